From an optimization exercise on the open Yosys and OpenROAD flow, aimed at small area and a short achievable clock period; shortcuts taken in it are not production practice.
The RTL was checked by simulation tests, not by an equivalence proof against the original design.
The runs stand in the order in which they began. Some may have run side by side, so a run need not build on the results above it, and the first need not be the original design.
The series may have gaps, and a smaller design here may also do less where the tests do not look.

`config.mk`:
```
export PLATFORM = sky130hd
export DESIGN_NAME = mips
export DESIGN_NICKNAME = mips
export VERILOG_FILES = /design/flow/design.v
export SDC_FILE = /design/flow/constraint.sdc
export NUM_CORES = 4
export LEC_CHECK = 0
export CAP_MARGIN = 20
export CORE_MARGIN = 2
export CORE_UTILIZATION = 25
export PLACE_DENSITY = 0.4
export SLEW_MARGIN = 20
```
`constraint.sdc`:
```
create_clock -name core_clock -period 14.0 [get_ports {clock}]
set_input_delay 2.8000 -clock core_clock [delete_from_list [all_inputs] [get_ports {clock}]]
set_output_delay 2.8000 -clock core_clock [all_outputs]
set_load 0.01 [all_outputs]
```
`design.v`:
```
package mips_pkg;
	typedef struct packed {
		logic [5:0] opcode;
		logic [4:0] rs;
		logic [4:0] rt;
		logic [4:0] rd;
		logic [4:0] shamt;  
		logic [5:0] funct;
	} r_fmt_t;
	typedef struct packed {
		logic [5:0]  opcode;
		logic [4:0]  rs;
		logic [4:0]  rt;
		logic [15:0] imm;
	} i_fmt_t;
	typedef union packed {
		r_fmt_t r;
		i_fmt_t i;
	} instr_t;
	typedef enum logic [3:0] {
		ALU_AND = 4'b0000,
		ALU_OR  = 4'b0001,
		ALU_ADD = 4'b0010,
		ALU_SUB = 4'b0110,
		ALU_SLT = 4'b0111
	} alu_op_t;
	typedef enum logic [1:0] {
		CLS_ADD   = 2'b00,  
		CLS_SUB   = 2'b01,  
		CLS_FUNCT = 2'b10   
	} alu_class_t;
	typedef struct packed {
		logic    reg_dst;     
		logic    branch;      
		logic    mem_read;
		logic    mem_to_reg;  
		logic    mem_write;
		logic    alu_src;     
		logic    reg_write;
		alu_op_t alu_op;
	} ctrl_t;
endpackage
module alu (
	input  logic [32-1:0] a,
	input  logic [32-1:0] b,
	input  mips_pkg::ctrl_t                     cs,
	output logic [32-1:0] result,
	output logic                   zero
);
	logic [32-1:0] sum;
	logic [32-1:0] diff;
	logic                   less;  
	assign sum  = a + b;
	assign diff = a - b;
	assign less = $signed(a) < $signed(b);
	always_comb begin
		case (cs.alu_op)
			mips_pkg::ALU_AND: result = a & b;
			mips_pkg::ALU_OR:  result = a | b;
			mips_pkg::ALU_ADD: result = sum;
			mips_pkg::ALU_SUB: result = diff;
			mips_pkg::ALU_SLT: result = {{(32-1){1'b0}}, less};
			default:           result = '0;
		endcase
	end
	assign zero = (result == '0);
endmodule
module control (
	input  mips_pkg::instr_t instr,
	output mips_pkg::ctrl_t             cs
);
	mips_pkg::alu_class_t alu_class;
	always_comb begin
		cs.reg_dst    = 1'b0;
		cs.branch     = 1'b0;
		cs.mem_read   = 1'b0;
		cs.mem_to_reg = 1'b0;
		cs.mem_write  = 1'b0;
		cs.alu_src    = 1'b0;
		cs.reg_write  = 1'b0;  
		alu_class     = mips_pkg::CLS_ADD;
		case (instr.i.opcode)
			6'b000000: begin
				cs.reg_dst   = 1'b1;
				cs.reg_write = 1'b1;
				alu_class    = mips_pkg::CLS_FUNCT;
			end
			6'b100011: begin
				cs.mem_read   = 1'b1;
				cs.mem_to_reg = 1'b1;
				cs.alu_src    = 1'b1;  
				cs.reg_write  = 1'b1;
			end
			6'b101011: begin
				cs.mem_write = 1'b1;
				cs.alu_src   = 1'b1;
			end
			6'b000100: begin
				cs.branch = 1'b1;
				alu_class = mips_pkg::CLS_SUB;  
			end
			6'b001000: begin
				cs.alu_src   = 1'b1;
				cs.reg_write = 1'b1;
			end
			default: ;
		endcase
	end
	always_comb begin
		case (alu_class)
			mips_pkg::CLS_SUB: cs.alu_op = mips_pkg::ALU_SUB;
			mips_pkg::CLS_FUNCT: begin
				case (instr.r.funct)
					6'b100000: cs.alu_op = mips_pkg::ALU_ADD;
					6'b100010: cs.alu_op = mips_pkg::ALU_SUB;
					6'b100100: cs.alu_op = mips_pkg::ALU_AND;
					6'b100101:  cs.alu_op = mips_pkg::ALU_OR;
					6'b101010: cs.alu_op = mips_pkg::ALU_SLT;
					default: cs.alu_op = mips_pkg::ALU_ADD;
				endcase
			end
			default: cs.alu_op = mips_pkg::ALU_ADD;  
		endcase
	end
endmodule
module pc_unit (
	input  logic                   clock,
	input  logic                   rst_n,
	input  logic                   branch_taken,
	input  logic [15:0]            imm,
	output logic [32-1:0] pc
);
	logic [32-1:0] pc_plus4;
	logic [32-1:0] br_offset;
	logic [32-1:0] br_target;
	logic [32-1:0] pc_next;
	assign pc_plus4 = pc + 32'd4;
	assign br_offset = {{(32-18){imm[15]}}, imm, 2'b00};
	assign br_target = pc_plus4 + br_offset;  
	assign pc_next = branch_taken ? br_target : pc_plus4;
	always_ff @(posedge clock) begin
		if (!rst_n) begin
			pc <= '0;  
		end else begin
			pc <= pc_next;
		end
	end
endmodule
module regfile (
	input  logic                       clock,
	input  logic                       rst_n,
	input  logic [5-1:0] rs,
	input  logic [5-1:0] rt,
	input  logic [5-1:0] wr_addr,
	input  logic [32-1:0]     wr_data,
	input  mips_pkg::ctrl_t                         cs,
	output logic [32-1:0]     rd1,
	output logic [32-1:0]     rd2
);
	localparam int NUM_REGS = 1 << 5;
	logic [32-1:0] regs [NUM_REGS];
	always_ff @(posedge clock) begin
		if (!rst_n) begin
			for (int i = 0; i < NUM_REGS; i++) begin
				regs[i] <= '0;
			end
		end else if (cs.reg_write && (wr_addr != '0)) begin
			regs[wr_addr] <= wr_data;  
		end
	end
	assign rd1 = (rs == '0) ? '0 : regs[rs];
	assign rd2 = (rt == '0) ? '0 : regs[rt];
endmodule
module i_mem #(
	parameter int DEPTH = 64
) (
	input  logic                     clock,
	input  logic                     rst_n,
	input  logic                     we,
	input  logic [$clog2(DEPTH)-1:0] waddr,  
	input  logic [32-1:0]   wdata,
	input  logic [32-1:0]   pc,
	output mips_pkg::instr_t         instr
);
	localparam int AW = $clog2(DEPTH);
	logic [32-1:0] mem [DEPTH];
	always_ff @(posedge clock) begin
		if (!rst_n && we) begin
			mem[waddr] <= wdata;
		end
	end
	assign instr = mem[pc[AW+1:2]];  
endmodule
module d_mem #(
	parameter int DEPTH = 64
) (
	input  logic                   clock,
	input  logic                   rst_n,
	input  logic [32-1:0] addr,   
	input  logic [32-1:0] wdata,
	input  mips_pkg::ctrl_t                     cs,
	output logic [32-1:0] rdata
);
	localparam int AW = $clog2(DEPTH);
	logic [32-1:0] mem [DEPTH];
	logic [AW-1:0]          idx;
	assign idx = addr[AW+1:2];
	always_ff @(posedge clock) begin
		if (rst_n && cs.mem_write) begin
			mem[idx] <= wdata;
		end
	end
	assign rdata = cs.mem_read ? mem[idx] : '0;
endmodule
module mips (
	input  logic                           clock,
	input  logic                           rst_n,
	input  logic                           imem_we,     
	input  logic [$clog2(64)-1:0] imem_addr,   
	input  logic [32-1:0]         imem_wdata,
	output logic [32-1:0]         pc,
	output logic [32-1:0]         alu_result,
	output logic [32-1:0]         data_mem
);
	mips_pkg::instr_t instr;
	logic [32-1:0]     rd1;
	logic [32-1:0]     rd2;
	logic [32-1:0]     imm_ext;  
	logic [32-1:0]     alu_b;
	logic [32-1:0]     wb_data;
	logic [5-1:0] wr_addr;
	logic                       zero;
	logic                       branch_taken;
	mips_pkg::ctrl_t cs;
	pc_unit mips_pc (
		.clock        (clock),
		.rst_n        (rst_n),
		.branch_taken (branch_taken),
		.imm          (instr.i.imm),
		.pc           (pc)
	);
	i_mem #(.DEPTH(64)) mips_i_mem (
		.clock (clock),
		.rst_n (rst_n),
		.we    (imem_we),
		.waddr (imem_addr),
		.wdata (imem_wdata),
		.pc    (pc),
		.instr (instr)
	);
	control mips_control (
		.instr (instr),
		.cs    (cs)
	);
	assign wr_addr = cs.reg_dst ? instr.r.rd : instr.i.rt;  
	assign wb_data = cs.mem_to_reg ? data_mem : alu_result;  
	regfile mips_regfile (
		.clock   (clock),
		.rst_n   (rst_n),
		.rs      (instr.r.rs),
		.rt      (instr.r.rt),
		.wr_addr (wr_addr),
		.wr_data (wb_data),
		.cs      (cs),
		.rd1     (rd1),
		.rd2     (rd2)
	);
	assign imm_ext = {{(32-16){instr.i.imm[15]}}, instr.i.imm};
	assign alu_b   = cs.alu_src ? imm_ext : rd2;
	alu mips_alu (
		.a      (rd1),
		.b      (alu_b),
		.cs     (cs),
		.result (alu_result),
		.zero   (zero)
	);
	assign branch_taken = cs.branch & zero;  
	d_mem #(.DEPTH(64)) mips_d_mem (
		.clock (clock),
		.rst_n (rst_n),
		.addr  (alu_result),
		.wdata (rd2),  
		.cs    (cs),
		.rdata (data_mem)
	);
endmodule
```
`run.sh`:
```
#!/bin/bash
# synth_recipe.tcl (not shown) runs the flow's synth.tcl, then flattens the netlist and writes it again
# the make line also repeats each setting of config.mk as NAME=value (left out here)
make -C /OpenROAD-flow-scripts/flow DESIGN_CONFIG=/design/flow/config.mk WORK_HOME=/design/flow/orfs CLKGATE_MAP_FILE= SYNTH_SCRIPT=/design/flow/synth_recipe.tcl finish
```
==> flow_summary_export.csv, run 1 <==
group,metric,value,unit
synth,ys_ff_latch,5150,
clocking,clkTransAtPathRegs,0.06,ns
cells_and_area,seq_area,154400,um^2
sta,fmax,0.07201,GHz
global_route,grt_pass1_vias,126800,
sta,worstMarginPinSlew,1.234,ns
global_route,antenna_found_initial,80,
floorplan,core,866900,um^2
synth,ys_top_cells_by_area,"edfxtp_1 (71%), mux4_2 (13%), nor2_1 (2.3%)",
clocking,cts_tree,"done",
clocking,root_buffer,"clkbuf_16",
cells_and_area,instances_no_fill,25080,
critical_path,endpoint_kind,"output pin",
sta,slew_headroom,17.53,%
global_route,grt_use_total,19.15,%
critical_path,cp_max_fo,47,
sta,min_period,13.89,ns
floorplan,rows,342,
routing,route.met3.wl,61.69,mm
sta,post-route-period-util,99.20,%
routing,dr_wl_met2,394.1,mm
clocking,clk_latency,1.11,ns
clocking,numCtsBuffers,581,
clocking,clock_sinks,5150,
cells_and_area,fill_cells,85410,
floorplan,dieArea,877000,um^2
routing,firstDrtPassIters,6,
placed_design,dp_hpwl,510.8,mm
synth,yosysTopAreaCellShare,70.73,%
clocking,htreeDepth,6,
sta,rsz0062_at_grt,"yes",
floorplan,start_util,25.07,%
routing,first_iter_violations,15160,
routing,highest_layer,"met5",
critical_path,crit_path_start_kind,"flop",
floorplan,die_w,936.5,um
placed_design,numPortBuffers,134,
routing,viasPerCell,5.098,
routing,postRouteAntennaNets,0,
cells_and_area,drive_gt1_share,25.83,%
routing,wl,868.3,mm
routing,wl_per_cell,34.62,um
sta,finalMaxSlewViolations,0,
cells_and_area,multi_input_area,61390,um^2
synth,seq_area_frac_synth,71.00,%
synth,syn_avg_cell_area,17.49,um^2
clocking,holdBufCountCts,0,
floorplan,die_h,936.5,um
synth,async_flop_share,0,%
sta,hold_viol,0,
run_status,status,"timing/DRC/antenna clean",
sta,skew,0.09532,ns
synth,synth_area,217400,um^2
job,drv_cap,0,
synth,yosysUniqueCellTypes,94,
sta,setup_viol,0,
synth,synth_top_area_cell,"edfxtp_1",
critical_path,critical_path_arrival,11.09,ns
routing,vias,127800,
synth,postSynthCellCount,12430,
worst_hold_path,hold_class,"reg2reg",
clocking,clock_path_buffers,4,
sta,hold_slack,0.6972,ns
global_route,grt_max_degree,103,
global_route,gr-total-overflow,0,
placed_design,place.gp.congestion,0.8055,
critical_path,critPathKind,"reg2out",
critical_path,slowest_stage,"mux4_4",
synth,yosys_warnings,6,
routing,met1_length,387.4,mm
synth,synth_edf_count,5120,
cells_and_area,syn_to_final_growth,18.55,%
critical_path,cpPeakStageDelay,0.78,ns
critical_path,cp.required,11.20,ns
floorplan,io_pins,137,
cells_and_area,fin_nets,13250,
synth,yosys_most_used_dff,"edfxtp_1",
placed_design,dp.cells,23940,
global_route,grt_pass1_wl,1162,mm
routing,drc,0,
## layout by cell type (no fill, tap or decap), drive strengths merged, types with 30 or more instances in the layout
cell type      instances
and3                  57
buf                  827
nand3                192
clkinv               255
nor3                  65
ha                   128
mux4                1258
nor2b                 56
a31oi                 52
o21ai                170
mux2i                344
a21oi                260
xnor2                 46
o221ai                38
conb                  34
o22ai                 52
edfxtp              5120
or2                   47
nand2                783
a22o                  43
o2bb2ai               47
a221o                 50
mux2                 204
o211ai                95
a211oi                71
clkdlybuf4s50        100
nor2                1354
dfxtp                 30
a222oi                39
a21o                  30
inv                  174
a22oi                145
a221oi               168
clkbuf               727
## per-layer routing
layer,vias up,track usage (%)
met1,69930,27.54
met2,5328,29.89
met5,-,0
met3,1055,3.539
met4,28,4.789
li1,51500,-
## cells in the mapped netlist (all sizes together) (168+ instances only)
cell type	instances
a221oi	168
nand3	192
mux4	1252
edfxtp	5120
nor2	1354
buf	340
o21ai	170
clkbuf	566
mux2i	344
a21oi	260
nand2	783
mux2	204
## worst max-delay path: cells and delay by family, from the launching register on
kind	cells	cell delay (ns)
flip-flops	1	0.45
buffers and inverters	9	2.33
AO/OA/AOI/OAI	7	1.70
adder cells (fa/ha/maj)	2	0.78
AND/OR/NAND/NOR	2	0.55
XOR/XNOR	1	0.30
multiplexers	7	3.45
## area by class of cell
type	count	share of cell area [%]
well taps	11520	5.595
clock inverters	308	1.083
repair inverters	1	0.003399
diodes	24	0.02331
repair buffers	932	3.383
inverters	158	0.2656
multi-input cells	6257	23.82
clock buffers	723	5.923
flip-flops and latches	5150	59.90
## final timing paths
kind	startpoint	endpoint	slack, ns	cells after the start
setup / recovery	mips_pc.pc[2]$_SDFF_PN0_	data_mem[16]	0.11	28
hold / removal	mips_pc.pc[30]$_SDFF_PN0_	mips_pc.pc[30]$_SDFF_PN0_	0.70	3
setup reg to reg	mips_pc.pc[2]$_SDFF_PN0_	mips_pc.pc[3]$_SDFF_PN0_	2.81	29
hold reg to reg	mips_pc.pc[30]$_SDFF_PN0_	mips_pc.pc[30]$_SDFF_PN0_	0.70	3
## repair_timing
action,in CTS,in global routing
cloned,8,4
pin swaps,11,14
resized for setup,49,47
endpoints found under the hold margin,0,0
setup buffers,41,30
setup endpoints to repair,44,40
## cell families after synthesis
kind of cell    synth area share, %
compound gates                5.161
xor+xnor                     0.2740
other cells                0.001725
simple gates                  5.212
buf+inv                       1.971
flops                         71.00
mux                           15.61
fa+ha+maj                    0.7644
## metrics by stage
stage	worst slack, ns	setup TNS, ns	instance area (um^2)	utilization (%)
floorplan	0.3654	0	217500	-
global placement	-0.6104	-2.850	237800	27.42
detailed placement	-0.4093	-2.177	238000	27.45
CTS	-0.05331	-0.1520	256900	29.63
global route	-0.03456	-0.07400	257700	29.72
finish	0.1121	0	257700	29.73
## registers in the layout, indices dropped and copies added, names as in the netlist
signal and flops:
mips_pc.pc 30, mips_i_mem.mem 2048, mips_regfile.regs 1024, mips_d_mem.mem 2048
Power of run 1 is not shown: the default activity estimate is doubtful for this run.
==> run 2: changes to the inputs <==
==> design.v (replaced) <==
package mips_pkg;
	typedef struct packed {
		logic [5:0] opcode;
		logic [4:0] rs;
		logic [4:0] rt;
		logic [4:0] rd;
		logic [4:0] shamt;  
		logic [5:0] funct;
	} r_fmt_t;
	typedef struct packed {
		logic [5:0]  opcode;
		logic [4:0]  rs;
		logic [4:0]  rt;
		logic [15:0] imm;
	} i_fmt_t;
	typedef union packed {
		r_fmt_t r;
		i_fmt_t i;
	} instr_t;
	typedef enum logic [3:0] {
		ALU_AND = 4'b0000,
		ALU_OR  = 4'b0001,
		ALU_ADD = 4'b0010,
		ALU_SUB = 4'b0110,
		ALU_SLT = 4'b0111
	} alu_op_t;
	typedef enum logic [1:0] {
		CLS_ADD   = 2'b00,  
		CLS_SUB   = 2'b01,  
		CLS_FUNCT = 2'b10   
	} alu_class_t;
	typedef struct packed {
		logic    reg_dst;     
		logic    branch;      
		logic    mem_read;
		logic    mem_to_reg;  
		logic    mem_write;
		logic    alu_src;     
		logic    reg_write;
		alu_op_t alu_op;
	} ctrl_t;
endpackage
module alu (
	input  logic [31:0] a,
	input  logic [31:0] b,        
	input  logic [31:0] x,        
	input  logic        sub,      
	input  logic        sel_and,
	input  logic        sel_or,
	input  logic        sel_slt,
	output logic [31:0] result
);
	logic [32:0] sum33;
	logic [31:0] sum;
	logic        less;
	assign sum33 = {a, 1'b1} + {x, sub};
	assign sum   = sum33[32:1];
	assign less  = (a[31] ^ b[31]) ? a[31] : sum[31];
	always_comb begin
		if (sel_and)      result = a & b;
		else if (sel_or)  result = a | b;
		else if (sel_slt) result = {31'b0, less};
		else              result = sum;
	end
endmodule
module control (
	input  logic [31:0] instr,
	output logic [28:0] pinstr
);
	logic [5:0] opcode;
	logic [5:0] funct;
	logic [2:0] cls;
	logic [2:0] op;
	logic [15:0] f;
	assign opcode = instr[31:26];
	assign funct  = instr[5:0];
	always_comb begin
		case (funct)
			6'b100010: op = 3'd1;
			6'b100100: op = 3'd2;
			6'b100101:  op = 3'd3;
			6'b101010: op = 3'd4;
			default: op = 3'd0;
		endcase
	end
	assign cls = (opcode == 6'b001000) ? 3'd1 :
	             (opcode == 6'b100011)   ? 3'd2 :
	             (opcode == 6'b101011)   ? 3'd3 :
	             (opcode == 6'b000100)  ? 3'd4 : 3'd0;
	assign f   = (opcode == 6'b000000) ? {instr[15:11], 8'b0, op} :
	             (cls == 3'd0)         ? 16'b0 : instr[15:0];
	assign pinstr = {cls, instr[25:16], f};
endmodule
module pc_unit (
	input  logic [29:0] pcw,
	input  logic [63:0] poh,       
	input  logic        taken,
	input  logic [15:0] imm,
	output logic [29:0] pcw_next,
	output logic [63:0] poh_next
);
	logic [29:0] seq;
	logic [29:0] tgt;
	logic [5:0]  tgt_idx;
	assign seq      = pcw + 30'd1;
	assign tgt      = seq + {{14{imm[15]}}, imm};
	assign pcw_next = taken ? tgt : seq;
	assign tgt_idx  = pcw[5:0] + 6'd1 + imm[5:0];
	assign poh_next = taken ? (64'd1 << tgt_idx) : {poh[62:0], poh[63]};
endmodule
module i_mem #(
	parameter int W = 29,
	parameter int N = 64
) (
	input  logic [N-1:0][W-1:0] words,
	input  logic [N-1:0]        sel,    
	output logic [W-1:0]        q
);
	logic [W-1:0] t [1:2*N-1];
	generate
		for (genvar i = 0; i < N; i++) begin : g_leaf
			assign t[N + i] = words[i] & {W{sel[i]}};
		end
		for (genvar k = 1; k < N; k++) begin : g_node
			assign t[k] = t[2 * k] | t[2 * k + 1];
		end
	endgenerate
	assign q = t[1];
endmodule
module mips (
	input  logic                           clock,
	input  logic                           rst_n,
	input  logic                           imem_we,     
	input  logic [$clog2(64)-1:0] imem_addr,   
	input  logic [32-1:0]         imem_wdata,
	output logic [32-1:0]         pc,
	output logic [32-1:0]         alu_result,
	output logic [32-1:0]         data_mem
);
	logic [63:0][28:0] imem;
	logic [63:0][31:0] dmem;
	logic [31:0][31:0] regs;    
	logic [31:1]       valid;
	logic [29:0] pcw;
	logic [63:0] poh;
	logic [15:0] ir_imm;
	logic [4:0]  ir_wa;
	logic        ir_wen;
	logic        ir_lw;
	logic        ir_sw;
	logic        ir_beq;
	logic        ir_sub;
	logic        ir_and;
	logic        ir_or;
	logic        ir_slt;
	logic [31:0] opa;
	logic [31:0] opb;
	logic [31:0] opx;
	logic [63:0] dsel;
	logic        taken;
	logic [29:0] pcw_next;
	logic [63:0] poh_next;
	assign taken = ir_beq & (opa == opb);
	pc_unit mips_pc (
		.pcw      (pcw),
		.poh      (poh),
		.taken    (taken),
		.imm      (ir_imm),
		.pcw_next (pcw_next),
		.poh_next (poh_next)
	);
	always_ff @(posedge clock) begin
		if (!rst_n) begin
			pcw <= '0;
			poh <= 64'd1;
		end else begin
			pcw <= pcw_next;
			poh <= poh_next;
		end
	end
	assign pc = {pcw, 2'b00};
	logic [28:0] wr_pinstr;
	control mips_control (
		.instr  (imem_wdata),
		.pinstr (wr_pinstr)
	);
	always_ff @(posedge clock) begin
		for (int i = 0; i < 64; i++) begin
			if (!rst_n && imem_we && imem_addr == 6'(i)) begin
				imem[i] <= wr_pinstr;
			end
		end
	end
	logic [28:0] nx_pinstr;
	i_mem #(.W(29), .N(64)) mips_i_mem (
		.words (imem),
		.sel   (poh_next),
		.q     (nx_pinstr)
	);
	logic [28:0] p;
	assign p = rst_n ? nx_pinstr :
	           (imem_we && imem_addr == 6'd0) ? wr_pinstr : imem[0];
	logic       d_r;
	logic [4:0] d_wa;
	logic       d_alu_src;
	logic       d_sub;
	assign d_r       = p[28:26] == 3'd0;
	assign d_wa      = d_r ? p[15:11] : p[20:16];
	assign d_alu_src = p[28:26] == 3'd1 || p[28:26] == 3'd2 || p[28:26] == 3'd3;
	assign d_sub     = p[28:26] == 3'd4 || (d_r && (p[2:0] == 3'd1 || p[2:0] == 3'd4));
	always_ff @(posedge clock) begin
		ir_imm <= p[15:0];
		ir_wa  <= d_wa;
		ir_wen <= (p[28:26] <= 3'd2) && (d_wa != 5'd0);
		ir_lw  <= p[28:26] == 3'd2;
		ir_sw  <= p[28:26] == 3'd3;
		ir_beq <= p[28:26] == 3'd4;
		ir_sub <= d_sub;
		ir_and <= d_r && p[2:0] == 3'd2;
		ir_or  <= d_r && p[2:0] == 3'd3;
		ir_slt <= d_r && p[2:0] == 3'd4;
	end
	alu mips_alu (
		.a       (opa),
		.b       (opb),
		.x       (opx),
		.sub     (ir_sub),
		.sel_and (ir_and),
		.sel_or  (ir_or),
		.sel_slt (ir_slt),
		.result  (alu_result)
	);
	logic [31:0] dm_rdata;
	always_ff @(posedge clock) begin
		for (int i = 0; i < 64; i++) begin
			if (rst_n && ir_sw && dsel[i]) begin
				dmem[i] <= opb;
			end
		end
	end
	i_mem #(.W(32), .N(64)) mips_d_mem (
		.words (dmem),
		.sel   (dsel),
		.q     (dm_rdata)
	);
	assign data_mem = ir_lw ? dm_rdata : '0;
	logic [31:0] wb_data;
	assign wb_data = ir_lw ? dm_rdata : alu_result;
	always_ff @(posedge clock) begin
		for (int i = 1; i < 32; i++) begin
			if (rst_n && ir_wen && ir_wa == 5'(i)) begin
				regs[i] <= wb_data;
			end
		end
	end
	always_ff @(posedge clock) begin
		for (int i = 1; i < 32; i++) begin
			if (!rst_n) begin
				valid[i] <= 1'b0;
			end else if (ir_wen && ir_wa == 5'(i)) begin
				valid[i] <= 1'b1;
			end
		end
	end
	logic [4:0]  rs_n;
	logic [4:0]  rt_n;
	logic [31:0] rsel1;
	logic [31:0] rsel2;
	logic [31:0] rf_rd1;
	logic [31:0] rf_rd2;
	assign rs_n  = nx_pinstr[25:21];
	assign rt_n  = nx_pinstr[20:16];
	assign rsel1 = (32'd1 << rs_n) & {valid, 1'b0};
	assign rsel2 = (32'd1 << rt_n) & {valid, 1'b0};
	i_mem #(.W(32), .N(32)) mips_rf_rd1 (
		.words (regs),
		.sel   (rsel1),
		.q     (rf_rd1)
	);
	i_mem #(.W(32), .N(32)) mips_rf_rd2 (
		.words (regs),
		.sel   (rsel2),
		.q     (rf_rd2)
	);
	logic [31:0] a_nx;
	logic [31:0] b_nx;
	logic [31:0] x_nx;
	logic [7:0]  da_nx;
	assign a_nx  = !rst_n ? '0 : (ir_wen && ir_wa == rs_n) ? wb_data : rf_rd1;
	assign b_nx  = !rst_n ? '0 : (ir_wen && ir_wa == rt_n) ? wb_data : rf_rd2;
	assign x_nx  = (d_alu_src ? {{16{p[15]}}, p[15:0]} : b_nx) ^ {32{d_sub}};
	assign da_nx = a_nx[7:0] + p[7:0];
	always_ff @(posedge clock) begin
		opa  <= a_nx;
		opb  <= b_nx;
		opx  <= x_nx;
		dsel <= 64'd1 << da_nx[7:2];
	end
endmodule
==> flow/run.sh (new file) <==
#!/bin/bash
set -uo pipefail
bash standard.sh SETUP_SLACK_MARGIN=7 finish > make_finish.log 2>&1
==> standard.sh (new file) <==
#!/bin/bash
# synth_recipe.tcl (not shown) runs the flow's synth.tcl, then flattens the netlist and writes it again
# the make line also repeats each setting of config.mk as NAME=value (left out here)
make -C /OpenROAD-flow-scripts/flow DESIGN_CONFIG=/design/flow/config.mk WORK_HOME=/design/flow/orfs CLKGATE_MAP_FILE= SYNTH_SCRIPT=/design/flow/synth_recipe.tcl "${@:-finish}"
--- a/config.mk
+++ b/config.mk
@@ -7,6 +7,7 @@
 export LEC_CHECK = 0
 export CAP_MARGIN = 20
 export CORE_MARGIN = 2
-export CORE_UTILIZATION = 25
-export PLACE_DENSITY = 0.4
+export CORE_UTILIZATION = 50
+export PLACE_DENSITY = 0.65
 export SLEW_MARGIN = 20
+export SYNTH_HIERARCHICAL = 1
removed: run.sh
==> run 2 against run 1 <==
Effect of this change: clock skew shrank 0.031 ns; fmax increased by 75%; area after synthesis decreased by 8.5%; count of clock-buffer cells in the layout down 41.
==> flow_summary_export.csv, run 2 <==
group,metric,value,unit
run_status,status,"timing/DRC/antenna clean",
global_route,grt_use_total,32.41,%
placed_design,dp_hpwl,392.8,mm
routing,vias,126600,
synth,ys_top_cells_by_area,"edfxtp_1 (74%), a221oi_1 (4.3%), a22o_1 (4.3%)",
synth,async_flop_share,0,%
synth,synth_comb_area_leader,"compound AO/OA/AOI/OAI gates",
critical_path,critPathTopFamily,"simple AND/OR/NAND/NOR gates",
synth,yosysMostFrequentCell,"edfxtp_1",
synth,syn_avg_cell_area,17.35,um^2
critical_path,worst-path-buf-inv,6,
routing,wl_per_cell,38.05,um
sta,finalMaxSlewViolations,0,
floorplan,rows,231,
cells_and_area,layout_common_cells,"edfxtp_1 (4,896), a22o_1 (972), a22oi_1 (922)",
sta,post-route-period-util,56.74,%
routing,postRouteAntennaNets,0,
synth,synthAdderAreaFrac,0.5389,%
routing,viasPerCell,7.053,
clocking,cts_tree,"done",
clocking,clkTransAtPathRegs,0.06,ns
floorplan,die_h,634.9,um
global_route,antenna_found_initial,70,
synth,yosys.area_share.simple,4.741,%
critical_path,critical_path_arrival,8.88,ns
cells_and_area,top_register,"dmem",
synth,postSynthCellCount,11470,
worst_hold_path,hold_class,"reg2reg",
sta,rsz0062_at_grt,"yes",
clocking,clock_path_buffers,4,
clocking,holdBufCountCts,0,
routing,firstDrtPassIters,10,
synth,synth_area,199000,um^2
synth,yosysTopAreaCellShare,73.88,%
floorplan,die_w,634.9,um
synth,synth_edf_count,4896,
cells_and_area,final_common_cell,"edfxtp_1",
critical_path,crit_path_start_kind,"flop",
synth,yosys_warnings,79,
clocking,htreeDepth,6,
critical_path,endpoint_kind,"flop",
synth,synth_top_area_cell,"edfxtp_1",
synth,seq_area_frac_synth,77.04,%
sta,worstMarginPinSlew,1.182,ns
floorplan,start_util,50.25,%
sta,slew_headroom,20.70,%
floorplan,io_pins,137,
global_route,grt_max_degree,92,
global_route,gr-total-overflow,0,
job,drv_cap,0,
synth,synth_compound_area_share,14.25,%
synth,synthMuxAreaShare,0.5867,%
critical_path,cpMostUsedCell,"buf_4",
cells_and_area,fin_nets,12380,
critical_path,slowest_stage,"fa_2",
synth,synth_top_cells_by_count,"edfxtp_1 (4,896), a22oi_1 (1,025), a221oi_1 (982)",
critical_path,cpPeakStageDelay,0.74,ns
routing,drc,0,
synth,yosysUniqueCellTypes,112,
floorplan,core,396000,um^2
cells_and_area,largest_reg_flops,2048,
sta,setup_tns,0,ns
floorplan,dieArea,403000,um^2
synth,synth-xor-area-share,0.7464,%
sta,hold_viol,0,
clocking,root_buffer,"clkbuf_16",
sta,skew,0.06386,ns
clocking,clock_sinks,5210,
critical_path,cp.required,14.93,ns
cells_and_area,biggestRegsByFlops,"dmem (2048), imem (1856), regs (992)",
cells_and_area,drive_gt1_share,19.25,%
synth,yosys_most_used_dff,"edfxtp_1",
placed_design,numPortBuffers,134,
placed_design,place.gp.congestion,0.9579,
global_route,grt_pass1_wl,929.0,mm
critical_path,critPathKind,"reg2reg",
routing,wl,683.1,mm
global_route,grt_pass1_vias,118700,
sta,min_period,7.943,ns
critical_path,cp_max_fo,30,
clocking,numCtsBuffers,533,
cells_and_area,syn_to_final_growth,17.48,%
clocking,clk_latency,1.07,ns
sta,fmax,0.1259,GHz
sta,setup_viol,0,
synth,ys_ff_latch,5210,
routing,first_iter_violations,22250,
[run 2: changes by cell type after synthesis, sizes merged, moves of 262 or more]
cell / change
nand4: +496
a22o: +933
dfxtp: +284
nor2: -1132
a221oi: +817
nand2: -587
a22oi: +880
mux2i: -262
mux4: -1252
[run 2: area by class of cell]
type	count	area, um^2
timing repair buffer	894	10160
clock inverter	275	2729
inverter	56	229.0
tap	5242	6559
sequential	5210	153500
fill	28550	162200
clock buffer	682	14300
antenna	36	90.09
multi-input combinational	5556	46220
timing repair inverter	2	20.02
[run 2: worst register-to-register path, delay by kind of cell (launching register included)]
kind	cells	cell delay, ns
buf+inv	6	1.17
fa+ha+maj	3	1.21
flops	1	0.37
simple gates	11	3.41
compound gates	9	1.70
[run 2: worst paths after layout]
check	from	cells after the start	slack, ns	end
setup / recovery	pcw[0]$_SDFF_PN0_	29	6.06	dsel[53]$_SDFF_PN0_
hold / removal	valid[20]$_SDFFE_PN0P_	1	0.48	valid[20]$_SDFFE_PN0P_
hold reg to reg	valid[20]$_SDFFE_PN0P_	1	0.48	valid[20]$_SDFFE_PN0P_
setup reg to reg	pcw[0]$_SDFF_PN0_	29	6.06	dsel[53]$_SDFF_PN0_
[run 2: layer usage]
layer / share of wire (%) / up-vias / GRT usage, %
li1: - / 50480 / -
met1: 36 / 64570 / 43.39
met2: 45 / 9786 / 48.88
met3: 14 / 1745 / 9.101
met4: 6.0 / 38 / 15.96
met5: 0.036 / - / 0
[run 2: repair_timing]
item                                    4_1_cts  5_1_grt
gates cloned                                 27       23
pin swaps                                   184      176
endpoints found under the setup margin      246      161
setup buffers                               175      106
gates resized for setup                     672      450
hold endpoints to repair                      0        0
[run 2: logic make-up (layout without fill, tap and decap cells)]
kind of cell,count (synthesis),after routing
DFF,5210,5210
and+or+nand+nor,1645,1650
AOI/OAI and AO/OA,3471,3472
muxes,111,111
adders and majority gates,84,84
buffers and inverters,787,1909
other,1,112
xor gates and xnor gates,163,163
[run 2: through the flow]
stage | cell area, um^2 | cells | hold slack, ns | utilization [%] | setup slack, ns
3_3_place_gp | 207600 | 16620 | 0.4575 | 52.43 | 2.634
5_1_grt | 233700 | 17920 | 0.4976 | 59.02 | 5.959
4_1_cts | 230200 | 17780 | 0.4747 | 58.13 | 6.344
6_report | 233800 | 17950 | 0.4834 | 59.04 | 6.057
3_5_place_dp | 207600 | 16620 | 0.4605 | 52.44 | 2.507
2_1_floorplan | 199500 | 11550 | 0.4323 | - | 7.003
[run 2: per-module statistics from Yosys (local to each module, per instance), a selection]
module	times used	cell area [um^2]	flops+latches
alu	1	2655	0
pc_unit	1	3675	0
control	1	344.1	0
mips	1	160300	5210
Power of run 2 is not shown: the default activity estimate is doubtful for this run.
==> run 3: changes to the inputs <==
--- a/design.v
+++ b/design.v
@@ -40,6 +40,54 @@
 		alu_op_t alu_op;
 	} ctrl_t;
 endpackage
+module g_and2 (input logic a, b, output logic y);
+	assign y = a & b;
+endmodule
+module g_ao21 (input logic a1, a2, b1, output logic y);
+	assign y = (a1 & a2) | b1;
+endmodule
+module ks_add #(
+	parameter int N = 32
+) (
+	input  logic [N-1:0] a,
+	input  logic [N-1:0] b,
+	input  logic         cin,
+	output logic [N-1:0] s,
+	output logic [N-1:0] c
+);
+	localparam int L = $clog2(N);
+	logic [N-1:0] p;
+	logic [N-1:0] g0;
+	logic [N-1:0] gg [L+1];    
+	logic [N-1:0] pp [L+1];    
+	generate
+		for (genvar i = 0; i < N; i++) begin : g_pg
+			g_xor2 u_p (.a(a[i]), .b(b[i]), .y(p[i]));
+			g_and2 u_g (.a(a[i]), .b(b[i]), .y(g0[i]));
+		end
+		g_ao21 u_g0 (.a1(p[0]), .a2(cin), .b1(g0[0]), .y(gg[0][0]));
+		assign gg[0][N-1:1] = g0[N-1:1];
+		assign pp[0] = p;
+		for (genvar k = 0; k < L; k++) begin : g_lv
+			for (genvar i = 0; i < N; i++) begin : g_node
+				if (i >= (1 << k)) begin : g_comb
+					g_ao21 u_g (.a1(pp[k][i]), .a2(gg[k][i - (1 << k)]), .b1(gg[k][i]), .y(gg[k+1][i]));
+					g_and2 u_p (.a(pp[k][i]), .b(pp[k][i - (1 << k)]), .y(pp[k+1][i]));
+				end else begin : g_pass
+					assign gg[k+1][i] = gg[k][i];
+					assign pp[k+1][i] = pp[k][i];
+				end
+			end
+		end
+		assign c[0] = cin;
+		for (genvar i = 1; i < N; i++) begin : g_c
+			assign c[i] = gg[L][i-1];
+		end
+		for (genvar i = 0; i < N; i++) begin : g_s
+			g_xor2 u_s (.a(p[i]), .b(c[i]), .y(s[i]));
+		end
+	endgenerate
+endmodule
 module alu (
 	input  logic [31:0] a,
 	input  logic [31:0] b,        
@@ -50,12 +98,17 @@
 	input  logic        sel_slt,
 	output logic [31:0] result
 );
-	logic [32:0] sum33;
 	logic [31:0] sum;
+	logic [31:0] carry;
 	logic        less;
-	assign sum33 = {a, 1'b1} + {x, sub};
-	assign sum   = sum33[32:1];
-	assign less  = (a[31] ^ b[31]) ? a[31] : sum[31];
+	ks_add #(.N(32)) u_add (
+		.a   (a),
+		.b   (x),
+		.cin (sub),
+		.s   (sum),
+		.c   (carry)
+	);
+	assign less = (a[31] ^ b[31]) ? a[31] : sum[31];
 	always_comb begin
 		if (sel_and)      result = a & b;
 		else if (sel_or)  result = a | b;
@@ -65,48 +118,62 @@
 endmodule
 module control (
 	input  logic [31:0] instr,
+	input  logic [5:0]  waddr,
 	output logic [28:0] pinstr
 );
-	logic [5:0] opcode;
-	logic [5:0] funct;
-	logic [2:0] cls;
-	logic [2:0] op;
+	logic [5:0]  opcode;
+	logic [5:0]  funct;
+	logic [2:0]  cls;
+	logic [2:0]  op;
 	logic [15:0] f;
+	logic [6:0]  tgt;
 	assign opcode = instr[31:26];
 	assign funct  = instr[5:0];
-	always_comb begin
-		case (funct)
-			6'b100010: op = 3'd1;
-			6'b100100: op = 3'd2;
-			6'b100101:  op = 3'd3;
-			6'b101010: op = 3'd4;
-			default: op = 3'd0;
-		endcase
-	end
+	assign op = (funct == 6'b100010) ? 3'd1 :
+	            (funct == 6'b100100) ? 3'd2 :
+	            (funct == 6'b100101)  ? 3'd3 :
+	            (funct == 6'b101010) ? 3'd4 : 3'd0;
+	assign tgt = {1'b0, waddr} + 7'd1 + {1'b0, instr[5:0]};
 	assign cls = (opcode == 6'b001000) ? 3'd1 :
 	             (opcode == 6'b100011)   ? 3'd2 :
 	             (opcode == 6'b101011)   ? 3'd3 :
-	             (opcode == 6'b000100)  ? 3'd4 : 3'd0;
+	             (opcode == 6'b000100)  ? (tgt[6] ? 3'd5 : 3'd4) : 3'd0;
 	assign f   = (opcode == 6'b000000) ? {instr[15:11], 8'b0, op} :
+	             (opcode == 6'b000100)   ? {instr[15:6], tgt[5:0]} :
 	             (cls == 3'd0)         ? 16'b0 : instr[15:0];
 	assign pinstr = {cls, instr[25:16], f};
 endmodule
 module pc_unit (
 	input  logic [29:0] pcw,
-	input  logic [63:0] poh,       
 	input  logic        taken,
-	input  logic [15:0] imm,
-	output logic [29:0] pcw_next,
-	output logic [63:0] poh_next
+	input  logic [15:0] bimm,
+	input  logic        bc,
+	output logic [29:0] pcw_next
 );
 	logic [29:0] seq;
 	logic [29:0] tgt;
-	logic [5:0]  tgt_idx;
-	assign seq      = pcw + 30'd1;
-	assign tgt      = seq + {{14{imm[15]}}, imm};
-	assign pcw_next = taken ? tgt : seq;
-	assign tgt_idx  = pcw[5:0] + 6'd1 + imm[5:0];
-	assign poh_next = taken ? (64'd1 << tgt_idx) : {poh[62:0], poh[63]};
+	assign seq       = pcw + 30'd1;
+	assign tgt[5:0]  = bimm[5:0];
+	assign tgt[29:6] = pcw[29:6] + {{14{bimm[15]}}, bimm[15:6]} + {23'd0, bc};
+	assign pcw_next  = taken ? tgt : seq;
+endmodule
+module g_aoi22 (input logic a1, a2, b1, b2, output logic y);
+	assign y = ~((a1 & a2) | (b1 & b2));
+endmodule
+module g_nand2 (input logic a, b, output logic y);
+	assign y = ~(a & b);
+endmodule
+module g_nor2 (input logic a, b, output logic y);
+	assign y = ~(a | b);
+endmodule
+module g_xor2 (input logic a, b, output logic y);
+	assign y = a ^ b;
+endmodule
+module g_inv (input logic a, output logic y);
+	assign y = ~a;
+endmodule
+module g_ao44 (input logic [3:0] a, input logic [3:0] s, output logic y);
+	assign y = (a[0] & s[0]) | (a[1] & s[1]) | (a[2] & s[2]) | (a[3] & s[3]);
 endmodule
 module i_mem #(
 	parameter int W = 29,
@@ -116,16 +183,90 @@
 	input  logic [N-1:0]        sel,    
 	output logic [W-1:0]        q
 );
-	logic [W-1:0] t [1:2*N-1];
+	localparam int L = $clog2(N) - 1;
+	logic [W-1:0] node [L][N/4];
+	generate
+		for (genvar j = 0; j < N / 4; j++) begin : g_l0
+			for (genvar b = 0; b < W; b++) begin : g_bit
+				g_ao44 u (
+					.a ({words[4*j+3][b], words[4*j+2][b], words[4*j+1][b], words[4*j][b]}),
+					.s (sel[4*j+3:4*j]),
+					.y (node[0][j][b])
+				);
+			end
+		end
+		for (genvar l = 1; l < L; l++) begin : g_lv
+			for (genvar j = 0; j < (N >> (l + 2)); j++) begin : g_node
+				for (genvar b = 0; b < W; b++) begin : g_bit
+					if (l % 2 == 1) begin : g_nor
+						g_nor2 u (.a(node[l-1][2*j][b]), .b(node[l-1][2*j+1][b]), .y(node[l][j][b]));
+					end else begin : g_nand
+						g_nand2 u (.a(node[l-1][2*j][b]), .b(node[l-1][2*j+1][b]), .y(node[l][j][b]));
+					end
+				end
+			end
+		end
+		if ((L - 1) % 2 == 0) begin : g_out_hi
+			assign q = node[L-1][0];
+		end else begin : g_out_lo
+			for (genvar b = 0; b < W; b++) begin : g_bit
+				g_inv u (.a(node[L-1][0][b]), .y(q[b]));
+			end
+		end
+	endgenerate
+endmodule
+module eq32 (
+	input  logic [31:0] a,
+	input  logic [31:0] b,
+	output logic        eq
+);
+	logic [31:0] d;    
+	logic [15:0] e1;   
+	logic [7:0]  e2;   
+	logic [3:0]  e3;
+	logic [1:0]  e4;
 	generate
-		for (genvar i = 0; i < N; i++) begin : g_leaf
-			assign t[N + i] = words[i] & {W{sel[i]}};
+		for (genvar i = 0; i < 32; i++) begin : g_x
+			g_xor2 u (.a(a[i]), .b(b[i]), .y(d[i]));
+		end
+		for (genvar i = 0; i < 16; i++) begin : g_1
+			g_nor2 u (.a(d[2*i]), .b(d[2*i+1]), .y(e1[i]));
+		end
+		for (genvar i = 0; i < 8; i++) begin : g_2
+			g_nand2 u (.a(e1[2*i]), .b(e1[2*i+1]), .y(e2[i]));
+		end
+		for (genvar i = 0; i < 4; i++) begin : g_3
+			g_nor2 u (.a(e2[2*i]), .b(e2[2*i+1]), .y(e3[i]));
 		end
-		for (genvar k = 1; k < N; k++) begin : g_node
-			assign t[k] = t[2 * k] | t[2 * k + 1];
+		for (genvar i = 0; i < 2; i++) begin : g_4
+			g_nand2 u (.a(e3[2*i]), .b(e3[2*i+1]), .y(e4[i]));
 		end
 	endgenerate
-	assign q = t[1];
+	g_nor2 u_5 (.a(e4[0]), .b(e4[1]), .y(eq));
+endmodule
+module d_mem (
+	input  logic [7:0]  a,
+	input  logic [7:0]  imm,
+	output logic [63:0] sel
+);
+	logic [7:0] addr;
+	logic [7:0] carry;
+	logic [7:0] lo;
+	logic [7:0] hi;
+	ks_add #(.N(8)) u_add (
+		.a   (a),
+		.b   (imm),
+		.cin (1'b0),
+		.s   (addr),
+		.c   (carry)
+	);
+	assign lo = 8'd1 << addr[4:2];
+	assign hi = 8'd1 << addr[7:5];
+	always_comb begin
+		for (int i = 0; i < 64; i++) begin
+			sel[i] = hi[i / 8] & lo[i % 8];
+		end
+	end
 endmodule
 module mips (
 	input  logic                           clock,
@@ -149,6 +290,8 @@
 	logic        ir_lw;
 	logic        ir_sw;
 	logic        ir_beq;
+	logic        ir_bc;
+	logic [63:0] ir_toh;    
 	logic        ir_sub;
 	logic        ir_and;
 	logic        ir_or;
@@ -160,15 +303,25 @@
 	logic        taken;
 	logic [29:0] pcw_next;
 	logic [63:0] poh_next;
-	assign taken = ir_beq & (opa == opb);
+	logic [63:0] seq_oh;
+	logic [63:0] tgt_oh;
+	logic ab_eq;
+	eq32 mips_eq (
+		.a  (opa),
+		.b  (opb),
+		.eq (ab_eq)
+	);
+	assign taken = ir_beq & ab_eq;
 	pc_unit mips_pc (
 		.pcw      (pcw),
-		.poh      (poh),
 		.taken    (taken),
-		.imm      (ir_imm),
-		.pcw_next (pcw_next),
-		.poh_next (poh_next)
+		.bimm     (ir_imm),
+		.bc       (ir_bc),
+		.pcw_next (pcw_next)
 	);
+	assign seq_oh = {poh[62:0], poh[63]};
+	assign tgt_oh = ir_toh;
+	assign poh_next = taken ? tgt_oh : seq_oh;
 	always_ff @(posedge clock) begin
 		if (!rst_n) begin
 			pcw <= '0;
@@ -182,6 +335,7 @@
 	logic [28:0] wr_pinstr;
 	control mips_control (
 		.instr  (imem_wdata),
+		.waddr  (imem_addr),
 		.pinstr (wr_pinstr)
 	);
 	always_ff @(posedge clock) begin
@@ -191,12 +345,20 @@
 			end
 		end
 	end
+	logic [28:0] seq_pinstr;
+	logic [28:0] tgt_pinstr;
 	logic [28:0] nx_pinstr;
-	i_mem #(.W(29), .N(64)) mips_i_mem (
+	i_mem #(.W(29), .N(64)) mips_i_mem_seq (
 		.words (imem),
-		.sel   (poh_next),
-		.q     (nx_pinstr)
+		.sel   (seq_oh),
+		.q     (seq_pinstr)
 	);
+	i_mem #(.W(29), .N(64)) mips_i_mem_tgt (
+		.words (imem),
+		.sel   (tgt_oh),
+		.q     (tgt_pinstr)
+	);
+	assign nx_pinstr = taken ? tgt_pinstr : seq_pinstr;
 	logic [28:0] p;
 	assign p = rst_n ? nx_pinstr :
 	           (imem_we && imem_addr == 6'd0) ? wr_pinstr : imem[0];
@@ -207,14 +369,16 @@
 	assign d_r       = p[28:26] == 3'd0;
 	assign d_wa      = d_r ? p[15:11] : p[20:16];
 	assign d_alu_src = p[28:26] == 3'd1 || p[28:26] == 3'd2 || p[28:26] == 3'd3;
-	assign d_sub     = p[28:26] == 3'd4 || (d_r && (p[2:0] == 3'd1 || p[2:0] == 3'd4));
+	assign d_sub     = p[28:27] == 2'b10 || (d_r && (p[2:0] == 3'd1 || p[2:0] == 3'd4));
 	always_ff @(posedge clock) begin
 		ir_imm <= p[15:0];
 		ir_wa  <= d_wa;
 		ir_wen <= (p[28:26] <= 3'd2) && (d_wa != 5'd0);
 		ir_lw  <= p[28:26] == 3'd2;
 		ir_sw  <= p[28:26] == 3'd3;
-		ir_beq <= p[28:26] == 3'd4;
+		ir_beq <= p[28:27] == 2'b10;
+		ir_bc  <= p[26];
+		ir_toh <= 64'd1 << p[5:0];
 		ir_sub <= d_sub;
 		ir_and <= d_r && p[2:0] == 3'd2;
 		ir_or  <= d_r && p[2:0] == 3'd3;
@@ -285,15 +449,19 @@
 	logic [31:0] a_nx;
 	logic [31:0] b_nx;
 	logic [31:0] x_nx;
-	logic [7:0]  da_nx;
+	logic [63:0] dsel_nx;
+	d_mem mips_d_sel (
+		.a   (a_nx[7:0]),
+		.imm (p[7:0]),
+		.sel (dsel_nx)
+	);
 	assign a_nx  = !rst_n ? '0 : (ir_wen && ir_wa == rs_n) ? wb_data : rf_rd1;
 	assign b_nx  = !rst_n ? '0 : (ir_wen && ir_wa == rt_n) ? wb_data : rf_rd2;
 	assign x_nx  = (d_alu_src ? {{16{p[15]}}, p[15:0]} : b_nx) ^ {32{d_sub}};
-	assign da_nx = a_nx[7:0] + p[7:0];
 	always_ff @(posedge clock) begin
 		opa  <= a_nx;
 		opb  <= b_nx;
 		opx  <= x_nx;
-		dsel <= 64'd1 << da_nx[7:2];
+		dsel <= dsel_nx;
 	end
 endmodule
==> flow/run.sh (replaced) <==
#!/bin/bash
set -uo pipefail
bash standard.sh SETUP_SLACK_MARGIN=8 \
  "BUFFER_PORTS_ARGS=-buffer_cell sky130_fd_sc_hd__buf_4" \
  finish > make_finish.log 2>&1
--- a/config.mk
+++ b/config.mk
@@ -8,6 +8,8 @@
 export CAP_MARGIN = 20
 export CORE_MARGIN = 2
 export CORE_UTILIZATION = 50
+export CTS_CLUSTER_DIAMETER = 100
+export CTS_CLUSTER_SIZE = 30
 export PLACE_DENSITY = 0.65
 export SLEW_MARGIN = 20
 export SYNTH_HIERARCHICAL = 1
==> run 3 against run 2 <==
Effect of this change: still clean; area after synthesis grew 7.0%; routed wire length grew 11%; sequential share of layout area fell by 0.53 points; via count rose by 19%; critical endpoint is now alu_result[24]; largest cell class unchanged.
==> flow_summary_export.csv, run 3 <==
group,metric,value,unit
cells_and_area,biggestRegsByFlops,"dmem (2048), imem (1856), regs (992)",
global_route,antenna_found_initial,57,
floorplan,die_h,656.5,um
floorplan,io_pins,137,
clocking,clock_sinks,5275,
job,drv_cap,0,
sta,setup_viol,0,
worst_hold_path,hold_class,"reg2reg",
critical_path,crit_path_start_kind,"flop",
clocking,holdBufCountCts,0,
floorplan,core,423700,um^2
global_route,gr-total-overflow,0,
global_route,grt_use_total,33.97,%
synth,postSynthCellCount,15360,
run_status,status,"timing/DRC/antenna clean",
routing,wl,760.2,mm
sta,hold_viol,0,
critical_path,critical_path_arrival,3.61,ns
sta,rsz0062_at_grt,"yes",
synth,yosys_warnings,89,
cells_and_area,layout_common_cells,"edfxtp_1 (4,896), a22oi_1 (3,897), nand2_1 (2,722)",
clocking,cts_tree,"done",
floorplan,start_util,50.24,%
global_route,grt_pass1_wl,1047,mm
placed_design,numPortBuffers,134,
cells_and_area,fill_cells,33650,
clocking,clkTransAtPathRegs,0.12,ns
cells_and_area,final_common_cell,"edfxtp_1",
cells_and_area,fin_nets,16420,
routing,wl_per_cell,34.27,um
global_route,grt_pass1_vias,138000,
critical_path,cp_max_fo,3,
routing,postRouteAntennaNets,0,
floorplan,die_w,656.5,um
critical_path,cp.required,11.20,ns
cells_and_area,largest_reg_flops,2048,
routing,drc,0,
sta,fmax,0.1560,GHz
placed_design,place.gp.congestion,0.9397,
sta,finalMaxSlewViolations,0,
routing,firstDrtPassIters,7,
critical_path,critPathKind,"reg2out",
sta,slew_headroom,13.64,%
clocking,clk_latency,1.06,ns
clocking,root_buffer,"clkbuf_16",
sta,setup_tns,0,ns
floorplan,rows,239,
clocking,clock_path_buffers,4,
cells_and_area,drive_gt1_share,10.70,%
sta,min_period,6.412,ns
sta,skew,0.1321,ns
synth,synth_area,212900,um^2
global_route,grt_max_degree,86,
routing,first_iter_violations,25810,
clocking,numCtsBuffers,204,
routing,viasPerCell,6.771,
cells_and_area,top_register,"dmem",
floorplan,dieArea,431000,um^2
routing,vias,150200,
clocking,htreeDepth,4,
sta,worstMarginPinSlew,1.292,ns
synth,syn_avg_cell_area,13.86,um^2
placed_design,dp_hpwl,435.7,mm
cells_and_area,final_util,56.16,%
critical_path,endpoint_kind,"output pin",
cells_and_area,syn_to_final_growth,11.77,%
sta,post-route-period-util,45.80,%
## run 3: area by class of cell
| type | count | area (um^2) | area share, % |
|---|---|---|---|
| Clock inverter | 27 | 357.8 | 0.1504 |
| Sequential cell | 5275 | 154900 | 65.11 |
| Tap cell | 5663 | 7086 | 2.978 |
| Clock buffer | 317 | 5644 | 2.372 |
| Inverter | 89 | 361.6 | 0.1520 |
| Multi-Input combinational cell | 9945 | 60910 | 25.60 |
| Antenna cell | 30 | 75.07 | 0.03155 |
| Timing Repair Buffer | 833 | 8579 | 3.605 |
## run 3: path summary, 6_finish.rpt
check / start / end / slack [ns] / depth (start not counted)
worst max-delay path: opx[0]$_DFF_P_ / alu_result[24] / 7.59 / 11
worst min-delay path: valid[26]$_SDFFE_PN0P_ / valid[26]$_SDFFE_PN0P_ / 0.48 / 1
worst max register to register: poh[40]$_SDFF_PN0_ / dsel[12]$_DFF_P_ / 7.96 / 27
worst min register to register: valid[26]$_SDFFE_PN0P_ / valid[26]$_SDFFE_PN0P_ / 0.48 / 1
## run 3: through the flow
step / setup slack [ns] / std cells / instance area (um^2) / hold slack, ns
3_5_place_dp: 5.737 / 21580 / 225400 / 0.4491
5_1_grt: 7.523 / 22160 / 237900 / 0.4951
3_3_place_gp: 5.682 / 21580 / 225300 / 0.4455
2_1_floorplan: 6.918 / 15490 / 213800 / 0.4323
6_report: 7.588 / 22180 / 238000 / 0.4790
4_1_cts: 7.580 / 22090 / 236200 / 0.4761
## run 3: critical path, cell delays in order (launching register included)
cell	delay, ns
dfxtp_4	0.38
xor2_2	0.17
a21o_1	0.22
a21o_4	0.24
a21o_4	0.23
a21o_1	0.22
a21o_1	0.23
xor2_1	0.21
a21oi_1	0.11
a221oi_1	0.23
buf_4	0.25
buf_6	0.13
## run 3: metal layers
metal | share of wire [%] | routed length, um | GRT usage [%] | up-vias
met5 | 0.019 | 141 | 0 | -
met4 | 6.6 | 49970 | 18.48 | 24
met3 | 13 | 99000 | 7.782 | 1674
met2 | 44 | 336000 | 51.16 | 11040
met1 | 36 | 275100 | 45.99 | 75210
li1 | - | - | - | 62210
## run 3: repair_timing
action,CTS,global route
setup buffers,156,43
gates cloned,9,5
pin swaps,74,90
gates resized for setup,506,229
endpoints found under the setup margin,225,177
Power of run 3 is not shown: the default activity estimate is doubtful for this run.
==> run 4: changes to the inputs <==
--- a/design.v
+++ b/design.v
@@ -43,6 +43,12 @@
 module g_and2 (input logic a, b, output logic y);
 	assign y = a & b;
 endmodule
+module g_a21oi (input logic a1, a2, b1, output logic y);
+	assign y = ~((a1 & a2) | b1);
+endmodule
+module g_o21ai (input logic a1, a2, b1, output logic y);
+	assign y = ~((a1 | a2) & b1);
+endmodule
 module g_ao21 (input logic a1, a2, b1, output logic y);
 	assign y = (a1 & a2) | b1;
 endmodule
@@ -52,14 +58,13 @@
 	input  logic [N-1:0] a,
 	input  logic [N-1:0] b,
 	input  logic         cin,
-	output logic [N-1:0] s,
-	output logic [N-1:0] c
+	output logic [N-1:0] p,
+	output logic [N-1:0] cn
 );
 	localparam int L = $clog2(N);
-	logic [N-1:0] p;
 	logic [N-1:0] g0;
-	logic [N-1:0] gg [L+1];    
-	logic [N-1:0] pp [L+1];    
+	logic [N-1:0] gg [L+1];
+	logic [N-1:0] pp [L+1];
 	generate
 		for (genvar i = 0; i < N; i++) begin : g_pg
 			g_xor2 u_p (.a(a[i]), .b(b[i]), .y(p[i]));
@@ -71,20 +76,30 @@
 		for (genvar k = 0; k < L; k++) begin : g_lv
 			for (genvar i = 0; i < N; i++) begin : g_node
 				if (i >= (1 << k)) begin : g_comb
-					g_ao21 u_g (.a1(pp[k][i]), .a2(gg[k][i - (1 << k)]), .b1(gg[k][i]), .y(gg[k+1][i]));
-					g_and2 u_p (.a(pp[k][i]), .b(pp[k][i - (1 << k)]), .y(pp[k+1][i]));
+					if (k % 2 == 0) begin : g_aoi
+						g_a21oi u_g (.a1(pp[k][i]), .a2(gg[k][i - (1 << k)]), .b1(gg[k][i]), .y(gg[k+1][i]));
+						if (i >= (2 << k)) begin : g_p
+							g_nand2 u_p (.a(pp[k][i]), .b(pp[k][i - (1 << k)]), .y(pp[k+1][i]));
+						end else begin : g_np
+							assign pp[k+1][i] = 1'b0;
+						end
+					end else begin : g_oai
+						g_o21ai u_g (.a1(pp[k][i]), .a2(gg[k][i - (1 << k)]), .b1(gg[k][i]), .y(gg[k+1][i]));
+						if (i >= (2 << k)) begin : g_p
+							g_nor2 u_p (.a(pp[k][i]), .b(pp[k][i - (1 << k)]), .y(pp[k+1][i]));
+						end else begin : g_np
+							assign pp[k+1][i] = 1'b0;
+						end
+					end
 				end else begin : g_pass
-					assign gg[k+1][i] = gg[k][i];
-					assign pp[k+1][i] = pp[k][i];
+					g_inv u_g (.a(gg[k][i]), .y(gg[k+1][i]));
+					assign pp[k+1][i] = 1'b0;
 				end
 			end
 		end
-		assign c[0] = cin;
+		g_inv u_c0 (.a(cin), .y(cn[0]));
 		for (genvar i = 1; i < N; i++) begin : g_c
-			assign c[i] = gg[L][i-1];
-		end
-		for (genvar i = 0; i < N; i++) begin : g_s
-			g_xor2 u_s (.a(p[i]), .b(c[i]), .y(s[i]));
+			assign cn[i] = gg[L][i-1];
 		end
 	endgenerate
 endmodule
@@ -93,28 +108,29 @@
 	input  logic [31:0] b,        
 	input  logic [31:0] x,        
 	input  logic        sub,      
+	input  logic        sel_sum,  
 	input  logic        sel_and,
 	input  logic        sel_or,
 	input  logic        sel_slt,
 	output logic [31:0] result
 );
+	logic [31:0] p;
+	logic [31:0] cn;
 	logic [31:0] sum;
-	logic [31:0] carry;
 	logic        less;
+	logic [31:0] other;
 	ks_add #(.N(32)) u_add (
 		.a   (a),
 		.b   (x),
 		.cin (sub),
-		.s   (sum),
-		.c   (carry)
+		.p   (p),
+		.cn  (cn)
 	);
+	assign sum  = p ~^ cn;
 	assign less = (a[31] ^ b[31]) ? a[31] : sum[31];
-	always_comb begin
-		if (sel_and)      result = a & b;
-		else if (sel_or)  result = a | b;
-		else if (sel_slt) result = {31'b0, less};
-		else              result = sum;
-	end
+	assign other  = ({32{sel_and}} & (a & b)) | ({32{sel_or}} & (a | b)) |
+	                {31'b0, sel_slt & less};
+	assign result = ({32{sel_sum}} & sum) | other;
 endmodule
 module control (
 	input  logic [31:0] instr,
@@ -244,29 +260,62 @@
 	endgenerate
 	g_nor2 u_5 (.a(e4[0]), .b(e4[1]), .y(eq));
 endmodule
+module g_and3 (input logic a, b, c, output logic y);
+	assign y = a & b & c;
+endmodule
+module g_xnor2 (input logic a, b, output logic y);
+	assign y = ~(a ^ b);
+endmodule
+module g_and4 (input logic a, b, c, d, output logic y);
+	assign y = a & b & c & d;
+endmodule
 module d_mem (
 	input  logic [7:0]  a,
 	input  logic [7:0]  imm,
-	output logic [63:0] sel
+	input  logic        rd,
+	input  logic        wr,
+	output logic [63:0] rsel,
+	output logic [63:0] wsel
 );
-	logic [7:0] addr;
-	logic [7:0] carry;
+	logic [7:0] p;
+	logic [7:0] cn;
+	logic [7:2] ad;     
+	logic [7:2] adn;    
+	logic [7:0] lit [6];
 	logic [7:0] lo;
-	logic [7:0] hi;
+	logic [7:0] hi_r;
+	logic [7:0] hi_w;
 	ks_add #(.N(8)) u_add (
 		.a   (a),
 		.b   (imm),
 		.cin (1'b0),
-		.s   (addr),
-		.c   (carry)
+		.p   (p),
+		.cn  (cn)
 	);
-	assign lo = 8'd1 << addr[4:2];
-	assign hi = 8'd1 << addr[7:5];
-	always_comb begin
-		for (int i = 0; i < 64; i++) begin
-			sel[i] = hi[i / 8] & lo[i % 8];
+	generate
+		for (genvar i = 2; i < 8; i++) begin : g_ad
+			g_xnor2 u_t (.a(p[i]), .b(cn[i]), .y(ad[i]));
+			g_xor2  u_f (.a(p[i]), .b(cn[i]), .y(adn[i]));
+		end
+		for (genvar j = 0; j < 6; j++) begin : g_lit
+			for (genvar v = 0; v < 8; v++) begin : g_v
+				if (((v >> (j % 3)) & 1) == 1) begin : g_t
+					assign lit[j][v] = ad[j + 2];
+				end else begin : g_f
+					assign lit[j][v] = adn[j + 2];
+				end
+			end
 		end
-	end
+		for (genvar v = 0; v < 8; v++) begin : g_pre
+			g_and3 u_lo (.a(lit[0][v]), .b(lit[1][v]), .c(lit[2][v]), .y(lo[v]));
+			g_and4 u_hr (.a(lit[3][v]), .b(lit[4][v]), .c(lit[5][v]), .d(rd), .y(hi_r[v]));
+			g_and4 u_hw (.a(lit[3][v]), .b(lit[4][v]), .c(lit[5][v]), .d(wr), .y(hi_w[v]));
+		end
+		for (genvar i = 0; i < 64; i++) begin : g_sel
+			g_and2 u_r (.a(hi_r[i / 8]), .b(lo[i % 8]), .y(rsel[i]));
+			g_and2 u_w (.a(hi_w[i / 8]), .b(lo[i % 8]), .y(wsel[i]));
+		end
+	endgenerate
 endmodule
 module mips (
 	input  logic                           clock,
@@ -293,13 +342,15 @@
 	logic        ir_bc;
 	logic [63:0] ir_toh;    
 	logic        ir_sub;
+	logic        ir_sum;
 	logic        ir_and;
 	logic        ir_or;
 	logic        ir_slt;
 	logic [31:0] opa;
 	logic [31:0] opb;
 	logic [31:0] opx;
-	logic [63:0] dsel;
+	logic [63:0] drsel;
+	logic [63:0] dwsel;
 	logic        taken;
 	logic [29:0] pcw_next;
 	logic [63:0] poh_next;
@@ -380,6 +431,7 @@
 		ir_bc  <= p[26];
 		ir_toh <= 64'd1 << p[5:0];
 		ir_sub <= d_sub;
+		ir_sum <= !(d_r && (p[2:0] == 3'd2 || p[2:0] == 3'd3 || p[2:0] == 3'd4));
 		ir_and <= d_r && p[2:0] == 3'd2;
 		ir_or  <= d_r && p[2:0] == 3'd3;
 		ir_slt <= d_r && p[2:0] == 3'd4;
@@ -389,6 +441,7 @@
 		.b       (opb),
 		.x       (opx),
 		.sub     (ir_sub),
+		.sel_sum (ir_sum),
 		.sel_and (ir_and),
 		.sel_or  (ir_or),
 		.sel_slt (ir_slt),
@@ -397,17 +450,17 @@
 	logic [31:0] dm_rdata;
 	always_ff @(posedge clock) begin
 		for (int i = 0; i < 64; i++) begin
-			if (rst_n && ir_sw && dsel[i]) begin
+			if (rst_n && dwsel[i]) begin
 				dmem[i] <= opb;
 			end
 		end
 	end
 	i_mem #(.W(32), .N(64)) mips_d_mem (
 		.words (dmem),
-		.sel   (dsel),
+		.sel   (drsel),
 		.q     (dm_rdata)
 	);
-	assign data_mem = ir_lw ? dm_rdata : '0;
+	assign data_mem = dm_rdata;    
 	logic [31:0] wb_data;
 	assign wb_data = ir_lw ? dm_rdata : alu_result;
 	always_ff @(posedge clock) begin
@@ -434,8 +487,12 @@
 	logic [31:0] rf_rd2;
 	assign rs_n  = nx_pinstr[25:21];
 	assign rt_n  = nx_pinstr[20:16];
-	assign rsel1 = (32'd1 << rs_n) & {valid, 1'b0};
-	assign rsel2 = (32'd1 << rt_n) & {valid, 1'b0};
+	logic [31:1] rvalid;
+	assign rvalid = valid & {31{rst_n}};
+	assign rsel1 = taken ? ((32'd1 << tgt_pinstr[25:21]) & {rvalid, 1'b0})
+	                     : ((32'd1 << seq_pinstr[25:21]) & {rvalid, 1'b0});
+	assign rsel2 = taken ? ((32'd1 << tgt_pinstr[20:16]) & {rvalid, 1'b0})
+	                     : ((32'd1 << seq_pinstr[20:16]) & {rvalid, 1'b0});
 	i_mem #(.W(32), .N(32)) mips_rf_rd1 (
 		.words (regs),
 		.sel   (rsel1),
@@ -449,19 +506,24 @@
 	logic [31:0] a_nx;
 	logic [31:0] b_nx;
 	logic [31:0] x_nx;
-	logic [63:0] dsel_nx;
+	logic [63:0] drsel_nx;
+	logic [63:0] dwsel_nx;
 	d_mem mips_d_sel (
 		.a   (a_nx[7:0]),
 		.imm (p[7:0]),
-		.sel (dsel_nx)
+		.rd   (p[28:26] == 3'd2),
+		.wr   (p[28:26] == 3'd3),
+		.rsel (drsel_nx),
+		.wsel (dwsel_nx)
 	);
-	assign a_nx  = !rst_n ? '0 : (ir_wen && ir_wa == rs_n) ? wb_data : rf_rd1;
-	assign b_nx  = !rst_n ? '0 : (ir_wen && ir_wa == rt_n) ? wb_data : rf_rd2;
+	assign a_nx  = (rst_n && ir_wen && ir_wa == rs_n) ? wb_data : rf_rd1;
+	assign b_nx  = (rst_n && ir_wen && ir_wa == rt_n) ? wb_data : rf_rd2;
 	assign x_nx  = (d_alu_src ? {{16{p[15]}}, p[15:0]} : b_nx) ^ {32{d_sub}};
 	always_ff @(posedge clock) begin
 		opa  <= a_nx;
 		opb  <= b_nx;
 		opx  <= x_nx;
-		dsel <= dsel_nx;
+		drsel <= drsel_nx;
+		dwsel <= dwsel_nx;
 	end
 endmodule
--- a/config.mk
+++ b/config.mk
@@ -7,9 +7,9 @@
 export LEC_CHECK = 0
 export CAP_MARGIN = 20
 export CORE_MARGIN = 2
-export CORE_UTILIZATION = 50
+export CORE_UTILIZATION = 62
 export CTS_CLUSTER_DIAMETER = 100
-export CTS_CLUSTER_SIZE = 30
-export PLACE_DENSITY = 0.65
+export CTS_CLUSTER_SIZE = 24
+export PLACE_DENSITY = 0.75
 export SLEW_MARGIN = 20
 export SYNTH_HIERARCHICAL = 1
==> run 4 against run 3 <==
Effect of this change: clock skew decreased by 0.052 ns; non-clock buffer count decreased by 76; final cell count decreased by 4.5%; count of clock-buffer cells in the layout increased by 68; critical endpoint is now opx[25]$_DFF_P_; sequential cell count increased by 64; global-route usage increased by 7.3 points; routed wire length decreased by 2.7%; hold slack improved by 0.0040 ns; synthesized cell count increased by 0.55%; highest routed layer unchanged; fmax increased by 3.9%.
==> flow_summary_export.csv, run 4 <==
group,metric,value,unit
synth,yosys_warnings,90,
floorplan,io_pins,137,
placed_design,dpl_worst_slack,6.332,ns
clocking,htreeDepth,5,
routing,route.met3.wl,126.9,mm
floorplan,start_util,62.26,%
cells_and_area,fin_nets,16530,
placed_design,placed_cell_area,225600,um^2
placed_design,dp.cells,20590,
critical_path,reg2reg_depth,20,
floorplan,die_h,590.9,um
synth,synth_area,213500,um^2
sta,hold_viol,0,
routing,met1_length,236.0,mm
global_route,grt_pass1_vias,142700,
routing,vias,152200,
clocking,clkTransAtPathRegs,0.11,ns
routing,drc,0,
global_route,antenna_found_initial,40,
global_route,grt_pass1_wl,1021,mm
critical_path,slowest_stage,"nor2_1",
global_route,grt_use_total,41.24,%
routing,first_iter_violations,28330,
critical_path,r2r-end,"opx[25]$_DFF_P_",
routing,wl_per_cell,34.94,um
routing,dr_wl_met2,313.2,mm
cells_and_area,final_common_cell,"edfxtp_1",
floorplan,rows,215,
synth,postSynthCellCount,15450,
cells_and_area,multi_input_area,60610,um^2
cells_and_area,seq_area,156100,um^2
run_status,status,"timing/DRC/antenna clean",
critical_path,cpPeakStageDelay,0.81,ns
cells_and_area,instances_no_fill,21180,
critical_path,cpMostUsedCell,"nand2_1",
clocking,numCtsBuffers,263,
critical_path,reg2reg_from,"poh[36]$_SDFF_PN0_",
routing,postRouteAntennaNets,0,
cells_and_area,top_register,"dmem",
critical_path,critical_path_arrival,7.02,ns
floorplan,die_w,590.9,um
job,drv_cap,0,
placed_design,dp_hpwl,416.0,mm
worst_hold_path,hp-start,"poh[52]$_SDFF_PN0_",
worst_hold_path,hold_path_depth,2,
global_route,grt_max_degree,82,
cells_and_area,layout_common_cells,"edfxtp_1 (4,896), a22oi_1 (3,904), nand2_1 (2,836)",
critical_path,cp.required,14.85,ns
sta,fin_ws,7.828,ns
critical_path,cp_max_fo,32,
worst_hold_path,holdPathEnd,"poh[53]$_SDFF_PN0_",
critical_path,critPathKind,"reg2reg",
sta,slew_headroom,7.524,%
floorplan,core,343000,um^2
cells_and_area,syn_to_final_growth,11.26,%
critical_path,crit_path_start_kind,"flop",
sta,fmax,0.1620,GHz
routing,viasPerCell,7.188,
placed_design,numPortBuffers,134,
sta,min_period,6.172,ns
worst_hold_path,hold_class,"reg2reg",
sta,worstMarginPinSlew,1.383,ns
critical_path,endpoint_kind,"flop",
floorplan,dieArea,349100,um^2
clocking,clock_sinks,5339,
placed_design,place.gp.congestion,1.018,
routing,firstDrtPassIters,10,
sta,rsz0062_at_grt,"yes",
routing,highest_layer,"met5",
clocking,cts_tree,"done",
sta,setup_viol,0,
critical_path,worst-path-buf-inv,3,
clocking,clk_latency,1.02,ns
cells_and_area,largest_reg_flops,2048,
cells_and_area,fill_cells,22600,
clocking,holdBufCountCts,0,
sta,skew,0.08031,ns
cells_and_area,biggestRegsByFlops,"dmem (2048), imem (1856), regs (992)",
sta,post-route-period-util,44.08,%
routing,wl,739.8,mm
critical_path,critPathTopFamily,"simple AND/OR/NAND/NOR gates",
cells_and_area,fin_area,237600,um^2
critical_path,rrSetupSlack,7.83,ns
global_route,gr-total-overflow,0,
clocking,clock_path_buffers,4,
cells_and_area,drive_gt1_share,10.97,%
clocking,root_buffer,"clkbuf_16",
sta,setup_tns,0,ns
critical_path,crit_chain,"buf_6, a22oi_1, nand2_1, nor2_1, nand2_1, nor2_1, nand2_1, mux2i_1, nand2b_2, nor3_4, buf_4, a22oi_1, nand2_1, nor2_1, nand2_1, nor2_1, inv_1, a31oi_1, o31ai_1, xnor2_1",
sta,finalMaxSlewViolations,0,
synth,syn_avg_cell_area,13.82,um^2
-- run 4: changes by cell type in the layout (fill, tap and decap cells not counted), moves of 63 or more --
| cell | before | now |
|---|---|---|
| dfxtp_1 | 254 | 328 |
| and2_1 | 187 | 250 |
| a21o_1 | 180 | 8 |
| clkbuf_16 | 211 | 275 |
| nand2_1 | 2722 | 2836 |
| and3_1 | 151 | 36 |
-- run 4: through the flow --
| stage | hold WS, ns | util, % |
|---|---|---|
| after floorplan | 0.4664 | - |
| after global placement | 0.4646 | 65.74 |
| after detailed placement | 0.4625 | 65.78 |
| after CTS | 0.4797 | 68.81 |
| after global routing | 0.5127 | 69.26 |
| final | 0.4830 | 69.27 |
-- run 4: timing repair --
| item | CTS | global route |
|---|---|---|
| setup buffers | 101 | 38 |
| gates cloned | 3 | 9 |
| endpoints found under the setup margin | 272 | 205 |
| gates resized for setup | 307 | 214 |
| pin swaps | 39 | 71 |
-- run 4: final cells by class --
class,instances,area share [%]
tap,4557,2.400
inverter,130,0.2201
clock inverter,22,0.1327
multi-input combinational,9963,25.51
timing repair buffer,757,2.950
clock buffer,385,3.056
antenna,22,0.02317
sequential,5339,65.71
-- run 4: how the worst max path moves through the flow --
stage,cells after the start,from,end,slack [ns]
finish,20,poh[36]$_SDFF_PN0_,opx[25]$_DFF_P_,7.83
global route,11,opa[10]$_DFF_P_,alu_result[0],7.86
floorplan,16,imem_wdata[27],drsel[0]$_DFF_P_,7.10
CTS,11,opa[10]$_DFF_P_,alu_result[0],7.99
detailed placement,19,rst_n,drsel[61]$_DFF_P_,6.33
global placement,19,rst_n,drsel[34]$_DFF_P_,6.38
-- run 4: metal layers --
metal	vias up	global-route usage [%]
li1	62380	-
met1	73680	52.48
met2	13650	59.61
met3	2461	14.92
met4	36	27.85
met5	-	0.2029
-- run 4: tightest hold or removal path, cell delays in order, from the launching register on --
cell and delay (ns):
dfxtp_1 0.34, nand2_1 0.07, a21oi_1 0.06
Power of run 4 is not shown: the default activity estimate is doubtful for this run.
==> run 5: changes to the inputs <==
--- a/design.v
+++ b/design.v
@@ -103,6 +103,9 @@
 		end
 	endgenerate
 endmodule
+module g_mux2i (input logic s, a0, a1, output logic y);
+	assign y = ~(s ? a1 : a0);
+endmodule
 module alu (
 	input  logic [31:0] a,
 	input  logic [31:0] b,        
@@ -112,13 +115,15 @@
 	input  logic        sel_and,
 	input  logic        sel_or,
 	input  logic        sel_slt,
-	output logic [31:0] result
+	output logic [31:0] result,      
+	output logic [31:0] result_wb    
 );
 	logic [31:0] p;
-	logic [31:0] cn;
-	logic [31:0] sum;
-	logic        less;
+	logic [31:0] cn;      
 	logic [31:0] other;
+	logic [31:0] r_c0;    
+	logic [31:0] r_c1;    
+	logic [31:0] csel;
 	ks_add #(.N(32)) u_add (
 		.a   (a),
 		.b   (x),
@@ -126,11 +131,21 @@
 		.p   (p),
 		.cn  (cn)
 	);
-	assign sum  = p ~^ cn;
-	assign less = (a[31] ^ b[31]) ? a[31] : sum[31];
-	assign other  = ({32{sel_and}} & (a & b)) | ({32{sel_or}} & (a | b)) |
-	                {31'b0, sel_slt & less};
-	assign result = ({32{sel_sum}} & sum) | other;
+	assign other = ({32{sel_and}} & (a & b)) | ({32{sel_or}} & (a | b));
+	assign r_c0[31:1] = ({31{sel_sum}} & p[31:1])  | other[31:1];
+	assign r_c1[31:1] = ({31{sel_sum}} & ~p[31:1]) | other[31:1];
+	assign csel[31:1] = cn[31:1];
+	logic r0_base;
+	assign r0_base = (sel_sum & (p[0] ^ sub)) | other[0];
+	assign r_c0[0] = r0_base | (sel_slt & ((a[31] ^ b[31]) ? a[31] :  p[31]));
+	assign r_c1[0] = r0_base | (sel_slt & ((a[31] ^ b[31]) ? a[31] : ~p[31]));
+	assign csel[0] = cn[31];
+	generate
+		for (genvar i = 0; i < 32; i++) begin : g_res
+			g_mux2i u (.s(csel[i]), .a0(~r_c1[i]), .a1(~r_c0[i]), .y(result[i]));
+			g_mux2i u_wb (.s(csel[i]), .a0(~r_c1[i]), .a1(~r_c0[i]), .y(result_wb[i]));
+		end
+	endgenerate
 endmodule
 module control (
 	input  logic [31:0] instr,
@@ -436,6 +451,7 @@
 		ir_or  <= d_r && p[2:0] == 3'd3;
 		ir_slt <= d_r && p[2:0] == 3'd4;
 	end
+	logic [31:0] alu_wb;
 	alu mips_alu (
 		.a       (opa),
 		.b       (opb),
@@ -445,7 +461,8 @@
 		.sel_and (ir_and),
 		.sel_or  (ir_or),
 		.sel_slt (ir_slt),
-		.result  (alu_result)
+		.result    (alu_result),
+		.result_wb (alu_wb)
 	);
 	logic [31:0] dm_rdata;
 	always_ff @(posedge clock) begin
@@ -462,7 +479,7 @@
 	);
 	assign data_mem = dm_rdata;    
 	logic [31:0] wb_data;
-	assign wb_data = ir_lw ? dm_rdata : alu_result;
+	assign wb_data = ir_lw ? dm_rdata : alu_wb;
 	always_ff @(posedge clock) begin
 		for (int i = 1; i < 32; i++) begin
 			if (rst_n && ir_wen && ir_wa == 5'(i)) begin
@@ -493,13 +510,15 @@
 	                     : ((32'd1 << seq_pinstr[25:21]) & {rvalid, 1'b0});
 	assign rsel2 = taken ? ((32'd1 << tgt_pinstr[20:16]) & {rvalid, 1'b0})
 	                     : ((32'd1 << seq_pinstr[20:16]) & {rvalid, 1'b0});
+	logic [31:0][31:0] rf_words;
+	assign rf_words = {regs[31:1], regs[1]};
 	i_mem #(.W(32), .N(32)) mips_rf_rd1 (
-		.words (regs),
+		.words (rf_words),
 		.sel   (rsel1),
 		.q     (rf_rd1)
 	);
 	i_mem #(.W(32), .N(32)) mips_rf_rd2 (
-		.words (regs),
+		.words (rf_words),
 		.sel   (rsel2),
 		.q     (rf_rd2)
 	);
==> run 5 against run 4 <==
Effect of this change: still clean; count of clock-buffer cells in the layout down 2; first-iteration DRC count increased by 5.5%; die area rose by 0.31%; critical endpoint is now opx[27]$_DFF_P_; highest routed layer unchanged.
==> flow_summary_export.csv, run 5 <==
group,metric,value,unit
run_status,status,"timing/DRC/antenna clean",
sta,finalMaxSlewViolations,0,
sta,rsz0062_at_grt,"yes",
cells_and_area,fill_cells,22720,
critical_path,worstSetupStartpoint,"ir_toh[60]$_SDFF_PN0_",
critical_path,worst-path-buf-inv,3,
sta,fmax,0.1592,GHz
cells_and_area,fin_nets,16530,
clocking,holdBufCountCts,0,
synth,syn_avg_cell_area,13.78,um^2
routing,vias,153300,
placed_design,dp_hpwl,441.1,mm
placed_design,numPortBuffers,134,
routing,wl,756.0,mm
global_route,grt_pass1_wl,1035,mm
critical_path,endpoint_kind,"flop",
routing,postRouteAntennaNets,0,
clocking,root_buffer,"clkbuf_16",
cells_and_area,multi_input_area,61160,um^2
routing,first_iter_violations,29880,
critical_path,slowest_stage,"nand3b_1",
synth,yosys_warnings,26,
global_route,grt_max_degree,81,
sta,worstMarginPinSlew,1.282,ns
cells_and_area,layout_common_cells,"edfxtp_1 (4,896), a22oi_1 (3,903), nand2_1 (2,822)",
critical_path,cpPeakStageDelay,0.55,ns
floorplan,io_pins,137,
floorplan,core,343500,um^2
floorplan,die_h,591.8,um
critical_path,cp_max_fo,32,
routing,firstDrtPassIters,9,
critical_path,critPathKind,"reg2reg",
cells_and_area,largest_reg_flops,2048,
global_route,antenna_found_initial,50,
critical_path,cpMostUsedCell,"nand2_1",
routing,drc,0,
worst_hold_path,hp-start,"ir_imm[5]$_DFF_P_",
clocking,htreeDepth,5,
cells_and_area,final_util,69.35,%
clocking,clock_path_buffers,4,
sta,skew,0.06929,ns
global_route,grt_use_total,41.93,%
critical_path,critPathTopFamily,"simple AND/OR/NAND/NOR gates",
sta,setup_tns,0,ns
global_route,grt_pass1_vias,142300,
routing,viasPerCell,7.240,
sta,hold_slack,0.5509,ns
synth,postSynthCellCount,15540,
cells_and_area,seq_area,156100,um^2
cells_and_area,drive_gt1_share,11.01,%
cells_and_area,biggestRegsByFlops,"dmem (2048), imem (1856), regs (992)",
clocking,clkTransAtPathRegs,0.09,ns
synth,synth_area,214200,um^2
floorplan,rows,215,
clocking,clk_latency,1.03,ns
critical_path,reg2reg_from,"ir_toh[60]$_SDFF_PN0_",
floorplan,die_w,591.8,um
clocking,cts_tree,"done",
global_route,gr-total-overflow,0,
sta,post-route-period-util,44.86,%
cells_and_area,top_register,"dmem",
critical_path,crit_chain,"buf_4, a22oi_1, nand2_1, nor2_1, nand2_1, nor2_2, nand2_1, and3_1, a21oi_2, nand3b_1, nor3_4, buf_4, a22oi_1, nand2_1, nor2_1, nand2_1, nor2_1, inv_1, a31oi_1, o31ai_1, xnor2_1",
critical_path,critical_path_arrival,7.15,ns
critical_path,cp.required,14.87,ns
sta,setup_viol,0,
cells_and_area,final_common_cell,"edfxtp_1",
sta,slew_headroom,14.13,%
cells_and_area,syn_to_final_growth,11.22,%
critical_path,rrSetupSlack,7.72,ns
critical_path,crit_path_start_kind,"flop",
sta,min_period,6.281,ns
placed_design,place.gp.congestion,1.036,
routing,wl_per_cell,35.70,um
worst_hold_path,hold_class,"reg2reg",
cells_and_area,fin_area,238200,um^2
clocking,numCtsBuffers,262,
floorplan,dieArea,350200,um^2
floorplan,start_util,62.35,%
placed_design,placed_cell_area,225900,um^2
job,drv_cap,0,
sta,hold_viol,0,
clocking,clock_sinks,5339,
run 5: path summary, 6_finish.rpt:
path                             to  cells past startpoint
hold reg to reg   pcw[5]$_SDFF_PN0_                      3
setup reg to reg    opx[27]$_DFF_P_                     21
hold / removal    pcw[5]$_SDFF_PN0_                      3
setup / recovery    opx[27]$_DFF_P_                     21
run 5: per-stage QoR:
step	setup slack, ns	cells
2_1_floorplan	7.096	15610
3_3_place_gp	6.137	20610
3_5_place_dp	6.067	20610
4_1_cts	7.959	21060
5_1_grt	7.923	21150
6_report	7.719	21180
run 5: layer usage:
metal | up-vias | share of wire (%) | GRT usage (%) | routed length, um
met3 | 2419 | 17 | 15.19 | 126200
met1 | 74690 | 32 | 53.93 | 244100
li1 | 62610 | - | - | -
met4 | 26 | 8.7 | 28.05 | 65520
met5 | - | 0.048 | 0.4058 | 360
met2 | 13590 | 42 | 60.07 | 319800
run 5: worst register-to-register path, cell delays in order (launching register included):
cell      delay [ns]
dfxtp_2         0.42
buf_4           0.28
a22oi_1         0.24
nand2_1         0.11
nor2_1          0.29
nand2_1         0.29
nor2_2          0.45
nand2_1         0.18
and3_1          0.25
a21oi_2         0.45
nand3b_1        0.55
nor3_4          0.08
buf_4           0.30
a22oi_1         0.26
nand2_1         0.09
nor2_1          0.53
nand2_1         0.25
nor2_1          0.20
inv_1           0.07
a31oi_1         0.45
o31ai_1         0.23
xnor2_1         0.17
run 5: repair_timing:
action,4_1_cts,5_1_grt
cloned,5,10
gates resized for setup,349,264
endpoints found under the setup margin,351,237
pin swaps,26,55
setup buffers,42,59
run 5: cell type report:
cell class / instances / area share (%)
Sequential cell: 5339 / 65.51
Multi-Input combinational cell: 9955 / 25.67
Clock buffer: 383 / 3.077
Timing Repair Buffer: 734 / 2.950
Tap cell: 4557 / 2.393
Inverter: 161 / 0.2652
Clock inverter: 16 / 0.09191
Antenna cell: 32 / 0.03361
Timing Repair inverter: 1 / 0.003676
Power of run 5 is not shown: the default activity estimate is doubtful for this run.
==> run 6: changes to the inputs <==
==> flow/run.sh (replaced) <==
#!/bin/bash
set -uo pipefail
bash standard.sh SETUP_SLACK_MARGIN=8.5 \
  "BUFFER_PORTS_ARGS=-buffer_cell sky130_fd_sc_hd__buf_4" \
  finish > make_finish.log 2>&1
==> run 6 against run 5 <==
Effect of this change: now fails the layout checks on antenna rules; setup slack improved by 0.23 ns; area after synthesis did not move; die area did not move; critical path depth fell by 13; fmax grew 3.8%; cell area up 2.7%; final cell count is 1.2% higher; hold slack worse by 0.028 ns; non-clock buffer count grew 242; utilization up 1.9 points; global-route usage is 2.2 points higher; largest cell class unchanged.
==> flow_summary_export.csv, run 6 <==
group,metric,value,unit
run_status,status,"finished with violations",
run_status,failed_checks,"antenna rules",
placed_design,dp_hpwl,454.3,mm
global_route,grt_max_degree,77,
critical_path,endpoint_kind,"output pin",
cells_and_area,drive_gt1_share,15.78,%
routing,viasPerCell,7.332,
placed_design,place.gp.congestion,1.035,
sta,post-route-period-util,43.24,%
floorplan,io_pins,137,
critical_path,crit_path_start_kind,"flop",
sta,hold_viol,0,
routing,first_iter_violations,31380,
routing,vias,157100,
worst_hold_path,hold_class,"reg2reg",
cells_and_area,fin_nets,16780,
clocking,htreeDepth,5,
cells_and_area,final_common_cell,"edfxtp_1",
clocking,clk_latency,1.05,ns
synth,postSynthCellCount,15540,
routing,met1_length,249.6,mm
global_route,gr-total-overflow,0,
floorplan,dieArea,350200,um^2
sta,fmax,0.1652,GHz
clocking,numCtsBuffers,262,
critical_path,reg2reg_depth,29,
global_route,antenna_found_initial,65,
critical_path,r2r-end,"dwsel[49]$_DFF_P_",
routing,firstDrtPassIters,8,
routing,route.met3.wl,138.2,mm
sta,setup_tns,0,ns
clocking,cts_tree,"done",
floorplan,core,343500,um^2
clocking,root_buffer,"clkbuf_16",
clocking,clock_sinks,5339,
sta,min_period,6.053,ns
global_route,grt_use_total,44.14,%
cells_and_area,syn_to_final_growth,14.24,%
sta,rsz0062_at_grt,"yes",
placed_design,numPortBuffers,134,
global_route,grt_pass1_wl,1080,mm
worst_hold_path,holdPathEnd,"pcw[0]$_SDFF_PN0_",
synth,syn_avg_cell_area,13.78,um^2
cells_and_area,fin_area,244700,um^2
sta,setup_viol,0,
floorplan,die_h,591.8,um
critical_path,cp.required,11.20,ns
routing,drc,0,
cells_and_area,layout_common_cells,"edfxtp_1 (4,896), a22oi_1 (3,760), nand2_1 (2,668)",
worst_hold_path,hp-start,"ir_imm[0]$_DFF_P_",
cells_and_area,largest_reg_flops,2048,
clocking,clock_path_buffers,4,
sta,skew,0.1029,ns
floorplan,rows,215,
critical_path,reg2reg_from,"opb[3]$_DFF_P_",
routing,wl,796.0,mm
sta,finalMaxSlewViolations,0,
routing,highest_layer,"met5",
job,drv_cap,0,
cells_and_area,top_register,"dmem",
routing,postRouteAntennaNets,1,
global_route,grt_pass1_vias,144000,
floorplan,start_util,62.35,%
routing,wl_per_cell,37.15,um
clocking,clkTransAtPathRegs,0.10,ns
critical_path,critical_path_arrival,3.25,ns
critical_path,rrSetupSlack,8.15,ns
cells_and_area,fill_cells,21900,
critical_path,cp_max_fo,4,
sta,worstMarginPinSlew,1.253,ns
sta,slew_headroom,16.50,%
synth,synth_area,214200,um^2
placed_design,placed_cell_area,225900,um^2
critical_path,critPathKind,"reg2out",
routing,dr_wl_met2,330.9,mm
floorplan,die_w,591.8,um
cells_and_area,biggestRegsByFlops,"dmem (2048), imem (1856), regs (992)",
synth,yosys_warnings,26,
worst_hold_path,hold_path_depth,3,
[run 6: per-layer routing]
layer  vias to the layer above  track usage [%]
met3                      2812            17.31
met2                     14990            61.87
met1                     76150            55.77
li1                      63130                -
met4                        20            32.68
met5                         -           0.4735
[run 6: stage by stage]
step	setup slack, ns	hold slack (ns)	utilization, %	cells
after floorplan	7.096	0.4664	-	15610
after global placement	6.033	0.5162	65.70	20580
after detailed placement	5.875	0.5285	65.75	20590
after CTS	8.105	0.5265	70.27	21280
after global routing	7.964	0.5560	71.21	21400
final	7.947	0.5226	71.24	21430
[run 6: worst max-delay path by stage]
stage / start / end / slack (ns) / cells past startpoint
after floorplan: imem_wdata[27] / drsel[16]$_DFF_P_ / 7.10 / 16
after global placement: opb[28]$_DFF_P_ / drsel[40]$_DFF_P_ / 6.03 / 26
after detailed placement: opb[30]$_DFF_P_ / dwsel[50]$_DFF_P_ / 5.87 / 26
after CTS: opx[0]$_DFF_P_ / alu_result[30] / 8.11 / 9
after global routing: opa[6]$_DFF_P_ / alu_result[29] / 7.96 / 8
final: opa[6]$_DFF_P_ / alu_result[29] / 7.95 / 8
[run 6: layout make-up]
type | instances | area, um^2 | area share (%)
Clock buffer | 377 | 7179 | 2.934
Timing Repair inverter | 1 | 8.758 | 0.003579
Tap cell | 4557 | 5702 | 2.330
Inverter | 161 | 669.4 | 0.2735
Timing Repair Buffer | 976 | 10510 | 4.294
Antenna cell | 34 | 85.08 | 0.03477
Multi-Input combinational cell | 9959 | 64100 | 26.19
Sequential cell | 5339 | 156200 | 63.83
Clock inverter | 23 | 264.0 | 0.1079
[run 6: repair_timing]
item                       in CTS  in global routing
cloned                         23                 13
setup endpoints to repair     670                260
pin swaps                     252                263
resized for setup            1153                471
setup buffers                 266                 84
hold buffers                    0                  0
[run 6: critical path: stages (launching register included)]
cell	delay (ns)
dfxtp_4	0.39
and2_2	0.25
a21oi_4	0.21
o21ai_2	0.12
a21oi_2	0.24
o21ai_4	0.13
a21oi_4	0.27
mux2i_4	0.41
buf_4	0.20
Power of run 6 is not shown: the default activity estimate is doubtful for this run.
==> run 7: changes to the inputs <==
--- a/design.v
+++ b/design.v
@@ -347,7 +347,7 @@
 	logic [31:0][31:0] regs;    
 	logic [31:1]       valid;
 	logic [29:0] pcw;
-	logic [63:0] poh;
+	logic [5:0]  seq_idx;    
 	logic [15:0] ir_imm;
 	logic [4:0]  ir_wa;
 	logic        ir_wen;
@@ -355,7 +355,6 @@
 	logic        ir_sw;
 	logic        ir_beq;
 	logic        ir_bc;
-	logic [63:0] ir_toh;    
 	logic        ir_sub;
 	logic        ir_sum;
 	logic        ir_and;
@@ -368,7 +367,6 @@
 	logic [63:0] dwsel;
 	logic        taken;
 	logic [29:0] pcw_next;
-	logic [63:0] poh_next;
 	logic [63:0] seq_oh;
 	logic [63:0] tgt_oh;
 	logic ab_eq;
@@ -385,16 +383,15 @@
 		.bc       (ir_bc),
 		.pcw_next (pcw_next)
 	);
-	assign seq_oh = {poh[62:0], poh[63]};
-	assign tgt_oh = ir_toh;
-	assign poh_next = taken ? tgt_oh : seq_oh;
+	assign seq_oh = 64'd1 << seq_idx;
+	assign tgt_oh = 64'd1 << ir_imm[5:0];
 	always_ff @(posedge clock) begin
 		if (!rst_n) begin
 			pcw <= '0;
-			poh <= 64'd1;
+			seq_idx <= 6'd1;
 		end else begin
 			pcw <= pcw_next;
-			poh <= poh_next;
+			seq_idx <= (taken ? ir_imm[5:0] : seq_idx) + 6'd1;
 		end
 	end
 	assign pc = {pcw, 2'b00};
@@ -444,7 +441,6 @@
 		ir_sw  <= p[28:26] == 3'd3;
 		ir_beq <= p[28:27] == 2'b10;
 		ir_bc  <= p[26];
-		ir_toh <= 64'd1 << p[5:0];
 		ir_sub <= d_sub;
 		ir_sum <= !(d_r && (p[2:0] == 3'd2 || p[2:0] == 3'd3 || p[2:0] == 3'd4));
 		ir_and <= d_r && p[2:0] == 3'd2;
==> flow/run.sh (replaced) <==
#!/bin/bash
set -uo pipefail
bash standard.sh SETUP_SLACK_MARGIN=8 \
  "BUFFER_PORTS_ARGS=-buffer_cell sky130_fd_sc_hd__buf_4" \
  finish > make_finish.log 2>&1
==> run 7 against run 6 <==
Effect of this change: the run now finishes clean; cell area shrank 3.6%; largest cell class unchanged; final cell count down 2.6%; fmax decreased by 1.4%; area after synthesis down 1.3%; global-route usage down 4.0 points; hold slack improved by 0.062 ns.
==> flow_summary_export.csv, run 7 <==
group,metric,value,unit
critical_path,cpMostUsedCell,"nand2_1",
job,drv_cap,0,
clocking,numCtsBuffers,241,
routing,first_iter_violations,27670,
floorplan,core,339500,um^2
sta,fin_ws,7.863,ns
floorplan,start_util,62.27,%
sta,post-route-period-util,43.84,%
global_route,grt_max_degree,72,
worst_hold_path,hold_path_depth,2,
synth,yosys_warnings,26,
floorplan,io_pins,137,
floorplan,die_h,588.0,um
sta,setup_tns,0,ns
clocking,clock_path_buffers,4,
placed_design,dpl_worst_slack,6.105,ns
clocking,clkTransAtPathRegs,0.10,ns
critical_path,critPathTopFamily,"simple AND/OR/NAND/NOR gates",
placed_design,placed_cell_area,223300,um^2
routing,vias,149200,
cells_and_area,syn_to_final_growth,11.58,%
routing,postRouteAntennaNets,0,
cells_and_area,layout_common_cells,"edfxtp_1 (4,896), a22oi_1 (3,899), nand2_1 (2,701)",
floorplan,die_w,588.0,um
cells_and_area,biggestRegsByFlops,"dmem (2048), imem (1856), regs (992)",
worst_hold_path,hold_class,"reg2reg",
critical_path,cp.required,14.90,ns
routing,wl,722.2,mm
placed_design,numPortBuffers,134,
global_route,grt_use_total,40.14,%
global_route,grt_pass1_vias,138100,
cells_and_area,drive_gt1_share,12.99,%
clocking,clock_sinks,5217,
critical_path,reg2reg_depth,25,
worst_hold_path,holdPathEnd,"valid[23]$_SDFFE_PN0P_",
critical_path,cp_max_fo,32,
critical_path,r2r-end,"opx[26]$_DFF_P_",
sta,skew,0.08049,ns
sta,rsz0062_at_grt,"yes",
critical_path,worst-path-buf-inv,4,
cells_and_area,fin_area,235900,um^2
sta,setup_viol,0,
critical_path,crit_path_start_kind,"flop",
critical_path,rrSetupSlack,7.86,ns
routing,wl_per_cell,34.62,um
sta,finalMaxSlewViolations,0,
cells_and_area,largest_reg_flops,2048,
synth,postSynthCellCount,15250,
sta,min_period,6.137,ns
floorplan,dieArea,345700,um^2
clocking,holdBufCountCts,0,
global_route,antenna_found_initial,45,
sta,worstMarginPinSlew,1.223,ns
run_status,status,"timing/DRC/antenna clean",
routing,firstDrtPassIters,9,
placed_design,dp_hpwl,420.2,mm
critical_path,endpoint_kind,"flop",
critical_path,critPathKind,"reg2reg",
critical_path,reg2reg_from,"ir_imm[4]$_DFF_P_",
global_route,grt_pass1_wl,989.1,mm
synth,syn_avg_cell_area,13.87,um^2
clocking,cts_tree,"done",
critical_path,critical_path_arrival,7.04,ns
sta,fmax,0.1629,GHz
routing,viasPerCell,7.150,
floorplan,rows,214,
critical_path,slowest_stage,"nor2_1",
cells_and_area,top_register,"dmem",
routing,drc,0,
clocking,root_buffer,"clkbuf_16",
cells_and_area,fill_cells,22540,
placed_design,place.gp.congestion,1.021,
global_route,gr-total-overflow,0,
cells_and_area,final_common_cell,"edfxtp_1",
sta,slew_headroom,18.27,%
worst_hold_path,hp-start,"valid[23]$_SDFFE_PN0P_",
clocking,htreeDepth,4,
critical_path,cpPeakStageDelay,0.47,ns
synth,synth_area,211400,um^2
cells_and_area,fin_nets,16260,
clocking,clk_latency,1.06,ns
sta,hold_viol,0,
-- run 7: worst max path at each step --
stage                     startpoint           endpoint  slack (ns)  depth (start not counted)
2_1_floorplan         imem_wdata[27]  drsel[10]$_DFF_P_        7.15                         16
3_3_place_gp   seq_idx[3]$_SDFF_PN0_  drsel[42]$_DFF_P_        6.28                         28
3_5_place_dp       ir_imm[2]$_DFF_P_  drsel[42]$_DFF_P_        6.10                         28
4_1_cts               opx[0]$_DFF_P_      alu_result[0]        7.97                          9
5_1_grt        seq_idx[1]$_SDFF_PN0_  dwsel[36]$_DFF_P_        7.85                         28
6_report           ir_imm[4]$_DFF_P_    opx[26]$_DFF_P_        7.86                         25
-- run 7: layout make-up --
cell class              instances  area, um^2  share of cell area [%]
diodes                         25       62.56                 0.02652
clock buffers                 352        6616                   2.805
clock inverters                13       168.9                 0.07160
inverters                     155       591.8                  0.2509
multi-input cells            9817       61730                   26.17
flip-flops and latches       5217      153700                   65.16
well taps                    4536        5675                   2.406
repair buffers                747        7352                   3.117
-- run 7: timing repair --
| item | 4_1_cts | 5_1_grt |
|---|---|---|
| setup buffers | 41 | 105 |
| cloned | 0 | 12 |
| setup endpoints to repair | 281 | 219 |
| gates resized for setup | 526 | 439 |
| pin swaps | 31 | 79 |
-- run 7: per-stage QoR --
step / hold WS [ns] / instances / utilization, %
4_1_cts: 0.5774 / 20710 / 68.55
3_3_place_gp: 0.5484 / 20310 / 65.76
2_1_floorplan: 0.4972 / 15310 / -
6_report: 0.5842 / 20860 / 69.48
3_5_place_dp: 0.5574 / 20310 / 65.77
5_1_grt: 0.6106 / 20840 / 69.46
-- run 7: tightest hold or removal path, cell delays in order (launching register included) --
cell and delay (ns):
dfxtp_1 0.32, nand2_1 0.13, o21ai_0 0.10
-- run 7: per-layer routing --
layer | share of wire (%) | global-route usage [%] | up-vias
li1 | - | - | 61460
met1 | 33 | 53.73 | 72630
met2 | 43 | 57.98 | 12930
met3 | 17 | 13.25 | 2132
met4 | 7.4 | 23.04 | 20
met5 | 0.017 | 0 | -
Power of run 7 is not shown: the default activity estimate is doubtful for this run.
==> run 8: changes to the inputs <==
==> flow/run.sh (replaced) <==
#!/bin/bash
set -uo pipefail
bash standard.sh SETUP_SLACK_MARGIN=8.5 \
  "BUFFER_PORTS_ARGS=-buffer_cell sky130_fd_sc_hd__buf_4" \
  finish > make_finish.log 2>&1
--- a/config.mk
+++ b/config.mk
@@ -7,9 +7,9 @@
 export LEC_CHECK = 0
 export CAP_MARGIN = 20
 export CORE_MARGIN = 2
-export CORE_UTILIZATION = 62
+export CORE_UTILIZATION = 50
 export CTS_CLUSTER_DIAMETER = 100
 export CTS_CLUSTER_SIZE = 24
-export PLACE_DENSITY = 0.75
+export PLACE_DENSITY = 0.65
 export SLEW_MARGIN = 20
 export SYNTH_HIERARCHICAL = 1
==> run 8 against run 7 <==
Effect of this change: still clean; first-iteration DRC count fell by 0.75%; hold slack better by 0.0047 ns; non-clock buffer count increased by 356; fmax increased by 1.4%; critical endpoint is now alu_result[25].
==> flow_summary_export.csv, run 8 <==
group,metric,value,unit
run_status,status,"timing/DRC/antenna clean",
floorplan,die_h,654.3,um
floorplan,core,420500,um^2
routing,wl_per_cell,35.58,um
sta,fmax,0.1652,GHz
global_route,grt_use_total,35.78,%
worst_hold_path,holdPathEnd,"valid[11]$_SDFFE_PN0P_",
critical_path,endpoint_kind,"output pin",
sta,setup_tns,0,ns
sta,min_period,6.052,ns
floorplan,start_util,50.28,%
job,drv_cap,0,
synth,syn_avg_cell_area,13.87,um^2
sta,slew_headroom,18.23,%
sta,hold_viol,0,
clocking,holdBufCountCts,0,
routing,first_iter_violations,27460,
routing,firstDrtPassIters,8,
cells_and_area,biggestRegsByFlops,"dmem (2048), imem (1856), regs (992)",
global_route,grt_max_degree,104,
global_route,gr-total-overflow,0,
placed_design,numPortBuffers,134,
sta,worstMarginPinSlew,1.222,ns
clocking,clock_path_buffers,4,
global_route,grt_pass1_vias,139400,
critical_path,reg2reg_depth,34,
cells_and_area,layout_common_cells,"edfxtp_1 (4,896), a22oi_1 (3,771), nand2_1 (2,608)",
floorplan,io_pins,137,
critical_path,rrSetupSlack,8.21,ns
synth,yosys_warnings,26,
critical_path,cp.required,11.20,ns
global_route,grt_pass1_wl,1076,mm
placed_design,place.gp.congestion,1.031,
critical_path,cp_max_fo,4,
sta,rsz0062_at_grt,"yes",
cells_and_area,drive_gt1_share,18.15,%
sta,skew,0.1472,ns
worst_hold_path,hold_path_depth,2,
cells_and_area,final_common_cell,"edfxtp_1",
cells_and_area,syn_to_final_growth,16.69,%
routing,postRouteAntennaNets,0,
synth,synth_area,211400,um^2
cells_and_area,top_register,"dmem",
routing,viasPerCell,6.804,
floorplan,die_w,654.3,um
floorplan,dieArea,428100,um^2
critical_path,critical_path_arrival,3.25,ns
critical_path,critPathKind,"reg2out",
routing,vias,152100,
placed_design,dp_hpwl,439.7,mm
routing,drc,0,
floorplan,rows,238,
worst_hold_path,hold_class,"reg2reg",
global_route,antenna_found_initial,55,
critical_path,reg2reg_from,"seq_idx[3]$_SDFF_PN0_",
sta,post-route-period-util,43.23,%
clocking,clock_sinks,5217,
critical_path,r2r-end,"drsel[49]$_DFF_P_",
critical_path,crit_path_start_kind,"flop",
clocking,cts_tree,"done",
clocking,clk_latency,1.11,ns
clocking,root_buffer,"clkbuf_16",
routing,wl,795.0,mm
cells_and_area,fin_nets,16610,
clocking,numCtsBuffers,243,
clocking,htreeDepth,4,
synth,postSynthCellCount,15250,
sta,finalMaxSlewViolations,0,
clocking,clkTransAtPathRegs,0.10,ns
worst_hold_path,hp-start,"valid[11]$_SDFFE_PN0P_",
cells_and_area,largest_reg_flops,2048,
sta,setup_viol,0,
run 8: layout make-up:
cell class / count / area (um^2)
antenna: 28 / 70.07
sequential: 5217 / 153800
timing repair buffer: 1103 / 13440
fill: 32160 / 173800
tap: 5640 / 7057
multi-input combinational: 9815 / 64830
clock buffer: 364 / 6556
inverter: 155 / 614.3
clock inverter: 25 / 347.8
run 8: worst max path at each step:
stage | start | end | slack, ns | depth (start not counted)
CTS | opa[0]$_DFF_P_ | alu_result[21] | 8.00 | 9
global route | opa[0]$_DFF_P_ | alu_result[24] | 7.94 | 9
detailed placement | opb[31]$_DFF_P_ | drsel[37]$_DFF_P_ | 5.56 | 25
finish | opx[8]$_DFF_P_ | alu_result[25] | 7.95 | 8
global placement | opb[27]$_DFF_P_ | drsel[34]$_DFF_P_ | 5.35 | 25
floorplan | imem_wdata[27] | drsel[10]$_DFF_P_ | 7.15 | 16
run 8: what timing repair did:
action	CTS	global route
pin swaps	307	260
resized for setup	1497	593
setup endpoints to repair	301	237
setup buffers	328	121
cloned	37	15
run 8: routing by layer:
metal	wire, um	global-route usage, %	vias up
met1	282000	48.45	76030
met4	54880	19.90	44
met3	122400	11.57	1880
li1	-	-	62250
met2	335200	51.05	11860
met5	488	0.3169	-
run 8: critical path, stage by stage (launching register included):
cell and delay [ns]:
dfxtp_4 0.38, xor2_4 0.22, a21oi_4 0.25, o21ai_4 0.11, a21oi_4 0.19, o21ai_4 0.12
a21oi_4 0.26, mux2i_4 0.50, buf_6 0.21
run 8: metrics by stage:
step | util [%] | hold WS, ns | area, um^2 | setup WS, ns | instances
floorplan | - | 0.4972 | 212900 | 7.150 | 15310
global placement | 53.45 | 0.5457 | 224700 | 5.352 | 21410
detailed placement | 53.51 | 0.5581 | 225000 | 5.555 | 21420
CTS | 57.72 | 0.5821 | 242700 | 8.001 | 22170
global route | 58.66 | 0.6036 | 246700 | 7.938 | 22320
finish | 58.68 | 0.5889 | 246700 | 7.948 | 22350
Power of run 8 is not shown: the default activity estimate is doubtful for this run.
==> run 9: changes to the inputs <==
--- a/config.mk
+++ b/config.mk
@@ -7,9 +7,9 @@
 export LEC_CHECK = 0
 export CAP_MARGIN = 20
 export CORE_MARGIN = 2
-export CORE_UTILIZATION = 50
+export CORE_UTILIZATION = 56
 export CTS_CLUSTER_DIAMETER = 100
 export CTS_CLUSTER_SIZE = 24
-export PLACE_DENSITY = 0.65
+export PLACE_DENSITY = 0.7
 export SLEW_MARGIN = 20
 export SYNTH_HIERARCHICAL = 1
==> run 9 against run 8 <==
Effect of this change: sequential cell count did not move; die area is 11% lower; global-route usage grew 2.5 points; utilization up 7.1 points; critical path type unchanged; still clean on timing, DRC and antenna; first-iteration DRC count shrank 4.6%; sequential share of layout area shrank 0.14 points; clock skew fell by 0.023 ns; count of clock-buffer cells in the layout down 41; area after synthesis unchanged; setup slack better by 0.080 ns; non-clock buffer count up 86; final cell count fell by 2.8%.
==> flow_summary_export.csv, run 9 <==
group,metric,value,unit
sta,min_period,5.971,ns
sta,hold_slack,0.5945,ns
critical_path,endpoint_kind,"output pin",
sta,post-route-period-util,42.65,%
critical_path,crit_path_start_kind,"flop",
worst_hold_path,hold_path_depth,2,
global_route,antenna_found_initial,28,
cells_and_area,fill_cells,25880,
global_route,grt_use_total,38.25,%
cells_and_area,drive_gt1_share,19.04,%
synth,yosys_warnings,26,
sta,skew,0.1245,ns
sta,hold_viol,0,
cells_and_area,largest_reg_flops,2048,
synth,synth_area,211400,um^2
floorplan,start_util,56.26,%
cells_and_area,syn_to_final_growth,16.92,%
global_route,grt_use_met3,13.30,%
floorplan,dieArea,382500,um^2
clocking,clkTransAtPathRegs,0.10,ns
clocking,clock_path_buffers,4,
global_route,grt_pass1_wl,1038,mm
clocking,numCtsBuffers,241,
routing,wl,759.9,mm
synth,syn_avg_cell_area,13.87,um^2
placed_design,place.gp.congestion,1.002,
global_route,use_met2,55.78,%
clocking,holdBufCountCts,0,
placed_design,dp_hpwl,415.4,mm
sta,setup_tns,0,ns
critical_path,cp.depth,9,
run_status,status,"timing/DRC/antenna clean",
floorplan,core,375800,um^2
critical_path,slowest_stage,"mux2i_4",
cells_and_area,biggestRegsByFlops,"dmem (2048), imem (1856), regs (992)",
clocking,htreeDepth,4,
critical_path,reg2reg_depth,32,
floorplan,io_pins,137,
clocking,root_buffer,"clkbuf_16",
routing,first_iter_violations,26200,
global_route,grt_pass1_vias,141900,
critical_path,critical_path_arrival,3.17,ns
critical_path,cpPeakStageDelay,0.51,ns
cells_and_area,top_register,"dmem",
sta,fmax,0.1675,GHz
cells_and_area,final_util,65.78,%
global_route,grt_util_met1,49.80,%
cells_and_area,seq_area,153800,um^2
routing,vias,151700,
sta,worstMarginPinSlew,1.118,ns
global_route,grt_max_degree,102,
cells_and_area,fin_nets,16700,
routing,viasPerCell,6.981,
critical_path,critPathKind,"reg2out",
critical_path,cp_max_fo,2,
sta,setup_viol,0,
critical_path,crit_chain,"xor2_2, a21o_1, a21oi_4, o21ai_4, a21oi_4, inv_4, inv_4, mux2i_4, buf_6",
critical_path,worst-path-buf-inv,3,
worst_hold_path,hold_class,"reg2reg",
routing,postRouteAntennaNets,0,
floorplan,rows,225,
critical_path,cp.required,11.20,ns
sta,slew_headroom,25.27,%
global_route,busiest_layer,"met2",
critical_path,critPathTopFamily,"compound AO/OA/AOI/OAI gates",
routing,firstDrtPassIters,9,
floorplan,die_h,618.5,um
routing,wl_per_cell,34.97,um
clocking,clock_sinks,5217,
sta,finalMaxSlewViolations,0,
placed_design,dp.cells,20800,
clocking,clk_latency,1.06,ns
placed_design,numPortBuffers,134,
cells_and_area,final_common_cell,"edfxtp_1",
sta,rsz0062_at_grt,"yes",
global_route,gr-total-overflow,0,
clocking,cts_tree,"done",
cells_and_area,instances_no_fill,21730,
synth,postSynthCellCount,15250,
cells_and_area,layout_common_cells,"edfxtp_1 (4,896), a22oi_1 (3,705), nand2_1 (2,583)",
job,drv_cap,0,
floorplan,die_w,618.5,um
routing,drc,0,
cells_and_area,multi_input_area,64950,um^2
[run 9: worst paths after layout]
kind / start / endpoint / slack [ns]
max: opx[0]$_DFF_P_ / alu_result[8] / 8.03
min: valid[13]$_SDFFE_PN0P_ / valid[13]$_SDFFE_PN0P_ / 0.59
max reg2reg: ir_imm[5]$_DFF_P_ / drsel[22]$_DFF_P_ / 8.20
min reg2reg: valid[13]$_SDFFE_PN0P_ / valid[13]$_SDFFE_PN0P_ / 0.59
[run 9: area by class of cell]
type,count,area share [%]
flip-flops and latches,5217,62.21
clock inverters,18,0.1189
multi-input cells,9816,26.28
repair buffers,1189,6.000
clock buffers,323,2.585
diodes,16,0.01620
well taps,4994,2.528
inverters,155,0.2698
[run 9: through the flow]
stage	setup WS (ns)	area [um^2]
after floorplan	7.150	212900
after global placement	5.734	224100
after detailed placement	6.431	224200
after CTS	8.091	242700
after global routing	8.031	247200
final	8.029	247200
[run 9: timing repair]
| item | CTS | global route |
|---|---|---|
| gates cloned | 75 | 25 |
| resized for setup | 1598 | 670 |
| pin swaps | 311 | 334 |
| endpoints found under the setup margin | 290 | 235 |
| setup buffers | 331 | 131 |
[run 9: routing by layer]
| metal | share of wire [%] | wire length (um) |
|---|---|---|
| met1 | 34 | 256100 |
| met2 | 43 | 327100 |
| met3 | 16 | 120800 |
| met4 | 7.3 | 55690 |
| met5 | 0.037 | 281 |
[run 9: worst reg2reg max path, delay by kind of cell, from the launching register on]
family                    cells  cell delay [ns]
xor gates and xnor gates      2             0.49
AOI/OAI and AO/OA             3             0.55
and+or+nand+nor              18             2.91
buffers and inverters         8             1.23
muxes                         1             0.20
DFF                           1             0.38
Power of run 9 is not shown: the default activity estimate is doubtful for this run.

-- static timing again, ports no longer ideal --
In the flow no input, the clock included, has a driving cell. The finished layouts below were timed again as built, in two steps. Step 1: set_driving_cell puts a clkbuf_16 on clock and a buf_2 on each other input, an assumption about the parent block. Step 2 moves the port delays by t, midway between the first and last clock arrival at a register: inputs arrive t later, outputs are due t later. That takes back most of the time a late clock gives input paths. Three values: ideal, step 1, step 2; two values: the first two.
run	shift t [ns]	setup slack, ns	hold slack, ns	worst setup path at the end	latest minus earliest clock arrival (ns)
run 1	1.210	0.112 / -0.038 / 1.172	0.697 / 0.697 / 0.697	register to output	0.101 / 0.100
run 2	1.139	6.057 / 6.057 / 6.057	0.483 / 0.483 / 0.483	register to register	0.077 / 0.077
run 3	1.111	7.588 / 7.468 / 6.924	0.479 / 0.479 / 0.479	input to register	0.133 / 0.133
run 4	1.086	7.828 / 7.800 / 7.040	0.483 / 0.483 / 0.483	input to register	0.083 / 0.083
run 5	1.107	7.719 / 7.719 / 6.945	0.551 / 0.551 / 0.551	input to register	0.090 / 0.090
run 6	1.097	7.947 / 7.850 / 7.267	0.523 / 0.523 / 0.523	input to register	0.104 / 0.104
run 7	1.117	7.863 / 7.816 / 6.918	0.584 / 0.584 / 0.584	input to register	0.082 / 0.081
run 8	1.163	7.948 / 7.821 / 7.262	0.589 / 0.589 / 0.589	input to register	0.149 / 0.150
run 9	1.119	8.029 / 7.912 / 7.230	0.595 / 0.595 / 0.595	input to register	0.134 / 0.134
The setup slack of run 7, which loses most, moves by -0.047 ns with the drivers and by -0.945 ns with both steps.
